From an optimization exercise on the open Yosys and OpenROAD flow, aimed at small area and a short achievable clock period; shortcuts taken in it are not production practice. The RTL was checked by simulation tests, not by an equivalence proof against the original design. Runs are listed by start time; runs that overlapped did not see each other's results, and the first one shown may already differ from the original design. The series may have gaps, and a smaller design here may also do less where the tests do not look. Power and IR drop assume default switching activity.

===== flow/run.sh =====
#!/bin/bash
# synth_recipe.tcl (not shown) runs the flow's synth.tcl, then flattens the netlist and writes it again
# the make line also repeats each setting of config.mk as NAME=value (left out here)
make -C /OpenROAD-flow-scripts/flow DESIGN_CONFIG=/design/flow/config.mk WORK_HOME=/design/flow/orfs CLKGATE_MAP_FILE= SYNTH_SCRIPT=/design/flow/synth_recipe.tcl finish

===== flow/config.mk =====
export PLATFORM = sky130hd
export DESIGN_NAME = exe_top
export DESIGN_NICKNAME = exe_top
export VERILOG_FILES = /design/flow/design.v
export SDC_FILE = /design/flow/constraint.sdc
export NUM_CORES = 4
export LEC_CHECK = 0
export CAP_MARGIN = 20
export CORE_MARGIN = 2
export CORE_UTILIZATION = 30
export PLACE_DENSITY = 0.5
export SLEW_MARGIN = 20

===== flow/constraint.sdc =====
create_clock -name core_clock -period 11.0 [get_ports {clk_i}]
set_input_delay 2.2000 -clock core_clock [delete_from_list [all_inputs] [get_ports {clk_i}]]
set_output_delay 2.2000 -clock core_clock [all_outputs]
set_load 0.01 [all_outputs]

===== flow/design.v =====
package exe_pkg;
    localparam int XLEN     = 32;
    localparam int REG_AW   = 5;
    localparam int NUM_REGS = 32;
    localparam int IMM_W    = 16;
    localparam int JADDR_W  = 26;
    localparam int CODE_W   = 6;    
    localparam int SP_IDX   = 29;
    localparam int LINK_IDX = 31;   
    localparam logic [CODE_W-1:0] OP_RTYPE = 6'h00;
    localparam logic [CODE_W-1:0] OP_J     = 6'h02;
    localparam logic [CODE_W-1:0] OP_JAL   = 6'h03;
    localparam logic [CODE_W-1:0] OP_BEQ   = 6'h04;
    localparam logic [CODE_W-1:0] OP_BNE   = 6'h05;
    localparam logic [CODE_W-1:0] OP_ADDI  = 6'h08;
    localparam logic [CODE_W-1:0] OP_ADDIU = 6'h09;
    localparam logic [CODE_W-1:0] OP_SLTI  = 6'h0a;
    localparam logic [CODE_W-1:0] OP_SLTIU = 6'h0b;
    localparam logic [CODE_W-1:0] OP_ANDI  = 6'h0c;
    localparam logic [CODE_W-1:0] OP_ORI   = 6'h0d;
    localparam logic [CODE_W-1:0] OP_XORI  = 6'h0e;
    localparam logic [CODE_W-1:0] OP_LUI   = 6'h0f;
    localparam logic [CODE_W-1:0] OP_LW    = 6'h23;
    localparam logic [CODE_W-1:0] OP_SW    = 6'h2b;
    localparam logic [CODE_W-1:0] FN_SLL  = 6'h00;
    localparam logic [CODE_W-1:0] FN_SRL  = 6'h02;
    localparam logic [CODE_W-1:0] FN_SRA  = 6'h03;
    localparam logic [CODE_W-1:0] FN_SLLV = 6'h04;
    localparam logic [CODE_W-1:0] FN_SRLV = 6'h06;
    localparam logic [CODE_W-1:0] FN_SRAV = 6'h07;
    localparam logic [CODE_W-1:0] FN_JR   = 6'h08;
    localparam logic [CODE_W-1:0] FN_ADD  = 6'h20;
    localparam logic [CODE_W-1:0] FN_ADDU = 6'h21;
    localparam logic [CODE_W-1:0] FN_SUB  = 6'h22;
    localparam logic [CODE_W-1:0] FN_SUBU = 6'h23;
    localparam logic [CODE_W-1:0] FN_AND  = 6'h24;
    localparam logic [CODE_W-1:0] FN_OR   = 6'h25;
    localparam logic [CODE_W-1:0] FN_XOR  = 6'h26;
    localparam logic [CODE_W-1:0] FN_NOR  = 6'h27;
    localparam logic [CODE_W-1:0] FN_SLT  = 6'h2a;
    localparam logic [CODE_W-1:0] FN_SLTU = 6'h2b;
    typedef logic [REG_AW-1:0] reg_idx_t;
    typedef logic [XLEN-1:0]   word_t;
    localparam word_t SP_RESET = 32'h0000_3fff;
    typedef struct packed {
        logic [CODE_W-1:0] opcode;
        reg_idx_t          rs;
        reg_idx_t          rt;
        reg_idx_t          rd;
        logic [REG_AW-1:0] shamt;
        logic [CODE_W-1:0] funct;
    } instr_r_t;
    typedef struct packed {
        logic [CODE_W-1:0] opcode;
        reg_idx_t          rs;
        reg_idx_t          rt;
        logic [IMM_W-1:0]  imm;
    } instr_i_t;
    typedef struct packed {
        logic [CODE_W-1:0]  opcode;
        logic [JADDR_W-1:0] target;
    } instr_j_t;
    typedef union packed {
        instr_r_t r;
        instr_i_t i;
        instr_j_t j;
    } instr_u;
endpackage
module exe_alu (
    input  logic                         instr_valid_i,
    input  exe_pkg::instr_u              instr_i,
    input  exe_pkg::word_t               pc_plus4_i,
    output exe_pkg::reg_idx_t            rs_idx_o,
    output exe_pkg::reg_idx_t            rt_idx_o,
    input  exe_pkg::word_t               rs_data_i,
    input  exe_pkg::word_t               rt_data_i,
    output logic                         alu_wr_en_o,
    output exe_pkg::reg_idx_t            alu_wr_idx_o,
    output exe_pkg::word_t               alu_wr_data_o,
    output logic                         is_lw_o,
    output logic                         is_sw_o,
    output logic                         is_beq_o,
    output logic                         is_bne_o,
    output logic                         is_jump_o,
    output logic [exe_pkg::JADDR_W-1:0]  jump_target_o,
    output exe_pkg::word_t               mem_addr_o,
    output exe_pkg::word_t               store_data_o,
    output logic                         rs_eq_rt_o,
    output logic [exe_pkg::IMM_W-1:0]    branch_off_o
);
    exe_pkg::word_t rs_val;
    exe_pkg::word_t rt_val;
    exe_pkg::word_t imm_zx;
    exe_pkg::word_t imm_sx;
    logic  is_rtype;
    logic  is_jr;
    logic  wr_en;
    assign rs_idx_o  = instr_i.r.rs;
    assign rt_idx_o  = instr_i.r.rt;
    assign rs_val    = rs_data_i;
    assign rt_val    = rt_data_i;
    assign imm_zx = {{(exe_pkg::XLEN-exe_pkg::IMM_W){1'b0}}, instr_i.i.imm};
    assign imm_sx = {{(exe_pkg::XLEN-exe_pkg::IMM_W){instr_i.i.imm[exe_pkg::IMM_W-1]}}, instr_i.i.imm};
    assign is_rtype = (instr_i.r.opcode == exe_pkg::OP_RTYPE);
    assign is_jr    = is_rtype && (instr_i.r.funct == exe_pkg::FN_JR);
    always_comb begin
        wr_en         = 1'b0;
        alu_wr_idx_o  = instr_i.i.rt;   
        alu_wr_data_o = '0;
        if (is_rtype) begin
            alu_wr_idx_o = instr_i.r.rd;
            wr_en        = 1'b1;
            case (instr_i.r.funct)
                exe_pkg::FN_SLL:          alu_wr_data_o = rt_val << instr_i.r.shamt;
                exe_pkg::FN_SRL:          alu_wr_data_o = rt_val >> instr_i.r.shamt;
                exe_pkg::FN_SRA:          alu_wr_data_o = $signed(rt_val) >>> instr_i.r.shamt;
                exe_pkg::FN_SLLV:         alu_wr_data_o = rt_val << rs_val[exe_pkg::REG_AW-1:0];
                exe_pkg::FN_SRLV:         alu_wr_data_o = rt_val >> rs_val[exe_pkg::REG_AW-1:0];
                exe_pkg::FN_SRAV:         alu_wr_data_o = $signed(rt_val) >>> rs_val[exe_pkg::REG_AW-1:0];
                exe_pkg::FN_ADD, exe_pkg::FN_ADDU: alu_wr_data_o = rs_val + rt_val;
                exe_pkg::FN_SUB, exe_pkg::FN_SUBU: alu_wr_data_o = rs_val - rt_val;
                exe_pkg::FN_AND:          alu_wr_data_o = rs_val & rt_val;
                exe_pkg::FN_OR:           alu_wr_data_o = rs_val | rt_val;
                exe_pkg::FN_XOR:          alu_wr_data_o = rs_val ^ rt_val;
                exe_pkg::FN_NOR:          alu_wr_data_o = ~(rs_val | rt_val);
                exe_pkg::FN_SLT:          alu_wr_data_o = exe_pkg::word_t'($signed(rs_val) < $signed(rt_val));
                exe_pkg::FN_SLTU:         alu_wr_data_o = exe_pkg::word_t'(rs_val < rt_val);
                default:         wr_en = 1'b0;   
            endcase
        end else begin
            wr_en = 1'b1;
            case (instr_i.i.opcode)
                exe_pkg::OP_ADDI, exe_pkg::OP_ADDIU: alu_wr_data_o = rs_val + imm_zx;
                exe_pkg::OP_SLTI:  alu_wr_data_o = exe_pkg::word_t'($signed(rs_val) < $signed(imm_sx));
                exe_pkg::OP_SLTIU: alu_wr_data_o = exe_pkg::word_t'(rs_val < imm_zx);
                exe_pkg::OP_ANDI:  alu_wr_data_o = rs_val & imm_zx;
                exe_pkg::OP_ORI:   alu_wr_data_o = rs_val | imm_zx;
                exe_pkg::OP_XORI:  alu_wr_data_o = rs_val ^ imm_zx;
                exe_pkg::OP_LUI:   alu_wr_data_o = {instr_i.i.imm, {(exe_pkg::XLEN-exe_pkg::IMM_W){1'b0}}};
                exe_pkg::OP_JAL: begin
                    alu_wr_idx_o  = exe_pkg::reg_idx_t'(exe_pkg::LINK_IDX);
                    alu_wr_data_o = pc_plus4_i;
                end
                default:  wr_en = 1'b0;   
            endcase
        end
    end
    assign alu_wr_en_o = instr_valid_i && wr_en;
    assign is_lw_o   = instr_valid_i && (instr_i.i.opcode == exe_pkg::OP_LW);
    assign is_sw_o   = instr_valid_i && (instr_i.i.opcode == exe_pkg::OP_SW);
    assign is_beq_o  = instr_valid_i && (instr_i.i.opcode == exe_pkg::OP_BEQ);
    assign is_bne_o  = instr_valid_i && (instr_i.i.opcode == exe_pkg::OP_BNE);
    assign is_jump_o = instr_valid_i
                       && (is_jr || instr_i.j.opcode == exe_pkg::OP_J || instr_i.j.opcode == exe_pkg::OP_JAL);
    assign jump_target_o = is_jr ? rs_val[exe_pkg::JADDR_W-1:0] : instr_i.j.target;
    assign mem_addr_o    = rs_val + imm_zx;   
    assign store_data_o  = rt_val;
    assign rs_eq_rt_o    = (rs_val == rt_val);
    assign branch_off_o  = instr_i.i.imm;
endmodule
module exe_regfile (
    input  logic     clk_i,
    input  logic     arst_n_i,
    input  exe_pkg::reg_idx_t rs_idx_i,
    input  exe_pkg::reg_idx_t rt_idx_i,
    output exe_pkg::word_t    rs_data_o,
    output exe_pkg::word_t    rt_data_o,
    input  logic     wr_en_i,
    input  exe_pkg::reg_idx_t wr_idx_i,
    input  exe_pkg::word_t    wr_data_i
);
    exe_pkg::word_t regs [exe_pkg::NUM_REGS];
    always_ff @(posedge clk_i or negedge arst_n_i) begin
        if (!arst_n_i) begin
            for (int k = 0; k < exe_pkg::NUM_REGS; k++) begin
                regs[k] <= (k == exe_pkg::SP_IDX) ? exe_pkg::SP_RESET : '0;   
            end
        end else if (wr_en_i && (wr_idx_i != '0)) begin
            regs[wr_idx_i] <= wr_data_i;
        end
    end
    assign rs_data_o = (rs_idx_i == '0) ? '0 : regs[rs_idx_i];
    assign rt_data_o = (rt_idx_i == '0) ? '0 : regs[rt_idx_i];
endmodule
module exe_mem_branch (
    input  logic                         clk_i,
    input  logic                         arst_n_i,
    input  exe_pkg::word_t               data_load_i,
    input  logic                         alu_wr_en_i,
    input  exe_pkg::reg_idx_t            alu_wr_idx_i,
    input  exe_pkg::word_t               alu_wr_data_i,
    input  logic                         is_lw_i,
    input  logic                         is_sw_i,
    input  logic                         is_beq_i,
    input  logic                         is_bne_i,
    input  logic                         is_jump_i,
    input  logic [exe_pkg::JADDR_W-1:0]  jump_target_i,
    input  exe_pkg::word_t               mem_addr_i,
    input  exe_pkg::word_t               store_data_i,
    input  logic                         rs_eq_rt_i,
    input  logic [exe_pkg::IMM_W-1:0]    branch_off_i,
    output logic                         wr_en_o,
    output exe_pkg::reg_idx_t            wr_idx_o,
    output exe_pkg::word_t               wr_data_o,
    output exe_pkg::word_t               data_addr_o,
    output logic                         data_wen_o,
    output exe_pkg::word_t               data_store_o,
    output logic                         j_valid_o,
    output logic [exe_pkg::JADDR_W-1:0]  j_addr_o,
    output logic                         b_valid_o,
    output logic [exe_pkg::IMM_W-1:0]    b_addr_o
);
    exe_pkg::reg_idx_t ld_idx_q;   
    logic     ld_wr;
    always_ff @(posedge clk_i or negedge arst_n_i) begin
        if (!arst_n_i) begin
            ld_idx_q   <= '0;
            j_valid_o  <= 1'b0;
            b_valid_o  <= 1'b0;
            data_wen_o <= 1'b0;
        end else begin
            ld_idx_q   <= is_lw_i ? alu_wr_idx_i : '0;
            j_valid_o  <= is_jump_i;
            b_valid_o  <= (is_beq_i && rs_eq_rt_i) || (is_bne_i && !rs_eq_rt_i);
            data_wen_o <= is_sw_i;
        end
    end
    always_ff @(posedge clk_i) begin
        if (is_jump_i) begin
            j_addr_o <= jump_target_i;
        end
        if (is_beq_i || is_bne_i) begin
            b_addr_o <= branch_off_i;
        end
        if (is_lw_i || is_sw_i) begin
            data_addr_o <= mem_addr_i;
        end
        if (is_sw_i) begin
            data_store_o <= store_data_i;
        end
    end
    assign ld_wr = (ld_idx_q != '0);
    assign wr_en_o = ld_wr || alu_wr_en_i;
    assign wr_idx_o = ld_wr ? ld_idx_q : alu_wr_idx_i;
    assign wr_data_o = ld_wr ? data_load_i : alu_wr_data_i;   
endmodule
module exe_top (
    input  logic                         clk_i,
    input  logic                         arst_n_i,
    input  logic                         instr_valid_i,
    input  exe_pkg::word_t               instr_i,
    input  exe_pkg::word_t               pc_plus4_i,
    input  exe_pkg::word_t               data_load_i,
    output exe_pkg::word_t               data_addr_o,
    output logic                         data_wen_o,
    output exe_pkg::word_t               data_store_o,
    output logic                         j_valid_o,
    output logic [exe_pkg::JADDR_W-1:0]  j_addr_o,
    output logic                         b_valid_o,
    output logic [exe_pkg::IMM_W-1:0]    b_addr_o
);
    logic               alu_wr_en;
    exe_pkg::reg_idx_t           alu_wr_idx;
    exe_pkg::word_t              alu_wr_data;
    logic               is_lw;
    logic               is_sw;
    logic               is_beq;
    logic               is_bne;
    logic               is_jump;
    logic [exe_pkg::JADDR_W-1:0] jump_target;
    exe_pkg::word_t              mem_addr;
    exe_pkg::word_t              store_data;
    logic               rs_eq_rt;
    logic [exe_pkg::IMM_W-1:0]   branch_off;
    exe_pkg::reg_idx_t           rs_idx;
    exe_pkg::reg_idx_t           rt_idx;
    exe_pkg::word_t              rs_data;
    exe_pkg::word_t              rt_data;
    logic               wr_en;
    exe_pkg::reg_idx_t           wr_idx;
    exe_pkg::word_t              wr_data;
    exe_alu i_alu (
        .instr_valid_i (instr_valid_i),
        .instr_i       (instr_i),
        .pc_plus4_i    (pc_plus4_i),
        .rs_idx_o      (rs_idx),
        .rt_idx_o      (rt_idx),
        .rs_data_i     (rs_data),
        .rt_data_i     (rt_data),
        .alu_wr_en_o   (alu_wr_en),
        .alu_wr_idx_o  (alu_wr_idx),
        .alu_wr_data_o (alu_wr_data),
        .is_lw_o       (is_lw),
        .is_sw_o       (is_sw),
        .is_beq_o      (is_beq),
        .is_bne_o      (is_bne),
        .is_jump_o     (is_jump),
        .jump_target_o (jump_target),
        .mem_addr_o    (mem_addr),
        .store_data_o  (store_data),
        .rs_eq_rt_o    (rs_eq_rt),
        .branch_off_o  (branch_off)
    );
    exe_regfile i_regfile (
        .clk_i    (clk_i),
        .arst_n_i (arst_n_i),
        .rs_idx_i  (rs_idx),
        .rt_idx_i  (rt_idx),
        .rs_data_o (rs_data),
        .rt_data_o (rt_data),
        .wr_en_i   (wr_en),
        .wr_idx_i  (wr_idx),
        .wr_data_i (wr_data)
    );
    exe_mem_branch i_mem_branch (
        .clk_i         (clk_i),
        .arst_n_i      (arst_n_i),
        .data_load_i   (data_load_i),
        .alu_wr_en_i   (alu_wr_en),
        .alu_wr_idx_i  (alu_wr_idx),
        .alu_wr_data_i (alu_wr_data),
        .is_lw_i       (is_lw),
        .is_sw_i       (is_sw),
        .is_beq_i      (is_beq),
        .is_bne_i      (is_bne),
        .is_jump_i     (is_jump),
        .jump_target_i (jump_target),
        .mem_addr_i    (mem_addr),
        .store_data_i  (store_data),
        .rs_eq_rt_i    (rs_eq_rt),
        .branch_off_i  (branch_off),
        .wr_en_o       (wr_en),
        .wr_idx_o      (wr_idx),
        .wr_data_o     (wr_data),
        .data_addr_o   (data_addr_o),
        .data_wen_o    (data_wen_o),
        .data_store_o  (data_store_o),
        .j_valid_o     (j_valid_o),
        .j_addr_o      (j_addr_o),
        .b_valid_o     (b_valid_o),
        .b_addr_o      (b_addr_o)
    );
endmodule

==> results of run 1 <==
[power by group]
| group | internal, W | switching [W] |
|---|---|---|
| Sequential | 0.00425 | 0.000128 |
| Combinational | 0.000506 | 0.00138 |
| Clock | 0.00268 | 0.00210 |
[registers in the layout, indices dropped and copies added, names as in the netlist]
register,cells
i_mem_branch.b_addr_o,16
i_mem_branch.b_valid_o,1
i_mem_branch.data_addr_o,32
i_mem_branch.data_store_o,32
i_mem_branch.data_wen_o,1
i_mem_branch.j_addr_o,26
i_mem_branch.j_valid_o,1
i_mem_branch.ld_idx_q,5
i_regfile.regs,992
[worst max-delay path: stages]
cell      delay, ps
buf_2           590
buf_4           430
nand3_2         650
nor2_2          320
buf_4           530
a22oi_1         180
nand4_1         120
nor4_1           90
a21oi_1         600
inv_1           150
ha_1            350
nor2b_1         300
nand4b_1        260
nor4_1          820
buf_4           250
o31ai_1         100
buf_4           190
buf_4           140
a21oi_1         190
a211oi_1        120
o211a_1         340
buf_4           170
a31oi_1         190
o22ai_1         110
o21ai_1         460
a41oi_2         490
buf_12          330
mux2_2          290
[worst max path at each step]
stage / to / start / depth (start not counted) / slack, ps
after floorplan: i_regfile.regs[10][30]$_DFFE_PN0P_ / instr_i[22] / 28 / 2560
after global placement: i_regfile.regs[30][27]$_DFFE_PN0P_ / instr_i[22] / 27 / 70
after detailed placement: i_regfile.regs[15][27]$_DFFE_PN0P_ / instr_i[24] / 28 / 420
after CTS: i_regfile.regs[9][27]$_DFFE_PN0P_ / instr_i[24] / 28 / 1260
after global routing: i_regfile.regs[9][27]$_DFFE_PN0P_ / instr_i[25] / 27 / 970
final: i_regfile.regs[9][27]$_DFFE_PN0P_ / instr_i[25] / 28 / 690
[metal layers]
layer	up-vias	global-route usage [%]	routed length (um)
li1	31400	-	-
met1	40000	49.6	193000
met2	6891	58.6	214000
met3	2151	13.5	63700
met4	38	34.5	55200
met5	-	0	289
[logic make-up (layout without fill, tap and decap cells)]
family	after synthesis	in the layout	share of synthesized area (%)
buf+inv	943	1242	5.78
mux	555	555	8.94
fa+ha+maj	174	174	3.00
xor+xnor	77	77	0.920
compound gates	2379	2379	21.9
flops	1106	1106	38.5
other cells	0	47	0
simple gates	3042	3042	20.9
[cell type report]
type	instances	area share (%)
clock inverters	65	1.03
clock buffers	184	4.36
diodes	47	0.136
repair buffers	841	8.44
well taps	3202	4.62
multi-input cells	6227	48.2
flip-flops and latches	1106	32.5
inverters	152	0.659
[per-stage QoR]
| stage | hold WS [ps] | std cells | power [W] | util, % |
|---|---|---|---|---|
| floorplan | 450 | 8276 | 0.00521 | - |
| global placement | 469 | 11500 | 0.00624 | 33.7 |
| detailed placement | 475 | 11500 | 0.00623 | 33.7 |
| CTS | 488 | 11800 | 0.0110 | 35.6 |
| global route | 513 | 11800 | 0.0113 | 35.7 |
| finish | 489 | 11800 | 0.0110 | 35.7 |
[cell usage after synthesis, types with 43 or more instances]
| cell type | n |
|---|---|
| o22ai_1 | 71 |
| and3_1 | 530 |
| nor4_1 | 70 |
| nand3_1 | 471 |
| buf_6 | 43 |
| mux2i_1 | 115 |
| nor2_1 | 499 |
| o211ai_1 | 63 |
| nand4_1 | 176 |
| a2111oi_0 | 128 |
| o21ai_0 | 657 |
| nor3_1 | 93 |
| a31oi_1 | 80 |
| a211oi_1 | 70 |
| o31ai_1 | 70 |
| a21oi_1 | 382 |
| inv_1 | 146 |
| a221oi_1 | 80 |
| nand2_1 | 887 |
| a22oi_1 | 297 |
| dfrtp_1 | 986 |
| mux2_4 | 61 |
| clkbuf_1 | 500 |
| buf_2 | 173 |
| ha_1 | 171 |
| edfxtp_1 | 106 |
| xnor2_1 | 65 |
| mux2_2 | 358 |
==> impl_results.md, run 1 <==
* CTS Hold Bufs at 0
* DP HPWL at 373000 um
* Synth warnings at 4
* FF+latch area at 28200 um2
* Post-synth top area share at 33.7%
* Hold Crit Start: i_regfile.regs[17][2]$_DFFE_PN0P_
* Yosys reg bits at 1106
* Sequential fraction of the synthesis area at 38.5%
* Max-cap check violation count at 0
* Pleak at 37.5 nW
* DRT iter0 DRCs at 13200
* Clock transition at path regs at 60 ps
* Top FF cell, synth: dfrtp_1
* Latest clock arrival within the worst-skew pair at 870 ps
* Layout area overhead at 18.4%
* Final Cell Area at 86800 um2
* Starting Density at 30.2%
* Layout cell share with drive strength beyond 1 at 18.7%
* Synthesized cell area at 73300 um2
* WP data required at 11740 ps
* Post-route DRC at 0
* Wirelength per Cell at 44.5 um
* CTS root buffer: clkbuf_16
* Post-synthesis cell type count at 136
* Setup Total Neg Slack at 0 ps
* WHS Endpoint: i_regfile.regs[17][2]$_DFFE_PN0P_
* CTS Buf Count at 136
* Largest net degree at the start of global routing at 174
* Synth top area cells: dfrtp_1, mux2_2, nand2_1
* Finish-stage setup viols at 0
* Port bufs at 207
* # fillers at 24900
* Final nets at 8737
* Final hold vios at 0
* Cell count after synthesis at 8276
* Worst setup EP type: flop
* Bufs on Longest Clock Path at 3
* Status: complete, no violations
* Vias after detailed routing at 80400
* Critical path class: input port to flop
* Post-CTS Setup Bufs at 0
* Initial antenna violation count at 74
* Worst reg2reg path depth at 22
* Die Wd at 498 um
* Crit path max fanout at 31
* Grt ovf at 0
* RSZ-0062 raised after global routing: false
* Initial DRT Pass Iterations at 6
* Commonest non-fill, non-tap cell in the layout: dfrtp_1
* Post-Route WL at 526000 um
* Chip height at 498 um
* Post-synth EDFFs at 106
* Reg-to-Reg Start: i_regfile.regs[12][9]$_DFFE_PN0P_
* Global Route Usage Sum at 41.0%
* Antenna Nets Post-Route at 0
* Routability Congestion at 1.07
* Critical Path AT at 11050 ps
* First-pass GRT wire length at 700000 um
* Vias/cell at 6.80
* Power Density at 127 nW/um2
* Dpl cell area at 81900 um2
* Worst Hold Depth at 2
* Max-slew headroom at 17.5%
* FFs w/ async S/R, synth at 90.4%
* I/O pins at 208
* Worst R2R Setup Slack at 3350 ps
* Worst Clk Skew at 76.3 ps
* Clock sinks at 1106
* Period utilization at 93.7%
* Pre-CTS WS at 418 ps
* Net Count, Synth at 8549
* Post-synth top area cell: dfrtp_1
* Peak ir drop on the vdd network at 125 uV
* Most frequent cells in the layout: dfrtp_1, nand2_1, o21ai_0
* Die Area at 248000 um2
* Maximum clock frequency at 0.0970 GHz
* Final slew viol count at 0
* CORE AREA at 243000 um2
* Post-Synthesis Mean Instance Area at 8.85 um2
* Vias in the first global route at 75300
* Post-cts resize count at 0
* Setup ws final at 690 ps
* Area of the multi-input gates at 41800 um2
* Cell Rows at 181
* H-tree depth at 4
* Startpoint types: input port
* Final period demand of the worst path at 10310 ps
* Worst-Margin Slew at 1230 ps
* CTS tree: built
* Class of the worst hold path: flop to flop
* Reg2reg end: i_regfile.regs[9][27]$_DFFE_PN0P_
==> inputs of run 2 (changes only) <==
==> flow/design.v (replaced) <==
package exe_pkg;
    localparam int XLEN     = 32;
    localparam int REG_AW   = 5;
    localparam int NUM_REGS = 32;
    localparam int IMM_W    = 16;
    localparam int JADDR_W  = 26;
    localparam int CODE_W   = 6;    
    localparam int SP_IDX   = 29;
    localparam int LINK_IDX = 31;   
    localparam logic [CODE_W-1:0] OP_RTYPE = 6'h00;
    localparam logic [CODE_W-1:0] OP_J     = 6'h02;
    localparam logic [CODE_W-1:0] OP_JAL   = 6'h03;
    localparam logic [CODE_W-1:0] OP_BEQ   = 6'h04;
    localparam logic [CODE_W-1:0] OP_BNE   = 6'h05;
    localparam logic [CODE_W-1:0] OP_ADDI  = 6'h08;
    localparam logic [CODE_W-1:0] OP_ADDIU = 6'h09;
    localparam logic [CODE_W-1:0] OP_SLTI  = 6'h0a;
    localparam logic [CODE_W-1:0] OP_SLTIU = 6'h0b;
    localparam logic [CODE_W-1:0] OP_ANDI  = 6'h0c;
    localparam logic [CODE_W-1:0] OP_ORI   = 6'h0d;
    localparam logic [CODE_W-1:0] OP_XORI  = 6'h0e;
    localparam logic [CODE_W-1:0] OP_LUI   = 6'h0f;
    localparam logic [CODE_W-1:0] OP_LW    = 6'h23;
    localparam logic [CODE_W-1:0] OP_SW    = 6'h2b;
    localparam logic [CODE_W-1:0] FN_SLL  = 6'h00;
    localparam logic [CODE_W-1:0] FN_SRL  = 6'h02;
    localparam logic [CODE_W-1:0] FN_SRA  = 6'h03;
    localparam logic [CODE_W-1:0] FN_SLLV = 6'h04;
    localparam logic [CODE_W-1:0] FN_SRLV = 6'h06;
    localparam logic [CODE_W-1:0] FN_SRAV = 6'h07;
    localparam logic [CODE_W-1:0] FN_JR   = 6'h08;
    localparam logic [CODE_W-1:0] FN_ADD  = 6'h20;
    localparam logic [CODE_W-1:0] FN_ADDU = 6'h21;
    localparam logic [CODE_W-1:0] FN_SUB  = 6'h22;
    localparam logic [CODE_W-1:0] FN_SUBU = 6'h23;
    localparam logic [CODE_W-1:0] FN_AND  = 6'h24;
    localparam logic [CODE_W-1:0] FN_OR   = 6'h25;
    localparam logic [CODE_W-1:0] FN_XOR  = 6'h26;
    localparam logic [CODE_W-1:0] FN_NOR  = 6'h27;
    localparam logic [CODE_W-1:0] FN_SLT  = 6'h2a;
    localparam logic [CODE_W-1:0] FN_SLTU = 6'h2b;
    typedef logic [REG_AW-1:0] reg_idx_t;
    typedef logic [XLEN-1:0]   word_t;
    localparam word_t SP_RESET = 32'h0000_3fff;
    typedef struct packed {
        logic [CODE_W-1:0] opcode;
        reg_idx_t          rs;
        reg_idx_t          rt;
        reg_idx_t          rd;
        logic [REG_AW-1:0] shamt;
        logic [CODE_W-1:0] funct;
    } instr_r_t;
    typedef struct packed {
        logic [CODE_W-1:0] opcode;
        reg_idx_t          rs;
        reg_idx_t          rt;
        logic [IMM_W-1:0]  imm;
    } instr_i_t;
    typedef struct packed {
        logic [CODE_W-1:0]  opcode;
        logic [JADDR_W-1:0] target;
    } instr_j_t;
    typedef union packed {
        instr_r_t r;
        instr_i_t i;
        instr_j_t j;
    } instr_u;
endpackage
module exe_alu (
    input  logic                         instr_valid_i,
    input  exe_pkg::word_t               instr_i,
    input  exe_pkg::word_t               pc_plus4_i,
    input  exe_pkg::word_t               rs_val_i,
    input  exe_pkg::word_t               rt_val_i,
    output logic                         alu_wr_en_o,
    output exe_pkg::reg_idx_t            alu_wr_idx_o,
    output exe_pkg::word_t               alu_wr_data_o,
    output logic                         is_lw_o,
    output logic                         is_sw_o,
    output logic                         is_jump_o,
    output logic                         b_taken_o,
    output exe_pkg::word_t               addr_d_o    
);
    logic [5:0]  op;
    logic [5:0]  fn;
    logic [4:0]  rt;
    logic [4:0]  rd;
    logic [4:0]  shamt;
    logic [15:0] imm;
    assign op    = instr_i[31:26];
    assign rt    = instr_i[20:16];
    assign rd    = instr_i[15:11];
    assign shamt = instr_i[10:6];
    assign fn    = instr_i[5:0];
    assign imm   = instr_i[15:0];
    logic is_r;
    logic r_shl, r_shr, r_add, r_log, r_slt, r_jr;
    logic i_add, i_slt, i_log, i_lui, i_jal, i_j, i_br, i_lw, i_sw, i_slti;
    assign is_r  = (op == exe_pkg::OP_RTYPE);
    assign r_shl = is_r && (fn == exe_pkg::FN_SLL || fn == exe_pkg::FN_SLLV);
    assign r_shr = is_r && (fn == exe_pkg::FN_SRL || fn == exe_pkg::FN_SRA
                            || fn == exe_pkg::FN_SRLV || fn == exe_pkg::FN_SRAV);
    assign r_add = is_r && (fn[5:2] == 4'b1000);           
    assign r_log = is_r && (fn[5:2] == 4'b1001);           
    assign r_slt = is_r && (fn[5:1] == 5'b10101);          
    assign r_jr  = is_r && (fn == exe_pkg::FN_JR);
    assign i_add = (op[5:1] == 5'b00100);                  
    assign i_slt = (op[5:1] == 5'b00101);                  
    assign i_slti = (op == exe_pkg::OP_SLTI);
    assign i_log = (op[5:2] == 4'b0011) && (op[1:0] != 2'b11);   
    assign i_lui = (op == exe_pkg::OP_LUI);
    assign i_jal = (op == exe_pkg::OP_JAL);
    assign i_j   = (op == exe_pkg::OP_J);
    assign i_br  = (op[5:1] == 5'b00010);                  
    assign i_lw  = (op == exe_pkg::OP_LW);
    assign i_sw  = (op == exe_pkg::OP_SW);
    logic        use_rt;
    logic        sub;
    exe_pkg::word_t opb;
    exe_pkg::word_t sum;
    logic        cout;
    logic [32:0] add_full;
    assign use_rt = is_r || i_br;
    assign sub    = is_r ? fn[1] : (i_slt || i_br);
    assign opb    = use_rt ? rt_val_i : {{16{i_slti & imm[15]}}, imm};
    assign add_full = {1'b0, rs_val_i} + {1'b0, opb ^ {32{sub}}} + {32'b0, sub};
    assign sum  = add_full[31:0];
    assign cout = add_full[32];
    logic lt_u, lt_s, lt, eq;
    assign lt_u = !cout;
    assign lt_s = (rs_val_i[31] ^ opb[31]) ? rs_val_i[31] : sum[31];
    assign lt   = (is_r ? fn[0] : op[0]) ? lt_u : lt_s;
    assign eq   = (sum == '0);
    logic [1:0]     lsel;
    exe_pkg::word_t logic_res;
    assign lsel = is_r ? fn[1:0] : op[1:0];
    always_comb begin
        case (lsel)
            2'b00:   logic_res = rs_val_i & opb;
            2'b01:   logic_res = rs_val_i | opb;
            2'b10:   logic_res = rs_val_i ^ opb;
            default: logic_res = ~(rs_val_i | opb);
        endcase
    end
    logic [4:0]     amt;
    logic           fill;
    exe_pkg::word_t sh_in;
    exe_pkg::word_t sh_out;
    exe_pkg::word_t rt_rev;
    exe_pkg::word_t sh_rev;
    assign amt  = fn[2] ? rs_val_i[4:0] : shamt;
    assign fill = fn[0] & fn[1] & rt_val_i[31];    
    always_comb begin
        for (int i = 0; i < 32; i++) begin
            rt_rev[i] = rt_val_i[31-i];
        end
    end
    assign sh_in  = r_shl ? rt_rev : rt_val_i;
    assign sh_out = exe_pkg::word_t'($signed({fill, sh_in}) >>> amt);
    always_comb begin
        for (int i = 0; i < 32; i++) begin
            sh_rev[i] = sh_out[31-i];
        end
    end
    always_comb begin
        alu_wr_data_o = ({32{r_add | i_add}} & sum)
                      | ({32{r_log | i_log}} & logic_res)
                      | ({32{r_slt | i_slt}} & {31'b0, lt})
                      | ({32{r_shl}}         & sh_rev)
                      | ({32{r_shr}}         & sh_out)
                      | ({32{i_lui}}         & {imm, 16'b0})
                      | ({32{i_jal}}         & pc_plus4_i);
    end
    assign alu_wr_en_o  = instr_valid_i
                          && (r_add || r_log || r_slt || r_shl || r_shr
                              || i_add || i_log || i_slt || i_lui || i_jal);
    assign alu_wr_idx_o = is_r ? rd : (i_jal ? exe_pkg::reg_idx_t'(exe_pkg::LINK_IDX) : rt);
    assign is_lw_o   = instr_valid_i && i_lw;
    assign is_sw_o   = instr_valid_i && i_sw;
    assign is_jump_o = instr_valid_i && (r_jr || i_j || i_jal);
    assign b_taken_o = instr_valid_i && i_br && (eq ^ op[0]);
    assign addr_d_o[31:26] = sum[31:26];
    assign addr_d_o[25:16] = r_jr ? rs_val_i[25:16] : ((i_j || i_jal) ? instr_i[25:16] : sum[25:16]);
    assign addr_d_o[15:0]  = r_jr ? rs_val_i[15:0]
                                  : ((i_j || i_jal || i_br) ? instr_i[15:0] : sum[15:0]);
endmodule
module exe_regfile (
    input  logic              clk_i,
    input  logic              arst_n_i,
    input  exe_pkg::reg_idx_t rs_idx_i,
    input  exe_pkg::reg_idx_t rt_idx_i,
    output exe_pkg::word_t    rs_data_o,
    output exe_pkg::word_t    rt_data_o,
    input  logic              wr_en_i,
    input  exe_pkg::reg_idx_t wr_idx_i,
    input  exe_pkg::word_t    wr_data_i
);
    exe_pkg::word_t regs [1:exe_pkg::NUM_REGS-1];
    logic [exe_pkg::NUM_REGS-1:1] written_q;
    logic [exe_pkg::NUM_REGS-1:1] wr_sel;
    always_comb begin
        for (int k = 1; k < exe_pkg::NUM_REGS; k++) begin
            wr_sel[k] = wr_en_i && (wr_idx_i == exe_pkg::reg_idx_t'(k));
        end
    end
    always_ff @(posedge clk_i or negedge arst_n_i) begin
        if (!arst_n_i) begin
            written_q <= '0;
        end else begin
            written_q <= written_q | wr_sel;
        end
    end
    always_ff @(posedge clk_i) begin
        for (int k = 1; k < exe_pkg::NUM_REGS; k++) begin
            if (wr_sel[k]) begin
                regs[k] <= wr_data_i;
            end
        end
    end
    always_comb begin
        rs_data_o = '0;
        rt_data_o = '0;
        for (int k = 1; k < exe_pkg::NUM_REGS; k++) begin
            rs_data_o = rs_data_o
                | ({exe_pkg::XLEN{(rs_idx_i == exe_pkg::reg_idx_t'(k)) && written_q[k]}} & regs[k]);
            rt_data_o = rt_data_o
                | ({exe_pkg::XLEN{(rt_idx_i == exe_pkg::reg_idx_t'(k)) && written_q[k]}} & regs[k]);
        end
        rs_data_o = rs_data_o
            | ({exe_pkg::XLEN{(rs_idx_i == exe_pkg::reg_idx_t'(exe_pkg::SP_IDX)) && !written_q[exe_pkg::SP_IDX]}}
               & exe_pkg::SP_RESET);
        rt_data_o = rt_data_o
            | ({exe_pkg::XLEN{(rt_idx_i == exe_pkg::reg_idx_t'(exe_pkg::SP_IDX)) && !written_q[exe_pkg::SP_IDX]}}
               & exe_pkg::SP_RESET);
    end
endmodule
module exe_top (
    input  logic                         clk_i,
    input  logic                         arst_n_i,
    input  logic                         instr_valid_i,
    input  exe_pkg::word_t               instr_i,
    input  exe_pkg::word_t               pc_plus4_i,
    input  exe_pkg::word_t               data_load_i,
    output exe_pkg::word_t               data_addr_o,
    output logic                         data_wen_o,
    output exe_pkg::word_t               data_store_o,
    output logic                         j_valid_o,
    output logic [exe_pkg::JADDR_W-1:0]  j_addr_o,
    output logic                         b_valid_o,
    output logic [exe_pkg::IMM_W-1:0]    b_addr_o
);
    exe_pkg::word_t    rs_data;
    exe_pkg::word_t    rt_data;
    logic              alu_wr_en;
    exe_pkg::reg_idx_t alu_wr_idx;
    exe_pkg::word_t    alu_wr_data;
    logic              is_lw;
    logic              is_sw;
    logic              is_jump;
    logic              b_taken;
    exe_pkg::word_t    addr_d;
    exe_pkg::reg_idx_t ld_idx_q;   
    logic              ld_wr;
    logic              wr_en;
    exe_pkg::reg_idx_t wr_idx;
    exe_pkg::word_t    wr_data;
    exe_pkg::word_t    addr_q;
    exe_alu i_alu (
        .instr_valid_i (instr_valid_i),
        .instr_i       (instr_i),
        .pc_plus4_i    (pc_plus4_i),
        .rs_val_i      (rs_data),
        .rt_val_i      (rt_data),
        .alu_wr_en_o   (alu_wr_en),
        .alu_wr_idx_o  (alu_wr_idx),
        .alu_wr_data_o (alu_wr_data),
        .is_lw_o       (is_lw),
        .is_sw_o       (is_sw),
        .is_jump_o     (is_jump),
        .b_taken_o     (b_taken),
        .addr_d_o      (addr_d)
    );
    exe_regfile i_regfile (
        .clk_i     (clk_i),
        .arst_n_i  (arst_n_i),
        .rs_idx_i  (instr_i[25:21]),
        .rt_idx_i  (instr_i[20:16]),
        .rs_data_o (rs_data),
        .rt_data_o (rt_data),
        .wr_en_i   (wr_en),
        .wr_idx_i  (wr_idx),
        .wr_data_i (wr_data)
    );
    always_ff @(posedge clk_i or negedge arst_n_i) begin
        if (!arst_n_i) begin
            ld_idx_q   <= '0;
            j_valid_o  <= 1'b0;
            b_valid_o  <= 1'b0;
            data_wen_o <= 1'b0;
        end else begin
            ld_idx_q   <= is_lw ? instr_i[20:16] : '0;
            j_valid_o  <= is_jump;
            b_valid_o  <= b_taken;
            data_wen_o <= is_sw;
        end
    end
    always_ff @(posedge clk_i) begin
        addr_q       <= addr_d;
        data_store_o <= rt_data;
    end
    assign data_addr_o = addr_q;
    assign j_addr_o    = addr_q[exe_pkg::JADDR_W-1:0];
    assign b_addr_o    = addr_q[exe_pkg::IMM_W-1:0];
    assign ld_wr   = (ld_idx_q != '0);
    assign wr_en   = ld_wr || alu_wr_en;
    assign wr_idx  = ld_wr ? ld_idx_q : alu_wr_idx;
    assign wr_data = ld_wr ? data_load_i : alu_wr_data;   
endmodule
==> impl_results.md, run 2 <==
* DRT iter0 DRCs at 12800
* WP data required at 11550 ps
* Latest clock arrival within the worst-skew pair at 830 ps
* Class of the worst hold path: flop to flop
* Max reg flops at 992
* Starting Density at 30.2%
* Max-cap check violation count at 0
* Top delay family on crit path: compound AO/OA/AOI/OAI gates
* DP HPWL at 228000 um
* CP dominant cell by count: buf_4
* Routability Congestion at 1.06
* Finish-stage setup viols at 0
* Slowest stage delay, CP at 870 ps
* Top FF cell, synth: edfxtp_1
* Setup ws final at 1040 ps
* Biggest regs: i_regfile.regs x992, addr_q x32, data_store_o x32
* Layout cell share with drive strength beyond 1 at 14.6%
* Final slew viol count at 0
* Commonest non-fill, non-tap cell in the layout: edfxtp_1
* Critical Path AT at 10510 ps
* Critical path class: input port to flop
* Antenna Nets Post-Route at 0
* Largest net degree at the start of global routing at 59
* Post-CTS Setup Bufs at 0
* Total power draw at 0.00958 W
* Clock transition at path regs at 60 ps
* CTS Hold Bufs at 0
* Worst setup EP type: flop
* Sequential fraction of the synthesis area at 57.3%
* Synthesized cell area at 55900 um2
* Worst Hold Depth at 1
* CTS tree: built
* Reg with most FFs: i_regfile.regs
* Worst-Margin Slew at 1380 ps
* Vias/cell at 7.07
* Worst R2R Setup Slack at 2730 ps
* CP max stage cell: a2111oi_0
* Peak ir drop on the vdd network at 127 uV
* Setup Total Neg Slack at 0 ps
* Clock sinks at 1095
* Initial DRT Pass Iterations at 14
* First-pass GRT wire length at 448000 um
* Final period demand of the worst path at 9960 ps
* Net Count, Synth at 4907
* Cell Rows at 158
* Vias after detailed routing at 53700
* Die Wd at 436 um
* Startpoint types: input port
* Final hold vios at 0
* Power Density at 144 nW/um2
* Yosys reg bits at 1095
* Die Area at 190000 um2
* Status: complete, no violations
* Initial antenna violation count at 39
* I/O pins at 208
* Final nets at 5169
* Post-Route WL at 346000 um
* Synth top area cells: edfxtp_1, a22oi_1, and3_1
* Pleak at 26.3 nW
* Grt ovf at 0
* Bufs on Longest Clock Path at 3
* WP depth at 23
* Cell count after synthesis at 4712
* Post-cts resize count at 0
* Post-synth top area share at 53.3%
* Maximum clock frequency at 0.100 GHz
* Worst Clk Skew at 82.4 ps
* Chip height at 436 um
* Crit path max fanout at 31
* Wirelength per Cell at 45.5 um
* Period utilization at 90.5%
* Bufs and invs on worst path at 5
* # fillers at 18200
* Pre-CTS WS at 676 ps
* CORE AREA at 185000 um2
* Global Route Usage Sum at 34.7%
* Post-Synthesis Mean Instance Area at 11.9 um2
* Post-synthesis cell type count at 103
* Port bufs at 207
* Top cells by count, synth: edfxtp_1, a22oi_1, and3_1
* Post-route DRC at 0
* Post-synth EDFFs at 992
* FFs w/ async S/R, synth at 3.56%
* Layout area overhead at 18.8%
* CTS Buf Count at 117
* Post-synth top area cell: edfxtp_1
* CTS root buffer: clkbuf_16
* Most frequent cell after synthesis: edfxtp_1
* Worst reg2reg path depth at 21
* Synth warnings at 4
* Vias in the first global route at 48300
* Most frequent cells in the layout: edfxtp_1, a22oi_1, buf_4
* Worst-path cell chain: clkdlybuf4s50_1 > and3b_2 > buf_4 > and2_4 > buf_4 > a22oi_1 > nand3_1 > or3_1 > nand2_1 > nand2_1 > xnor2_1 > ha_1 > nand4_1 > a2111oi_0 > o21ai_0 > a2111oi_0 > o221ai_1 > a21oi_1 > buf_4 > xor2_1 > nor3b_1 > a211o_1 > buf_4
* H-tree depth at 3
* RSZ-0062 raised after global routing: false
* Max-slew headroom at 8.27%
[run 2: cell types whose count changed after synthesis, moves of 253 or more]
cell | previous run | this run
o21ai_0 | 657 | 109
edfxtp_1 | 106 | 992
nor2_1 | 499 | 143
mux2_2 | 358 | 11
dfrtp_1 | 986 | 39
a21oi_1 | 382 | 125
nand2_1 | 887 | 226
clkbuf_1 | 500 | 247
[run 2: metrics by stage]
step / instance area (um2) / util [%] / hold slack, ps / instances
2_1_floorplan: 55900 / - / 461 / 4712
3_3_place_gp: 62400 / 33.7 / 546 / 7333
3_5_place_dp: 62500 / 33.7 / 554 / 7335
4_1_cts: 66300 / 35.8 / 564 / 7551
5_1_grt: 66400 / 35.8 / 609 / 7553
6_report: 66500 / 35.8 / 561 / 7591
[run 2: report_power, final]
part	switching [W]	total (W)	leakage (nW)	internal, W
logic	0.000596	0.000869	12.2	0.000274
registers	0.0000520	0.00461	12.1	0.00456
clock network	0.00183	0.00410	1.89	0.00227
[run 2: final timing paths]
path	endpoint	from
hold / removal	i_regfile.written_q[24]$_DFF_PN0_	i_regfile.written_q[24]$_DFF_PN0_
setup / recovery	i_regfile.regs[8][28]$_DFFE_PP_	instr_i[19]
min in group asynchronous	i_regfile.written_q[3]$_DFF_PN0_	arst_n_i
max in group asynchronous	data_wen_o$_DFF_PN0_	arst_n_i
setup reg to reg	i_regfile.regs[8][28]$_DFFE_PP_	i_regfile.written_q[5]$_DFF_PN0_
hold reg to reg	i_regfile.written_q[24]$_DFF_PN0_	i_regfile.written_q[24]$_DFF_PN0_
[run 2: per-layer routing]
layer / global-route usage, % / vias up / wire length [um]
li1: - / 19500 / -
met1: 42.4 / 26100 / 120000
met3: 16.0 / 1854 / 56300
met5: 0.806 / - / 503
met4: 22.6 / 26 / 31200
met2: 49.0 / 6166 / 138000
[run 2: layout make-up]
cell class | instances | area, um2 | area share, %
Tap cell | 2480 | 3100 | 4.67
Clock buffer | 137 | 3040 | 4.57
Antenna cell | 40 | 100 | 0.151
Multi-Input combinational cell | 3105 | 22000 | 33.2
Timing Repair Buffer | 570 | 4980 | 7.49
Clock inverter | 79 | 835 | 1.26
Sequential cell | 1095 | 32000 | 48.2
Inverter | 85 | 319 | 0.480
[run 2: cell families (layout without fill, tap and decap cells)]
| kind of cell | Yosys count | in the layout | share of synthesized area, % |
|---|---|---|---|
| AND/OR/NAND/NOR | 1511 | 1511 | 15.1 |
| AO/OA/AOI/OAI | 1281 | 1281 | 17.4 |
| flip-flops | 1095 | 1095 | 57.3 |
| buffers and inverters | 512 | 871 | 4.16 |
| multiplexers | 166 | 166 | 3.11 |
| adder cells (fa/ha/maj) | 96 | 96 | 2.16 |
| XOR/XNOR | 51 | 51 | 0.799 |
| other | 0 | 40 | 0 |
==> inputs of run 3 (changes only) <==
==> flow/design.v (replaced) <==
package exe_pkg;
    localparam int XLEN     = 32;
    localparam int REG_AW   = 5;
    localparam int NUM_REGS = 32;
    localparam int IMM_W    = 16;
    localparam int JADDR_W  = 26;
    localparam int CODE_W   = 6;    
    localparam int SP_IDX   = 29;
    localparam int LINK_IDX = 31;   
    localparam logic [CODE_W-1:0] OP_RTYPE = 6'h00;
    localparam logic [CODE_W-1:0] OP_J     = 6'h02;
    localparam logic [CODE_W-1:0] OP_JAL   = 6'h03;
    localparam logic [CODE_W-1:0] OP_BEQ   = 6'h04;
    localparam logic [CODE_W-1:0] OP_BNE   = 6'h05;
    localparam logic [CODE_W-1:0] OP_ADDI  = 6'h08;
    localparam logic [CODE_W-1:0] OP_ADDIU = 6'h09;
    localparam logic [CODE_W-1:0] OP_SLTI  = 6'h0a;
    localparam logic [CODE_W-1:0] OP_SLTIU = 6'h0b;
    localparam logic [CODE_W-1:0] OP_ANDI  = 6'h0c;
    localparam logic [CODE_W-1:0] OP_ORI   = 6'h0d;
    localparam logic [CODE_W-1:0] OP_XORI  = 6'h0e;
    localparam logic [CODE_W-1:0] OP_LUI   = 6'h0f;
    localparam logic [CODE_W-1:0] OP_LW    = 6'h23;
    localparam logic [CODE_W-1:0] OP_SW    = 6'h2b;
    localparam logic [CODE_W-1:0] FN_SLL  = 6'h00;
    localparam logic [CODE_W-1:0] FN_SRL  = 6'h02;
    localparam logic [CODE_W-1:0] FN_SRA  = 6'h03;
    localparam logic [CODE_W-1:0] FN_SLLV = 6'h04;
    localparam logic [CODE_W-1:0] FN_SRLV = 6'h06;
    localparam logic [CODE_W-1:0] FN_SRAV = 6'h07;
    localparam logic [CODE_W-1:0] FN_JR   = 6'h08;
    localparam logic [CODE_W-1:0] FN_ADD  = 6'h20;
    localparam logic [CODE_W-1:0] FN_ADDU = 6'h21;
    localparam logic [CODE_W-1:0] FN_SUB  = 6'h22;
    localparam logic [CODE_W-1:0] FN_SUBU = 6'h23;
    localparam logic [CODE_W-1:0] FN_AND  = 6'h24;
    localparam logic [CODE_W-1:0] FN_OR   = 6'h25;
    localparam logic [CODE_W-1:0] FN_XOR  = 6'h26;
    localparam logic [CODE_W-1:0] FN_NOR  = 6'h27;
    localparam logic [CODE_W-1:0] FN_SLT  = 6'h2a;
    localparam logic [CODE_W-1:0] FN_SLTU = 6'h2b;
    typedef logic [REG_AW-1:0] reg_idx_t;
    typedef logic [XLEN-1:0]   word_t;
    localparam word_t SP_RESET = 32'h0000_3fff;
    typedef struct packed {
        logic [CODE_W-1:0] opcode;
        reg_idx_t          rs;
        reg_idx_t          rt;
        reg_idx_t          rd;
        logic [REG_AW-1:0] shamt;
        logic [CODE_W-1:0] funct;
    } instr_r_t;
    typedef struct packed {
        logic [CODE_W-1:0] opcode;
        reg_idx_t          rs;
        reg_idx_t          rt;
        logic [IMM_W-1:0]  imm;
    } instr_i_t;
    typedef struct packed {
        logic [CODE_W-1:0]  opcode;
        logic [JADDR_W-1:0] target;
    } instr_j_t;
    typedef union packed {
        instr_r_t r;
        instr_i_t i;
        instr_j_t j;
    } instr_u;
endpackage
module exe_alu (
    input  exe_pkg::word_t  op_a_i,       
    input  exe_pkg::word_t  op_b_i,       
    input  logic [15:0]     imm_i,
    input  logic [4:0]      shamt_i,
    input  logic            use_imm_i,    
    input  logic            imm_sx_i,     
    input  logic            sub_i,
    input  logic            slt_u_i,      
    input  logic [1:0]      log_op_i,     
    input  logic            sh_var_i,     
    input  logic            sh_fill_i,    
    input  logic            r_sum_i,      
    input  logic            r_log_i,
    input  logic            r_slt_i,
    input  logic            r_shl_i,
    input  logic            r_shr_i,
    input  logic            r_lui_i,
    input  logic            r_link_i,
    output exe_pkg::word_t  result_o,
    output exe_pkg::word_t  sum_o,
    output logic            eq_o          
);
    exe_pkg::word_t opb;
    exe_pkg::word_t opbx;
    logic [33:0]    add_full;
    logic           cout;
    assign opb  = use_imm_i ? {{16{imm_sx_i & imm_i[15]}}, imm_i} : op_b_i;
    assign opbx = opb ^ {32{sub_i}};
    assign add_full = {1'b0, op_a_i, 1'b1} + {1'b0, opbx, sub_i};
    assign sum_o = add_full[32:1];
    assign cout  = add_full[33];
    logic lt;
    assign lt   = slt_u_i ? !cout
                          : ((op_a_i[31] ^ opb[31]) ? op_a_i[31] : sum_o[31]);
    assign eq_o = &(op_a_i ^ opbx);    
    exe_pkg::word_t logic_res;
    always_comb begin
        case (log_op_i)
            2'b00:   logic_res = op_a_i & opb;
            2'b01:   logic_res = op_a_i | opb;
            2'b10:   logic_res = op_a_i ^ opb;
            default: logic_res = ~(op_a_i | opb);
        endcase
    end
    logic [4:0]     amt;
    exe_pkg::word_t rt_rev;
    exe_pkg::word_t sh_in;
    exe_pkg::word_t sh_out;
    exe_pkg::word_t sh_rev;
    assign amt = sh_var_i ? op_a_i[4:0] : shamt_i;
    always_comb begin
        for (int i = 0; i < 32; i++) begin
            rt_rev[i] = op_b_i[31-i];
        end
    end
    assign sh_in  = r_shl_i ? rt_rev : op_b_i;
    assign sh_out = exe_pkg::word_t'($signed({sh_fill_i & op_b_i[31], sh_in}) >>> amt);
    always_comb begin
        for (int i = 0; i < 32; i++) begin
            sh_rev[i] = sh_out[31-i];
        end
    end
    assign result_o = ({32{r_sum_i}}  & sum_o)
                    | ({32{r_log_i}}  & logic_res)
                    | ({32{r_slt_i}}  & {31'b0, lt})
                    | ({32{r_shl_i}}  & sh_rev)
                    | ({32{r_shr_i}}  & sh_out)
                    | ({32{r_lui_i}}  & {imm_i, 16'b0})
                    | ({32{r_link_i}} & op_b_i);
endmodule
module exe_regfile (
    input  logic              clk_i,
    input  logic              arst_n_i,
    input  exe_pkg::reg_idx_t rs_idx_i,
    input  exe_pkg::reg_idx_t rt_idx_i,
    input  logic              rt_mask_i,   
    output exe_pkg::word_t    rs_data_o,
    output exe_pkg::word_t    rt_data_o,
    input  logic              wr_en_i,     
    input  exe_pkg::reg_idx_t wr_idx_i,
    input  exe_pkg::word_t    wr_data_i,
    input  logic              byp_en_i     
);
    exe_pkg::word_t regs [1:exe_pkg::NUM_REGS-1];
    logic [exe_pkg::NUM_REGS-1:1] written_q;
    logic [exe_pkg::NUM_REGS-1:1] wsel;
    logic [exe_pkg::NUM_REGS-1:1] avail;    
    always_comb begin
        for (int k = 1; k < exe_pkg::NUM_REGS; k++) begin
            wsel[k]  = wr_en_i && (wr_idx_i == exe_pkg::reg_idx_t'(k));
            avail[k] = written_q[k] && !(byp_en_i && wsel[k]);
        end
    end
    always_ff @(posedge clk_i or negedge arst_n_i) begin
        if (!arst_n_i) begin
            written_q <= '0;
        end else begin
            written_q <= written_q | wsel;
        end
    end
    always_ff @(posedge clk_i) begin
        for (int k = 1; k < exe_pkg::NUM_REGS; k++) begin
            if (wsel[k]) begin
                regs[k] <= wr_data_i;
            end
        end
    end
    logic rs_byp, rt_byp, rs_sp, rt_sp;
    assign rs_byp = byp_en_i && wr_en_i && (rs_idx_i == wr_idx_i);
    assign rt_byp = byp_en_i && wr_en_i && (rt_idx_i == wr_idx_i) && !rt_mask_i;
    assign rs_sp  = (rs_idx_i == exe_pkg::reg_idx_t'(exe_pkg::SP_IDX))
                    && !written_q[exe_pkg::SP_IDX] && !(byp_en_i && wsel[exe_pkg::SP_IDX]);
    assign rt_sp  = (rt_idx_i == exe_pkg::reg_idx_t'(exe_pkg::SP_IDX))
                    && !written_q[exe_pkg::SP_IDX] && !(byp_en_i && wsel[exe_pkg::SP_IDX])
                    && !rt_mask_i;
    always_comb begin
        rs_data_o = ({exe_pkg::XLEN{rs_byp}} & wr_data_i) | ({exe_pkg::XLEN{rs_sp}} & exe_pkg::SP_RESET);
        rt_data_o = ({exe_pkg::XLEN{rt_byp}} & wr_data_i) | ({exe_pkg::XLEN{rt_sp}} & exe_pkg::SP_RESET);
        for (int k = 1; k < exe_pkg::NUM_REGS; k++) begin
            rs_data_o = rs_data_o
                | ({exe_pkg::XLEN{(rs_idx_i == exe_pkg::reg_idx_t'(k)) && avail[k]}} & regs[k]);
            rt_data_o = rt_data_o
                | ({exe_pkg::XLEN{(rt_idx_i == exe_pkg::reg_idx_t'(k)) && avail[k] && !rt_mask_i}} & regs[k]);
        end
    end
endmodule
module exe_top (
    input  logic                         clk_i,
    input  logic                         arst_n_i,
    input  logic                         instr_valid_i,
    input  exe_pkg::word_t               instr_i,
    input  exe_pkg::word_t               pc_plus4_i,
    input  exe_pkg::word_t               data_load_i,
    output exe_pkg::word_t               data_addr_o,
    output logic                         data_wen_o,
    output exe_pkg::word_t               data_store_o,
    output logic                         j_valid_o,
    output logic [exe_pkg::JADDR_W-1:0]  j_addr_o,
    output logic                         b_valid_o,
    output logic [exe_pkg::IMM_W-1:0]    b_addr_o
);
    logic [5:0] op;
    logic [5:0] fn;
    logic [4:0] rs;
    logic [4:0] rt;
    logic [4:0] rd;
    assign op = instr_i[31:26];
    assign rs = instr_i[25:21];
    assign rt = instr_i[20:16];
    assign rd = instr_i[15:11];
    assign fn = instr_i[5:0];
    logic is_r;
    logic r_shl, r_shr, r_add, r_log, r_slt, r_jr;
    logic i_add, i_slt, i_log, i_lui, i_jal, i_j, i_br, i_lw, i_sw;
    assign is_r  = (op == exe_pkg::OP_RTYPE);
    assign r_shl = is_r && (fn == exe_pkg::FN_SLL || fn == exe_pkg::FN_SLLV);
    assign r_shr = is_r && (fn == exe_pkg::FN_SRL || fn == exe_pkg::FN_SRA
                            || fn == exe_pkg::FN_SRLV || fn == exe_pkg::FN_SRAV);
    assign r_add = is_r && (fn[5:2] == 4'b1000);                 
    assign r_log = is_r && (fn[5:2] == 4'b1001);                 
    assign r_slt = is_r && (fn[5:1] == 5'b10101);                
    assign r_jr  = is_r && (fn == exe_pkg::FN_JR);
    assign i_add = (op[5:1] == 5'b00100);                        
    assign i_slt = (op[5:1] == 5'b00101);                        
    assign i_log = (op[5:2] == 4'b0011) && (op[1:0] != 2'b11);   
    assign i_lui = (op == exe_pkg::OP_LUI);
    assign i_jal = (op == exe_pkg::OP_JAL);
    assign i_j   = (op == exe_pkg::OP_J);
    assign i_br  = (op[5:1] == 5'b00010);                        
    assign i_lw  = (op == exe_pkg::OP_LW);
    assign i_sw  = (op == exe_pkg::OP_SW);
    logic              alu_wr;
    exe_pkg::reg_idx_t dest;
    assign alu_wr = r_add || r_log || r_slt || r_shl || r_shr
                    || i_add || i_log || i_slt || i_lui || i_jal;
    assign dest   = is_r ? rd : (i_jal ? exe_pkg::reg_idx_t'(exe_pkg::LINK_IDX) : rt);
    logic              we_q;      
    logic              lw_q;      
    exe_pkg::reg_idx_t dest_q;
    logic              jv_q, br_q, sw_q;
    logic              bne_q, jr_q;
    exe_pkg::word_t    op_a_q, op_b_q;
    logic [25:0]       ins_q;     
    logic              use_imm_q, imm_sx_q, sub_q, slt_u_q, sh_var_q, sh_fill_q;
    logic [1:0]        log_op_q;
    logic              r_sum_q, r_log_q, r_slt_q, r_shl_q, r_shr_q, r_lui_q, r_link_q;
    logic              ld_pend;   
    logic              we_d;
    exe_pkg::word_t    rs_data, rt_data;
    exe_pkg::word_t    result, sum, wr_data;
    logic              eq;
    assign ld_pend = we_q && lw_q;
    assign we_d    = instr_valid_i && (i_lw || (alu_wr && !ld_pend)) && (dest != '0);
    always_ff @(posedge clk_i or negedge arst_n_i) begin
        if (!arst_n_i) begin
            we_q <= 1'b0;
            jv_q <= 1'b0;
            br_q <= 1'b0;
            sw_q <= 1'b0;
        end else begin
            we_q <= we_d;
            jv_q <= instr_valid_i && (r_jr || i_j || i_jal);
            br_q <= instr_valid_i && i_br;
            sw_q <= instr_valid_i && i_sw;
        end
    end
    always_ff @(posedge clk_i) begin
        lw_q      <= i_lw;
        dest_q    <= dest;
        bne_q     <= op[0];
        jr_q      <= is_r;
        op_a_q    <= rs_data;
        op_b_q    <= i_jal ? pc_plus4_i : rt_data;
        ins_q     <= instr_i[25:0];
        use_imm_q <= !(is_r || i_br);
        imm_sx_q  <= (op == exe_pkg::OP_SLTI);
        sub_q     <= is_r ? fn[1] : (i_slt || i_br);
        slt_u_q   <= is_r ? fn[0] : op[0];
        log_op_q  <= is_r ? fn[1:0] : op[1:0];
        sh_var_q  <= fn[2];
        sh_fill_q <= fn[1] && fn[0];
        r_sum_q   <= r_add || i_add;
        r_log_q   <= r_log || i_log;
        r_slt_q   <= r_slt || i_slt;
        r_shl_q   <= r_shl;
        r_shr_q   <= r_shr;
        r_lui_q   <= i_lui;
        r_link_q  <= i_jal;
    end
    assign wr_data = lw_q ? data_load_i : result;
    exe_regfile i_regfile (
        .clk_i     (clk_i),
        .arst_n_i  (arst_n_i),
        .rs_idx_i  (rs),
        .rt_idx_i  (rt),
        .rt_mask_i (i_jal),
        .rs_data_o (rs_data),
        .rt_data_o (rt_data),
        .wr_en_i   (we_q),
        .wr_idx_i  (dest_q),
        .wr_data_i (wr_data),
        .byp_en_i  (!lw_q)    
    );
    exe_alu i_alu (
        .op_a_i    (op_a_q),
        .op_b_i    (op_b_q),
        .imm_i     (ins_q[15:0]),
        .shamt_i   (ins_q[10:6]),
        .use_imm_i (use_imm_q),
        .imm_sx_i  (imm_sx_q),
        .sub_i     (sub_q),
        .slt_u_i   (slt_u_q),
        .log_op_i  (log_op_q),
        .sh_var_i  (sh_var_q),
        .sh_fill_i (sh_fill_q),
        .r_sum_i   (r_sum_q),
        .r_log_i   (r_log_q),
        .r_slt_i   (r_slt_q),
        .r_shl_i   (r_shl_q),
        .r_shr_i   (r_shr_q),
        .r_lui_i   (r_lui_q),
        .r_link_i  (r_link_q),
        .result_o  (result),
        .sum_o     (sum),
        .eq_o      (eq)
    );
    assign data_addr_o  = sum;        
    assign data_store_o = op_b_q;
    assign data_wen_o   = sw_q;
    assign j_valid_o    = jv_q;
    assign j_addr_o     = jr_q ? op_a_q[25:0] : ins_q;
    assign b_valid_o    = br_q && (eq ^ bne_q);
    assign b_addr_o     = ins_q[15:0];
endmodule
--- a/flow/config.mk
+++ b/flow/config.mk
@@ -9,4 +9,5 @@
 export CORE_MARGIN = 2
 export CORE_UTILIZATION = 30
 export PLACE_DENSITY = 0.5
+export SETUP_SLACK_MARGIN = 5
 export SLEW_MARGIN = 20
==> impl_results.md, run 3 <==
* Status: complete, no violations
* Setup Total Neg Slack at 0 ps
* WHS at 461 ps
* Antenna Nets Post-Route at 0
* CTS Buf Count at 119
* Int Pwr at 0.00743 W
* Vias after detailed routing at 51300
* Post-synth top area cell: edfxtp_1
* Simple-gate area share of the yosys netlist at 8.82%
* Slowest stage delay, CP at 460 ps
* Pre-CTS WS at 3990 ps
* Period utilization at 56.1%
* Final slew viol count at 0
* Worst setup EP type: output port
* Critical Path AT at 3980 ps
* Post-synthesis xor/xnor area fraction at 1.19%
* Setup ws final at 4820 ps
* Cell Rows at 157
* Startpoint types: flop
* Global Route Usage Sum at 34.2%
* Initial DRT Pass Iterations at 13
* Net Count, Synth at 4654
* Worst-path cell chain: buf_16 > mux2i_4 > xnor2_1 > ha_2 > nand3_1 > mux2_4 > and3b_2 > a21oi_4 > a21boi_2 > o31a_1 > xnor2_4 > buf_6
* Final Cell Area at 68200 um2
* Class of the worst hold path: flop to flop
* CTS tree: built
* Post-route DRC at 0
* Die Area at 188000 um2
* Final period demand of the worst path at 6180 ps
* Pleak at 22.9 nW
* Vias/cell at 6.96
* Grt ovf at 0
* Final nets at 4988
* Latest clock arrival within the worst-skew pair at 820 ps
* Post-synthesis compound-gate area fraction at 20.4%
* Sw frac at 26.6%
* Bufs and invs on worst path at 2
* Biggest regs: i_regfile.regs x992, op_a_q x32, op_b_q x32
* Top delay family on crit path: compound AO/OA/AOI/OAI gates
* Critical path class: flop to output port
* Yosys reg bits at 1138
* WP data required at 8800 ps
* Clock share of power at 41.1%
* Port bufs at 207
* Most frequent cell after synthesis: edfxtp_1
* DP HPWL at 204000 um
* Sequential fraction of the synthesis area at 59.5%
* Total power draw at 0.0101 W
* Starting Density at 30.2%
* CORE AREA at 183000 um2
* Comb power frac at 11.4%
* Cell count after synthesis at 4459
* Sw Pwr at 0.00270 W
* Max reg flops at 992
* Commonest non-fill, non-tap cell in the layout: edfxtp_1
* Peak ir drop on the vdd network at 126 uV
* Vias in the first global route at 47600
* Chip height at 433 um
* Max-cap check violation count at 0
* Bufs on Longest Clock Path at 3
* Layout area overhead at 23.4%
* Post-synthesis mux area share at 4.26%
* Worst-Margin Slew at 1400 ps
* Synth top area cells: edfxtp_1, a22oi_1, dfxtp_1
* Power Density at 149 nW/um2
* H-tree depth at 3
* FFs w/ async S/R, synth at 3.08%
* Post-synth EDFFs at 992
* Top FF cell, synth: edfxtp_1
* Reg power frac at 47.4%
* Post-synth top area share at 53.9%
* Clock transition at path regs at 60 ps
* Crit path max fanout at 8
* Top cells by count, synth: edfxtp_1, a22oi_1, nand2_1
* Layout cell share with drive strength beyond 1 at 21.0%
* Routability Congestion at 1.02
* Largest net degree at the start of global routing at 53
* Max-slew headroom at 6.17%
* Wirelength per Cell at 45.0 um
* Synthesized cell area at 55300 um2
* Reg with most FFs: i_regfile.regs
* Synth warnings at 4
* DRT iter0 DRCs at 10100
* CTS Hold Bufs at 0
* Finish-stage setup viols at 0
* CTS root buffer: clkbuf_16
* Dpl cell area at 61600 um2
* Maximum clock frequency at 0.162 GHz
* Initial antenna violation count at 22
* Most frequent cells in the layout: edfxtp_1, a22oi_1, buf_4
* Adder-cell share of the synthesized area at 2.17%
* I/O pins at 208
* RSZ-0062 raised after global routing: true
* Largest family of logic cells by synthesized area: compound AO/OA/AOI/OAI gates
* Final hold vios at 0
* CP max stage cell: dfxtp_4
* Post-Route WL at 332000 um
* Clock sinks at 1138
* Worst R2R Setup Slack at 5230 ps
* First-pass GRT wire length at 434000 um
* Die Wd at 433 um
* Post-synthesis cell type count at 93
* Post-Synthesis Mean Instance Area at 12.4 um2
* Worst Clk Skew at 92.3 ps
==> run 3: timing repair <==
item	4_1_cts	5_1_grt
setup buffers	80	37
gates resized for setup	342	92
cloned	3	0
pin swaps	66	54
endpoints found under the setup margin	62	36
==> run 3: worst register-to-register path: stages, from the launching register on <==
cell       delay, ps
dfxtp_1          310
buf_4            360
mux2i_4          320
buf_4            500
mux4_1           820
a221oi_1         330
nor2_1            90
a21oi_1          610
nor2_1           110
a211oi_1         740
o2bb2ai_1        500
inv_1            680
==> run 3: power groups by stage <==
stage / clock [W] / sequential (W) / combinational [W]
6_report: 0.00417 / 0.00481 / 0.00116
5_1_grt: 0.00434 / 0.00481 / 0.00119
4_1_cts: 0.00416 / 0.00481 / 0.00107
3_5_place_dp: 0 / 0.00489 / 0.000968
3_3_place_gp: 0 / 0.00489 / 0.000969
2_1_floorplan: 0 / 0.00485 / 0.000466
==> run 3: final timing paths <==
kind,start,endpoint,cells after the start
min reg2reg,i_regfile.written_q[11]$_DFF_PN0_,i_regfile.written_q[11]$_DFF_PN0_,1
max in group asynchronous,arst_n_i,we_q$_DFF_PN0_,1
min,i_regfile.written_q[11]$_DFF_PN0_,i_regfile.written_q[11]$_DFF_PN0_,1
min in group asynchronous,arst_n_i,i_regfile.written_q[22]$_DFF_PN0_,1
max reg2reg,ins_q[2]$_DFF_P_,i_regfile.regs[17][16]$_DFFE_PP_,11
max,use_imm_q$_DFF_P_,data_addr_o[19],12
==> run 3: metrics by stage <==
stage	utilization [%]	std cells
after floorplan	-	4459
after global placement	33.6	7012
after detailed placement	33.6	7015
after CTS	36.8	7323
after global routing	37.3	7364
final	37.3	7376
==> run 3: metal layers <==
metal / global-route usage (%) / up-vias / share of wire, %
met5: 0.911 / - / 0.21
met4: 23.6 / 26 / 8.9
met3: 13.6 / 1514 / 15
met2: 49.4 / 5238 / 41
met1: 41.6 / 25600 / 35
li1: - / 18900 / -
==> run 3: kinds of logic (layout without fill, tap and decap cells) <==
logic type / Yosys count / in the layout
buffers and inverters: 491 / 929
AOI/OAI and AO/OA: 1487 / 1487
adders and majority gates: 96 / 96
xor gates and xnor gates: 75 / 75
and+or+nand+nor: 993 / 993
muxes: 179 / 179
other: 0 / 15
DFF: 1138 / 1138
==> run 3: layout make-up <==
class,count,area (um2)
fillers,17700,115000
flip-flops and latches,1138,32900
multi-input cells,2830,22800
repair buffers,567,4960
clock buffers,149,3180
well taps,2464,3080
clock inverters,76,783
inverters,137,514
diodes,15,37.5
==> inputs of run 4 (changes only) <==
--- a/flow/design.v
+++ b/flow/design.v
@@ -91,17 +91,20 @@
 );
     exe_pkg::word_t opb;
     exe_pkg::word_t opbx;
-    logic [33:0]    add_full;
     logic           cout;
     assign opb  = use_imm_i ? {{16{imm_sx_i & imm_i[15]}}, imm_i} : op_b_i;
     assign opbx = opb ^ {32{sub_i}};
-    assign add_full = {1'b0, op_a_i, 1'b1} + {1'b0, opbx, sub_i};
-    assign sum_o = add_full[32:1];
-    assign cout  = add_full[33];
+    exe_add32 i_add (
+        .a_i   (op_a_i),
+        .b_i   (opbx),
+        .c_i   (sub_i),
+        .sum_o (sum_o),
+        .c_o   (cout)
+    );
     logic lt;
     assign lt   = slt_u_i ? !cout
                           : ((op_a_i[31] ^ opb[31]) ? op_a_i[31] : sum_o[31]);
-    assign eq_o = &(op_a_i ^ opbx);    
+    assign eq_o = (op_a_i == op_b_i);
     exe_pkg::word_t logic_res;
     always_comb begin
         case (log_op_i)
@@ -137,6 +140,34 @@
                     | ({32{r_lui_i}}  & {imm_i, 16'b0})
                     | ({32{r_link_i}} & op_b_i);
 endmodule
+module exe_add32 (
+    input  exe_pkg::word_t a_i,
+    input  exe_pkg::word_t b_i,
+    input  logic           c_i,
+    output exe_pkg::word_t sum_o,
+    output logic           c_o
+);
+    logic [31:0] p0;
+    logic [31:0] g [6];
+    logic [31:0] p [6];
+    assign p0   = a_i ^ b_i;
+    assign g[0] = (a_i & b_i) | {31'b0, p0[0] & c_i};
+    assign p[0] = p0;
+    for (genvar l = 0; l < 5; l++) begin : g_lvl
+        localparam int D = 1 << l;
+        for (genvar i = 0; i < 32; i++) begin : g_bit
+            if (i >= D) begin : g_op
+                assign g[l+1][i] = g[l][i] | (p[l][i] & g[l][i-D]);
+                assign p[l+1][i] = p[l][i] & p[l][i-D];
+            end else begin : g_pass
+                assign g[l+1][i] = g[l][i];
+                assign p[l+1][i] = p[l][i];
+            end
+        end
+    end
+    assign sum_o = p0 ^ {g[5][30:0], c_i};
+    assign c_o   = g[5][31];
+endmodule
 module exe_regfile (
     input  logic              clk_i,
     input  logic              arst_n_i,
@@ -333,7 +364,13 @@
         .sum_o     (sum),
         .eq_o      (eq)
     );
-    assign data_addr_o  = sum;        
+    exe_add32 i_addr_add (
+        .a_i   (op_a_q),
+        .b_i   ({16'b0, ins_q[15:0]}),
+        .c_i   (1'b0),
+        .sum_o (data_addr_o),
+        .c_o   ()
+    );
     assign data_store_o = op_b_q;
     assign data_wen_o   = sw_q;
     assign j_valid_o    = jv_q;
==> flow/flow/run.sh (new file) <==
#!/bin/bash
set -euo pipefail
work=$(pwd)
rm -rf "$work/orfs_scripts"
cp -r "$FLOW_HOME/scripts" "$work/orfs_scripts"
cp "$work/flow/abc_speed.script" "$work/orfs_scripts/abc_speed.script"
bash standard.sh SCRIPTS_DIR="$work/orfs_scripts" SETUP_SLACK_MARGIN=6 finish > "$work/standard_flow.log" 2>&1
==> flow/flow/abc_speed.script (new file) <==
&get -n
&st
&syn2
&nf
&put
buffer -c
upsize -c
dnsize -c
==> flow/standard.sh (new file) <==
#!/bin/bash
# synth_recipe.tcl (not shown) runs the flow's synth.tcl, then flattens the netlist and writes it again
# the make line also repeats each setting of config.mk as NAME=value (left out here)
make -C /OpenROAD-flow-scripts/flow DESIGN_CONFIG=/design/flow/config.mk WORK_HOME=/design/flow/orfs CLKGATE_MAP_FILE= SYNTH_SCRIPT=/design/flow/synth_recipe.tcl "${@:-finish}"
removed: flow/run.sh
==> impl_results.md, run 4 <==
* CTS tree: built
* Post-synth EDFFs at 992
* Latest clock arrival within the worst-skew pair at 810 ps
* Layout area overhead at 22.5%
* FFs w/ async S/R, synth at 3.08%
* Largest net degree at the start of global routing at 65
* Vias after detailed routing at 48000
* Status: complete, no violations
* Class of the worst hold path: flop to flop
* Biggest regs: i_regfile.regs x992, op_a_q x32, op_b_q x32
* Reg-to-Reg Start: ins_q[2]$_DFF_P_
* Net Count, Synth at 4610
* Worst-path cell chain: buf_6 > ha_4 > inv_2 > fa_2 > nand3b_1 > a21oi_4 > nor2b_2 > nand3b_1 > nand3_2 > nand4_1 > xnor2_2 > buf_2
* Bufs on Longest Clock Path at 3
* Top cells by count, synth: edfxtp_1, a221oi_1, a22o_1
* Peak ir drop on the vdd network at 134 uV
* Hold Crit Start: i_regfile.written_q[1]$_DFF_PN0_
* Top FF cell, synth: edfxtp_1
* Non-Filler Instances at 7278
* Worst-Margin Slew at 1160 ps
* Final nets at 4907
* # placed instances at 6938
* Most frequent cells in the layout: edfxtp_1, a221oi_1, a22o_1
* Total power draw at 0.0105 W
* Sequential fraction of the synthesis area at 59.2%
* Die Area at 189000 um2
* Pre-CTS WS at 4500 ps
* Cell count after synthesis at 4398
* H-tree depth at 4
* Most frequent cell after synthesis: edfxtp_1
* Top delay family on crit path: simple AND/OR/NAND/NOR gates
* Routability Congestion at 0.987
* Slowest stage delay, CP at 410 ps
* Bufs and invs on worst path at 3
* DP HPWL at 174000 um
* CTS root buffer: clkbuf_16
* Worst setup EP type: output port
* Post-synth top area share at 53.6%
* Vias in the first global route at 44800
* Critical Path AT at 3310 ps
* Power Density at 154 nW/um2
* CP dominant cell by count: nand3b_1
* Max reg flops at 992
* Reg with most FFs: i_regfile.regs
* CORE AREA at 184000 um2
* Post-Route WL at 290000 um
* WP data required at 8800 ps
* Final slew viol count at 0
* CP max stage cell: fa_2
* Global Route Usage Sum at 29.8%
* Layout cell share with drive strength beyond 1 at 19.5%
* Setup Total Neg Slack at 0 ps
* Starting Density at 30.3%
* Commonest non-fill, non-tap cell in the layout: edfxtp_1
* Port bufs at 207
* Clock sinks at 1138
* Post-Synthesis Mean Instance Area at 12.6 um2
* Wirelength per Cell at 39.9 um
* Critical path class: flop to output port
* Initial DRT Pass Iterations at 7
* Post-route DRC at 0
* Period utilization at 50.1%
* Cell Rows at 157
* Die Wd at 434 um
* Vias/cell at 6.60
* CTS Hold Bufs at 0
* Finish-stage setup viols at 0
* Final period demand of the worst path at 5510 ps
* Post-synthesis cell type count at 82
* Maximum clock frequency at 0.181 GHz
* Post-synth top area cell: edfxtp_1
* RSZ-0062 raised after global routing: true
* First-pass GRT wire length at 384000 um
* Max-cap check violation count at 0
* Grt ovf at 0
* Crit path max fanout at 3
* Pleak at 23.6 nW
* Max-slew headroom at 22.6%
* Synthesized cell area at 55600 um2
* Worst Clk Skew at 29.5 ps
* Synth warnings at 7
* CTS Buf Count at 132
* Final hold vios at 0
* Initial antenna violation count at 23
* Setup ws final at 5490 ps
* Worst R2R Setup Slack at 6040 ps
* Yosys reg bits at 1138
* Antenna Nets Post-Route at 0
* DRT iter0 DRCs at 7867
* Chip height at 434 um
* Worst Setup SP: op_a_q[0]$_DFF_P_
* Synth top area cells: edfxtp_1, a221oi_1, a22o_1
* I/O pins at 208
* Clock transition at path regs at 60 ps
* Startpoint types: flop
-- run 4: cells by family (layout without fill, tap and decap cells) --
group | Yosys count | after routing | synth area share, %
buffers and inverters | 487 | 893 | 3.52
other | 0 | 9 | 0
DFF | 1138 | 1138 | 59.2
and+or+nand+nor | 804 | 805 | 7.16
AOI/OAI and AO/OA | 1546 | 1546 | 21.7
adders and majority gates | 113 | 113 | 2.57
xor gates and xnor gates | 135 | 135 | 2.13
muxes | 175 | 175 | 3.77
-- run 4: per-stage QoR --
stage | hold WS, ps | cell area (um2) | util, %
global route | 477 | 68100 | 37.1
finish | 464 | 68100 | 37.1
detailed placement | 446 | 61600 | 33.5
CTS | 464 | 67400 | 36.7
global placement | 443 | 61500 | 33.5
floorplan | 427 | 55600 | -
-- run 4: final cells by class --
type | count | area (um2)
Timing Repair Buffer | 504 | 4550
Multi-Input combinational cell | 2774 | 22500
Fill cell | 17700 | 116000
Clock buffer | 182 | 3690
Timing Repair inverter | 3 | 22.5
Clock inverter | 62 | 674
Inverter | 142 | 549
Tap cell | 2464 | 3080
Antenna cell | 9 | 22.5
Sequential cell | 1138 | 33000
-- run 4: what timing repair did --
| action | 4_1_cts | 5_1_grt |
|---|---|---|
| setup buffers | 56 | 24 |
| pin swaps | 51 | 34 |
| gates resized for setup | 372 | 124 |
| gates cloned | 3 | 3 |
| setup endpoints to repair | 195 | 150 |
-- run 4: per-layer routing --
layer	up-vias	routed length (um)	global-route usage [%]
li1	18700	-	-
met1	24200	109000	38.4
met2	4126	121000	44.1
met3	975	39000	9.15
met4	14	21000	17.2
met5	-	87	0
-- run 4: path summary, 6_finish.rpt --
path / endpoint / depth (start not counted)
max reg2reg: op_a_q[26]$_DFF_P_ / 13
max: data_addr_o[24] / 12
min: i_regfile.written_q[1]$_DFF_PN0_ / 1
min reg2reg: i_regfile.written_q[1]$_DFF_PN0_ / 1
min in group asynchronous: sw_q$_DFF_PN0_ / 1
max in group asynchronous: i_regfile.written_q[27]$_DFF_PN0_ / 1
-- run 4: worst reg2reg max path: stages (launching register included) --
cell and delay [ps]:
dfxtp_1 400, buf_4 340, mux2i_4 520, buf_6 380, mux2_2 400, mux2i_1 260, nor2_1 80, a21oi_1 270
a21oi_1 210, mux2i_1 640, a221oi_1 230, a21oi_2 300, buf_4 400, a211o_1 420
-- run 4: where the power goes --
group          internal [W]  switching [W]  leakage (nW)
Clock               0.00256        0.00190          2.12
Sequential          0.00472      0.0000880          10.5
Combinational      0.000450       0.000773          11.0
Total               0.00774        0.00276          23.6
==> inputs of run 5 (changes only) <==
==> flow/flow/run.sh (replaced) <==
#!/bin/bash
# Layout: the standard flow (standard.sh), with these changes:
#  - ABC maps with a lighter script (flow/abc_speed.script: one &syn2 pass,
#    then &nf) that keeps more of the RTL's adder and read-multiplexer
#    structure than ORFS's default speed script;
#  - the port buffers are buf_2 (repair may resize them);
#  - CTS runs without dummy loads, with sink clusters of up to 30 within 60 um.
# The make output goes to standard_flow.log; ORFS's own logs are under orfs/logs.
set -euo pipefail
work=$(pwd)
rm -rf "$work/orfs_scripts"
cp -r "$FLOW_HOME/scripts" "$work/orfs_scripts"
cp "$work/flow/abc_speed.script" "$work/orfs_scripts/abc_speed.script"
bash standard.sh \
    SCRIPTS_DIR="$work/orfs_scripts" \
    SETUP_SLACK_MARGIN=6 \
    "BUFFER_PORTS_ARGS=-buffer_cell sky130_fd_sc_hd__buf_2" \
    "CTS_ARGS=-sink_clustering_enable -repair_clock_nets -dont_use_dummy_load -sink_clustering_size 30 -sink_clustering_max_diameter 60" \
    finish > "$work/standard_flow.log" 2>&1
==> impl_results.md, run 5 <==
* Status: complete, no violations
* Worst reg2reg path depth at 15
* Slowest stage delay, CP at 440 ps
* Top FF cell, synth: edfxtp_1
* Reg with most FFs: i_regfile.regs
* Latest clock arrival within the worst-skew pair at 770 ps
* H-tree depth at 3
* Global Route Usage Sum at 28.6%
* Post-synth EDFFs at 992
* Top cells by count, synth: edfxtp_1, a221oi_1, a22o_1
* Pleak at 22.6 nW
* FFs w/ async S/R, synth at 3.08%
* # fillers at 17800
* CTS root buffer: clkbuf_16
* First-pass GRT wire length at 369000 um
* Initial DRT Pass Iterations at 8
* Maximum clock frequency at 0.185 GHz
* DRT iter0 DRCs at 7272
* Grt ovf at 0
* Vias in the first global route at 42900
* Most frequent cells in the layout: edfxtp_1, a221oi_1, a22o_1
* Final slew viol count at 0
* Chip height at 434 um
* I/O pins at 208
* Commonest non-fill, non-tap cell in the layout: edfxtp_1
* Starting Density at 30.3%
* Most frequent cell after synthesis: edfxtp_1
* Worst R2R Setup Slack at 6010 ps
* Initial antenna violation count at 15
* Final period demand of the worst path at 5420 ps
* Startpoint types: flop
* Post-route DRC at 0
* Post-Route WL at 279000 um
* Period utilization at 49.3%
* Sequential fraction of the synthesis area at 59.2%
* Peak ir drop on the vdd network at 123 uV
* RSZ-0062 raised after global routing: true
* Layout cell share with drive strength beyond 1 at 21.5%
* Finish-stage setup viols at 0
* Crit path max fanout at 2
* Synthesized cell area at 55600 um2
* Power Density at 140 nW/um2
* Yosys reg bits at 1138
* Clock sinks at 1138
* Biggest regs: i_regfile.regs x992, op_a_q x32, op_b_q x32
* Vias after detailed routing at 46300
* Hold Crit Start: i_regfile.written_q[8]$_DFF_PN0_
* Largest net degree at the start of global routing at 65
* Critical Path AT at 3220 ps
* Critical path class: flop to output port
* Die Wd at 434 um
* Total power draw at 0.00909 W
* Bufs on Longest Clock Path at 3
* Worst Clk Skew at 85.7 ps
* Post-synth top area share at 53.6%
* Clock transition at path regs at 60 ps
* Final hold vios at 0
* WP data required at 8800 ps
* # placed instances at 6935
* Setup ws final at 5580 ps
* WHS Endpoint: i_regfile.written_q[8]$_DFF_PN0_
* Max-slew headroom at 20.3%
* CP max stage cell: nor4_4
* Routability Congestion at 0.961
* Max-cap check violation count at 0
* Max reg flops at 992
* Cell count after synthesis at 4398
* Worst Hold Depth at 1
* Non-Filler Instances at 7119
* Post-synthesis cell type count at 82
* Net Count, Synth at 4610
* Post-Synthesis Mean Instance Area at 12.6 um2
* CTS Buf Count at 100
* Vias/cell at 6.51
* Class of the worst hold path: flop to flop
* Post-synth top area cell: edfxtp_1
* CORE AREA at 184000 um2
* Die Area at 189000 um2
* Worst-Margin Slew at 1200 ps
* Pre-CTS WS at 4470 ps
* WHS at 459 ps
* Reg-to-Reg Start: op_a_q[0]$_DFF_P_
* Worst-path cell chain: buf_12 > buf_4 > buf_8 > xor2_4 > nor4_4 > nand4_1 > or3_1 > a21boi_2 > buf_2
* Worst setup EP type: output port
* CTS tree: built
* Final nets at 4865
* Synth top area cells: edfxtp_1, a221oi_1, a22o_1
* Wirelength per Cell at 39.2 um
* Synth warnings at 7
* DP HPWL at 171000 um
* Reg2reg end: op_b_q[29]$_DFF_P_
* Setup Total Neg Slack at 0 ps
* Antenna Nets Post-Route at 0
* Cell Rows at 157
* Port bufs at 207
* Layout area overhead at 17.0%
-- run 5: area by class of cell --
class / count / area [um2] / area share [%]
tap: 2464 / 3080 / 4.74
inverter: 142 / 557 / 0.856
timing repair buffer: 495 / 3450 / 5.30
sequential: 1138 / 33000 / 50.7
timing repair inverter: 3 / 17.5 / 0.0269
antenna: 4 / 10.0 / 0.0154
clock buffer: 100 / 2500 / 3.85
multi-input combinational: 2773 / 22500 / 34.5
-- run 5: worst max-delay path, delay by kind of cell, from the launching register on --
family,cells,cell delay (ps)
AND/OR/NAND/NOR,3,1130
buffers and inverters,4,560
flip-flops,1,380
AO/OA/AOI/OAI,1,220
XOR/XNOR,1,180
-- run 5: worst max path at each step --
stage                                     to              start  slack, ps
after floorplan           op_b_q[29]$_DFF_P_  use_imm_q$_DFF_P_       6260
after global placement    op_b_q[23]$_DFF_P_        instr_i[31]       4290
after detailed placement   op_b_q[0]$_DFF_P_        instr_i[31]       4470
after CTS                    data_addr_o[30]  op_a_q[0]$_DFF_P_       5490
after global routing         data_addr_o[30]  op_a_q[0]$_DFF_P_       5500
final                              b_valid_o  op_a_q[0]$_DFF_P_       5580
-- run 5: layer usage --
layer / vias up / GRT usage, % / part of all wire [%]
li1: 18500 / - / -
met1: 23400 / 36.4 / 37
met2: 3566 / 43.5 / 43
met3: 854 / 7.57 / 12
met4: 4 / 17.5 / 7.3
met5: - / 0 / 0.010
-- run 5: repair_timing --
| item | in CTS | in global routing |
|---|---|---|
| hold buffers | 0 | 0 |
| setup buffers | 45 | 28 |
| cloned | 2 | 2 |
| gates resized for setup | 237 | 77 |
| endpoints found under the hold margin | 0 | 0 |
| setup endpoints to repair | 139 | 125 |
| pin swaps | 40 | 46 |
-- run 5: metrics by stage --
step                cell area, um2  util, %
floorplan                    55600        -
global placement             60500     32.9
detailed placement           60500     32.9
CTS                          64400     35.1
global route                 65000     35.4
finish                       65000     35.4
-- run 5: power breakdown --
part / internal (W) / switching (W) / leakage, nW
logic: 0.000394 / 0.000775 / 10.9
registers: 0.00472 / 0.0000811 / 10.5
clock network: 0.00159 / 0.00154 / 1.23
total: 0.00670 / 0.00239 / 22.6
-- run 5: logic make-up (layout without fill, tap and decap cells) --
kind of cell | count (synthesis) | after routing | share of synthesized area [%]
buffers and inverters | 487 | 740 | 3.52
AOI/OAI and AO/OA | 1546 | 1546 | 21.7
DFF | 1138 | 1138 | 59.2
muxes | 175 | 175 | 3.77
xor gates and xnor gates | 135 | 135 | 2.13
and+or+nand+nor | 804 | 804 | 7.16
adders and majority gates | 113 | 113 | 2.57
other | 0 | 4 | 0
==> inputs of run 6 (changes only) <==
--- a/flow/design.v
+++ b/flow/design.v
@@ -84,7 +84,6 @@
     input  logic            r_shl_i,
     input  logic            r_shr_i,
     input  logic            r_lui_i,
-    input  logic            r_link_i,
     output exe_pkg::word_t  result_o,
     output exe_pkg::word_t  sum_o,
     output logic            eq_o          
@@ -94,7 +93,7 @@
     logic           cout;
     assign opb  = use_imm_i ? {{16{imm_sx_i & imm_i[15]}}, imm_i} : op_b_i;
     assign opbx = opb ^ {32{sub_i}};
-    exe_add32 i_add (
+    exe_add32_sk i_add (
         .a_i   (op_a_i),
         .b_i   (opbx),
         .c_i   (sub_i),
@@ -137,10 +136,9 @@
                     | ({32{r_slt_i}}  & {31'b0, lt})
                     | ({32{r_shl_i}}  & sh_rev)
                     | ({32{r_shr_i}}  & sh_out)
-                    | ({32{r_lui_i}}  & {imm_i, 16'b0})
-                    | ({32{r_link_i}} & op_b_i);
+                    | ({32{r_lui_i}}  & {imm_i, 16'b0});
 endmodule
-module exe_add32 (
+module exe_add32_sk (
     input  exe_pkg::word_t a_i,
     input  exe_pkg::word_t b_i,
     input  logic           c_i,
@@ -156,6 +154,34 @@
     for (genvar l = 0; l < 5; l++) begin : g_lvl
         localparam int D = 1 << l;
         for (genvar i = 0; i < 32; i++) begin : g_bit
+            if ((i / D) % 2 == 1) begin : g_op
+                localparam int J = (i / (2 * D)) * (2 * D) + D - 1;
+                assign g[l+1][i] = g[l][i] | (p[l][i] & g[l][J]);
+                assign p[l+1][i] = p[l][i] & p[l][J];
+            end else begin : g_pass
+                assign g[l+1][i] = g[l][i];
+                assign p[l+1][i] = p[l][i];
+            end
+        end
+    end
+    assign sum_o = p0 ^ {g[5][30:0], c_i};
+    assign c_o   = g[5][31];
+endmodule
+module exe_addr_add (
+    input  logic [15:0]    a_hi_i,
+    input  logic [15:0]    p_lo_i,
+    input  logic [15:0]    imm_i,
+    output exe_pkg::word_t sum_o
+);
+    logic [31:0] p0;
+    logic [31:0] g [6];
+    logic [31:0] p [6];
+    assign p0   = {a_hi_i, p_lo_i};
+    assign g[0] = {16'b0, ~p_lo_i & imm_i};    
+    assign p[0] = p0;
+    for (genvar l = 0; l < 5; l++) begin : g_lvl
+        localparam int D = 1 << l;
+        for (genvar i = 0; i < 32; i++) begin : g_bit
             if (i >= D) begin : g_op
                 assign g[l+1][i] = g[l][i] | (p[l][i] & g[l][i-D]);
                 assign p[l+1][i] = p[l][i] & p[l][i-D];
@@ -165,21 +191,21 @@
             end
         end
     end
-    assign sum_o = p0 ^ {g[5][30:0], c_i};
-    assign c_o   = g[5][31];
+    assign sum_o = p0 ^ {g[5][30:0], 1'b0};
 endmodule
 module exe_regfile (
     input  logic              clk_i,
     input  logic              arst_n_i,
     input  exe_pkg::reg_idx_t rs_idx_i,
     input  exe_pkg::reg_idx_t rt_idx_i,
-    input  logic              rt_mask_i,   
     output exe_pkg::word_t    rs_data_o,
     output exe_pkg::word_t    rt_data_o,
     input  logic              wr_en_i,     
     input  exe_pkg::reg_idx_t wr_idx_i,
     input  exe_pkg::word_t    wr_data_i,
-    input  logic              byp_en_i     
+    input  logic              byp_en_i,    
+    input  logic              link_we_i,
+    input  exe_pkg::word_t    link_data_i
 );
     exe_pkg::word_t regs [1:exe_pkg::NUM_REGS-1];
     logic [exe_pkg::NUM_REGS-1:1] written_q;
@@ -196,23 +222,28 @@
             written_q <= '0;
         end else begin
             written_q <= written_q | wsel;
+            if (link_we_i) begin
+                written_q[exe_pkg::LINK_IDX] <= 1'b1;
+            end
         end
     end
     always_ff @(posedge clk_i) begin
         for (int k = 1; k < exe_pkg::NUM_REGS; k++) begin
-            if (wsel[k]) begin
+            if (k == exe_pkg::LINK_IDX && link_we_i) begin
+                regs[k] <= link_data_i;
+            end else if (wsel[k]) begin
                 regs[k] <= wr_data_i;
             end
         end
     end
     logic rs_byp, rt_byp, rs_sp, rt_sp;
     assign rs_byp = byp_en_i && wr_en_i && (rs_idx_i == wr_idx_i);
-    assign rt_byp = byp_en_i && wr_en_i && (rt_idx_i == wr_idx_i) && !rt_mask_i;
+    assign rt_byp = byp_en_i && wr_en_i && (rt_idx_i == wr_idx_i);
     assign rs_sp  = (rs_idx_i == exe_pkg::reg_idx_t'(exe_pkg::SP_IDX))
                     && !written_q[exe_pkg::SP_IDX] && !(byp_en_i && wsel[exe_pkg::SP_IDX]);
     assign rt_sp  = (rt_idx_i == exe_pkg::reg_idx_t'(exe_pkg::SP_IDX))
                     && !written_q[exe_pkg::SP_IDX] && !(byp_en_i && wsel[exe_pkg::SP_IDX])
-                    && !rt_mask_i;
+                   ;
     always_comb begin
         rs_data_o = ({exe_pkg::XLEN{rs_byp}} & wr_data_i) | ({exe_pkg::XLEN{rs_sp}} & exe_pkg::SP_RESET);
         rt_data_o = ({exe_pkg::XLEN{rt_byp}} & wr_data_i) | ({exe_pkg::XLEN{rt_sp}} & exe_pkg::SP_RESET);
@@ -220,7 +251,7 @@
             rs_data_o = rs_data_o
                 | ({exe_pkg::XLEN{(rs_idx_i == exe_pkg::reg_idx_t'(k)) && avail[k]}} & regs[k]);
             rt_data_o = rt_data_o
-                | ({exe_pkg::XLEN{(rt_idx_i == exe_pkg::reg_idx_t'(k)) && avail[k] && !rt_mask_i}} & regs[k]);
+                | ({exe_pkg::XLEN{(rt_idx_i == exe_pkg::reg_idx_t'(k)) && avail[k]}} & regs[k]);
         end
     end
 endmodule
@@ -272,18 +303,19 @@
     logic              alu_wr;
     exe_pkg::reg_idx_t dest;
     assign alu_wr = r_add || r_log || r_slt || r_shl || r_shr
-                    || i_add || i_log || i_slt || i_lui || i_jal;
-    assign dest   = is_r ? rd : (i_jal ? exe_pkg::reg_idx_t'(exe_pkg::LINK_IDX) : rt);
+                    || i_add || i_log || i_slt || i_lui;
+    assign dest   = is_r ? rd : rt;
     logic              we_q;      
     logic              lw_q;      
     exe_pkg::reg_idx_t dest_q;
     logic              jv_q, br_q, sw_q;
     logic              bne_q, jr_q;
-    exe_pkg::word_t    op_a_q, op_b_q;
+    exe_pkg::word_t    op_a_q, op_b_q;    
+    exe_pkg::word_t    rs_q;
     logic [25:0]       ins_q;     
     logic              use_imm_q, imm_sx_q, sub_q, slt_u_q, sh_var_q, sh_fill_q;
     logic [1:0]        log_op_q;
-    logic              r_sum_q, r_log_q, r_slt_q, r_shl_q, r_shr_q, r_lui_q, r_link_q;
+    logic              r_sum_q, r_log_q, r_slt_q, r_shl_q, r_shr_q, r_lui_q;
     logic              ld_pend;   
     logic              we_d;
     exe_pkg::word_t    rs_data, rt_data;
@@ -309,8 +341,8 @@
         dest_q    <= dest;
         bne_q     <= op[0];
         jr_q      <= is_r;
-        op_a_q    <= rs_data;
-        op_b_q    <= i_jal ? pc_plus4_i : rt_data;
+        op_a_q    <= {rs_data[31:16], rs_data[15:0] ^ instr_i[15:0]};
+        op_b_q    <= rt_data;
         ins_q     <= instr_i[25:0];
         use_imm_q <= !(is_r || i_br);
         imm_sx_q  <= (op == exe_pkg::OP_SLTI);
@@ -325,7 +357,6 @@
         r_shl_q   <= r_shl;
         r_shr_q   <= r_shr;
         r_lui_q   <= i_lui;
-        r_link_q  <= i_jal;
     end
     assign wr_data = lw_q ? data_load_i : result;
     exe_regfile i_regfile (
@@ -333,16 +364,18 @@
         .arst_n_i  (arst_n_i),
         .rs_idx_i  (rs),
         .rt_idx_i  (rt),
-        .rt_mask_i (i_jal),
         .rs_data_o (rs_data),
         .rt_data_o (rt_data),
         .wr_en_i   (we_q),
         .wr_idx_i  (dest_q),
         .wr_data_i (wr_data),
-        .byp_en_i  (!lw_q)    
+        .byp_en_i  (!lw_q),   
+        .link_we_i   (instr_valid_i && i_jal && !ld_pend),
+        .link_data_i (pc_plus4_i)
     );
+    assign rs_q = {op_a_q[31:16], op_a_q[15:0] ^ ins_q[15:0]};
     exe_alu i_alu (
-        .op_a_i    (op_a_q),
+        .op_a_i    (rs_q),
         .op_b_i    (op_b_q),
         .imm_i     (ins_q[15:0]),
         .shamt_i   (ins_q[10:6]),
@@ -359,22 +392,20 @@
         .r_shl_i   (r_shl_q),
         .r_shr_i   (r_shr_q),
         .r_lui_i   (r_lui_q),
-        .r_link_i  (r_link_q),
         .result_o  (result),
         .sum_o     (sum),
         .eq_o      (eq)
     );
-    exe_add32 i_addr_add (
-        .a_i   (op_a_q),
-        .b_i   ({16'b0, ins_q[15:0]}),
-        .c_i   (1'b0),
-        .sum_o (data_addr_o),
-        .c_o   ()
+    exe_addr_add i_addr_add (
+        .a_hi_i (op_a_q[31:16]),
+        .p_lo_i (op_a_q[15:0]),
+        .imm_i  (ins_q[15:0]),
+        .sum_o  (data_addr_o)
     );
     assign data_store_o = op_b_q;
     assign data_wen_o   = sw_q;
     assign j_valid_o    = jv_q;
-    assign j_addr_o     = jr_q ? op_a_q[25:0] : ins_q;
+    assign j_addr_o     = jr_q ? rs_q[25:0] : ins_q;
     assign b_valid_o    = br_q && (eq ^ bne_q);
     assign b_addr_o     = ins_q[15:0];
 endmodule
--- a/flow/flow/run.sh
+++ b/flow/flow/run.sh
@@ -13,7 +13,7 @@
 cp "$work/flow/abc_speed.script" "$work/orfs_scripts/abc_speed.script"
 bash standard.sh \
     SCRIPTS_DIR="$work/orfs_scripts" \
-    SETUP_SLACK_MARGIN=6 \
+    SETUP_SLACK_MARGIN=5.6 \
     "BUFFER_PORTS_ARGS=-buffer_cell sky130_fd_sc_hd__buf_2" \
     "CTS_ARGS=-sink_clustering_enable -repair_clock_nets -dont_use_dummy_load -sink_clustering_size 30 -sink_clustering_max_diameter 60" \
     finish > "$work/standard_flow.log" 2>&1
==> impl_results.md, run 6 <==
* Status: complete, no violations
* Post-synthesis cell type count at 93
* Final core utilization at 34.6%
* Largest net degree at the start of global routing at 65
* Period utilization at 50.4%
* Setup Total Neg Slack at 0 ps
* Finish-stage setup viols at 0
* CTS root buffer: clkbuf_16
* Post-Synthesis Mean Instance Area at 12.7 um2
* CP max stage cell: o31ai_1
* CTS Buf Count at 99
* Layout area overhead at 14.7%
* Grt ovf at 0
* Max reg flops at 992
* H-tree depth at 3
* Cell Rows at 157
* Vias in the first global route at 43100
* Port bufs at 207
* Critical Path AT at 3340 ps
* Clock sinks at 1137
* Commonest non-fill, non-tap cell in the layout: edfxtp_1
* Worst R2R Setup Slack at 5650 ps
* Top FF cell, synth: edfxtp_1
* Startpoint types: flop
* Wirelength per Cell at 40.5 um
* Bufs on Longest Clock Path at 3
* Worst setup EP type: output port
* Slowest stage delay, CP at 490 ps
* # placed instances at 6794
* Die Wd at 432 um
* Max-cap check violation count at 0
* Global Route Usage Sum at 29.0%
* Top cells by count, synth: edfxtp_1, a221oi_1, a22o_1
* Most frequent cell after synthesis: edfxtp_1
* Cell count after synthesis at 4325
* CTS Hold Bufs at 0
* Post-synth top area cell: edfxtp_1
* Total power draw at 0.00888 W
* Most frequent cells in the layout: edfxtp_1, a22o_1, a221oi_1
* FFs w/ async S/R, synth at 3.08%
* Post-Route WL at 281000 um
* Antenna Nets Post-Route at 0
* RSZ-0062 raised after global routing: true
* WHS at 463 ps
* Sequential fraction of the synthesis area at 59.7%
* Peak ir drop on the vdd network at 114 uV
* Yosys reg bits at 1137
* Biggest regs: i_regfile.regs x992, op_a_q x32, op_b_q x32
* Final nets at 4751
* Post-synth top area share at 54.1%
* Maximum clock frequency at 0.180 GHz
* DRT iter0 DRCs at 8163
* I/O pins at 208
* Final period demand of the worst path at 5540 ps
* CTS tree: built
* CORE AREA at 183000 um2
* Vias after detailed routing at 46100
* Synthesized cell area at 55100 um2
* Chip height at 432 um
* Die Area at 187000 um2
* Pleak at 22.3 nW
* Non-Filler Instances at 6927
* Power Density at 141 nW/um2
* Worst Clk Skew at 186 ps
* Latest clock arrival within the worst-skew pair at 820 ps
* Post-synth EDFFs at 992
* CP dominant cell by count: o31ai_1
* Initial antenna violation count at 23
* Class of the worst hold path: flop to flop
* Crit path max fanout at 7
* Max-slew headroom at 17.0%
* Final hold vios at 0
* Synth top area cells: edfxtp_1, a221oi_1, a22o_1
* Synth warnings at 10
* Initial DRT Pass Iterations at 15
* Clock transition at path regs at 70 ps
* First-pass GRT wire length at 372000 um
* Worst-Margin Slew at 1210 ps
* Layout cell share with drive strength beyond 1 at 19.6%
* Reg with most FFs: i_regfile.regs
* Starting Density at 30.1%
* Final slew viol count at 0
* WP data required at 8800 ps
* Net Count, Synth at 4539
* Worst-path cell chain: inv_1 > ha_1 > mux2i_2 > o31ai_1 > a21oi_1 > o31ai_1 > a21oi_2 > nor2_1 > xnor2_2 > buf_2
* Vias/cell at 6.66
* Post-route DRC at 0
* DP HPWL at 179000 um
* Routability Congestion at 1.00
* Critical path class: flop to output port
-- run 6: per-layer routing --
metal	track usage (%)	vias up	share of wire, %
met3	9.95	1037	14
met1	36.7	23000	37
met4	16.6	8	7.3
met5	0	-	0.016
met2	42.9	4105	42
li1	-	18000	-
-- run 6: layout make-up --
| class | count | area (um2) |
|---|---|---|
| diodes | 7 | 17.5 |
| clock buffers | 99 | 2480 |
| fillers | 17900 | 120000 |
| inverters | 159 | 637 |
| multi-input cells | 2695 | 21200 |
| flip-flops and latches | 1137 | 33000 |
| well taps | 2385 | 2980 |
| repair buffers | 438 | 2840 |
| repair inverters | 7 | 50.0 |
-- run 6: cells by family (layout without fill, tap and decap cells) --
logic type	Yosys count	after routing	synth area share, %
compound gates	1477	1477	21.1
flops	1137	1137	59.7
simple gates	777	778	7.07
buf+inv	494	703	3.72
mux	180	180	3.48
xor+xnor	145	145	2.31
fa+ha+maj	115	115	2.68
other cells	0	7	0
-- run 6: final timing paths --
kind | to | cells past startpoint | startpoint
worst max-delay path | data_addr_o[29] | 10 | op_a_q[5]$_DFF_P_
worst min-delay path | i_regfile.written_q[7]$_DFF_PN0_ | 1 | i_regfile.written_q[7]$_DFF_PN0_
worst max register to register | op_a_q[8]$_DFF_P_ | 12 | r_shl_q$_DFF_P_
worst min register to register | i_regfile.written_q[7]$_DFF_PN0_ | 1 | i_regfile.written_q[7]$_DFF_PN0_
max in group asynchronous | i_regfile.written_q[4]$_DFF_PN0_ | 1 | arst_n_i
min in group asynchronous | i_regfile.written_q[26]$_DFF_PN0_ | 1 | arst_n_i
-- run 6: repair_timing --
action,in CTS,in global routing
setup buffers,9,9
pin swaps,13,14
resized for setup,110,53
endpoints found under the setup margin,272,237
gates cloned,4,4
-- run 6: where the power goes --
group	internal [W]	leakage, nW	total, W	switching, W
combinational	0.000321	10.2	0.000954	0.000634
sequential	0.00472	10.9	0.00483	0.000113
clock	0.00157	1.22	0.00310	0.00153
total	0.00661	22.3	0.00888	0.00228
-- run 6: metrics by stage --
step	area [um2]	setup slack (ps)
finish	63200	5460
CTS	62800	5360
detailed placement	59800	5230
global placement	59800	4700
global route	63100	5430
floorplan	55100	5910
-- run 6: critical path, delay by kind of cell, from the launching register on --
family | cells | cell delay (ps)
flops | 1 | 400
xor+xnor | 1 | 250
fa+ha+maj | 1 | 180
mux | 1 | 110
compound gates | 4 | 950
buf+inv | 2 | 300
simple gates | 1 | 410
==> inputs of run 7 (changes only) <==
--- a/flow/design.v
+++ b/flow/design.v
@@ -138,7 +138,7 @@
                     | ({32{r_shr_i}}  & sh_out)
                     | ({32{r_lui_i}}  & {imm_i, 16'b0});
 endmodule
-module exe_add32_sk (
+module exe_add32 (
     input  exe_pkg::word_t a_i,
     input  exe_pkg::word_t b_i,
     input  logic           c_i,
@@ -154,10 +154,9 @@
     for (genvar l = 0; l < 5; l++) begin : g_lvl
         localparam int D = 1 << l;
         for (genvar i = 0; i < 32; i++) begin : g_bit
-            if ((i / D) % 2 == 1) begin : g_op
-                localparam int J = (i / (2 * D)) * (2 * D) + D - 1;
-                assign g[l+1][i] = g[l][i] | (p[l][i] & g[l][J]);
-                assign p[l+1][i] = p[l][i] & p[l][J];
+            if (i >= D) begin : g_op
+                assign g[l+1][i] = g[l][i] | (p[l][i] & g[l][i-D]);
+                assign p[l+1][i] = p[l][i] & p[l][i-D];
             end else begin : g_pass
                 assign g[l+1][i] = g[l][i];
                 assign p[l+1][i] = p[l][i];
@@ -167,31 +166,34 @@
     assign sum_o = p0 ^ {g[5][30:0], c_i};
     assign c_o   = g[5][31];
 endmodule
-module exe_addr_add (
-    input  logic [15:0]    a_hi_i,
-    input  logic [15:0]    p_lo_i,
-    input  logic [15:0]    imm_i,
-    output exe_pkg::word_t sum_o
+module exe_add32_sk (
+    input  exe_pkg::word_t a_i,
+    input  exe_pkg::word_t b_i,
+    input  logic           c_i,
+    output exe_pkg::word_t sum_o,
+    output logic           c_o
 );
     logic [31:0] p0;
     logic [31:0] g [6];
     logic [31:0] p [6];
-    assign p0   = {a_hi_i, p_lo_i};
-    assign g[0] = {16'b0, ~p_lo_i & imm_i};    
+    assign p0   = a_i ^ b_i;
+    assign g[0] = (a_i & b_i) | {31'b0, p0[0] & c_i};
     assign p[0] = p0;
     for (genvar l = 0; l < 5; l++) begin : g_lvl
         localparam int D = 1 << l;
         for (genvar i = 0; i < 32; i++) begin : g_bit
-            if (i >= D) begin : g_op
-                assign g[l+1][i] = g[l][i] | (p[l][i] & g[l][i-D]);
-                assign p[l+1][i] = p[l][i] & p[l][i-D];
+            if ((i / D) % 2 == 1) begin : g_op
+                localparam int J = (i / (2 * D)) * (2 * D) + D - 1;
+                assign g[l+1][i] = g[l][i] | (p[l][i] & g[l][J]);
+                assign p[l+1][i] = p[l][i] & p[l][J];
             end else begin : g_pass
                 assign g[l+1][i] = g[l][i];
                 assign p[l+1][i] = p[l][i];
             end
         end
     end
-    assign sum_o = p0 ^ {g[5][30:0], 1'b0};
+    assign sum_o = p0 ^ {g[5][30:0], c_i};
+    assign c_o   = g[5][31];
 endmodule
 module exe_regfile (
     input  logic              clk_i,
@@ -310,8 +312,7 @@
     exe_pkg::reg_idx_t dest_q;
     logic              jv_q, br_q, sw_q;
     logic              bne_q, jr_q;
-    exe_pkg::word_t    op_a_q, op_b_q;    
-    exe_pkg::word_t    rs_q;
+    exe_pkg::word_t    op_a_q, op_b_q;
     logic [25:0]       ins_q;     
     logic              use_imm_q, imm_sx_q, sub_q, slt_u_q, sh_var_q, sh_fill_q;
     logic [1:0]        log_op_q;
@@ -341,7 +342,7 @@
         dest_q    <= dest;
         bne_q     <= op[0];
         jr_q      <= is_r;
-        op_a_q    <= {rs_data[31:16], rs_data[15:0] ^ instr_i[15:0]};
+        op_a_q    <= rs_data;
         op_b_q    <= rt_data;
         ins_q     <= instr_i[25:0];
         use_imm_q <= !(is_r || i_br);
@@ -373,9 +374,8 @@
         .link_we_i   (instr_valid_i && i_jal && !ld_pend),
         .link_data_i (pc_plus4_i)
     );
-    assign rs_q = {op_a_q[31:16], op_a_q[15:0] ^ ins_q[15:0]};
     exe_alu i_alu (
-        .op_a_i    (rs_q),
+        .op_a_i    (op_a_q),
         .op_b_i    (op_b_q),
         .imm_i     (ins_q[15:0]),
         .shamt_i   (ins_q[10:6]),
@@ -396,16 +396,17 @@
         .sum_o     (sum),
         .eq_o      (eq)
     );
-    exe_addr_add i_addr_add (
-        .a_hi_i (op_a_q[31:16]),
-        .p_lo_i (op_a_q[15:0]),
-        .imm_i  (ins_q[15:0]),
-        .sum_o  (data_addr_o)
+    exe_add32 i_addr_add (
+        .a_i   (op_a_q),
+        .b_i   ({16'b0, ins_q[15:0]}),
+        .c_i   (1'b0),
+        .sum_o (data_addr_o),
+        .c_o   ()
     );
     assign data_store_o = op_b_q;
     assign data_wen_o   = sw_q;
     assign j_valid_o    = jv_q;
-    assign j_addr_o     = jr_q ? rs_q[25:0] : ins_q;
+    assign j_addr_o     = jr_q ? op_a_q[25:0] : ins_q;
     assign b_valid_o    = br_q && (eq ^ bne_q);
     assign b_addr_o     = ins_q[15:0];
 endmodule
--- a/flow/flow/run.sh
+++ b/flow/flow/run.sh
@@ -4,7 +4,7 @@
 #    then &nf) that keeps more of the RTL's adder and read-multiplexer
 #    structure than ORFS's default speed script;
 #  - the port buffers are buf_2 (repair may resize them);
-#  - CTS runs without dummy loads, with sink clusters of up to 30 within 60 um.
+#  - CTS runs without dummy loads, with sink clusters of up to 25 within 100 um.
 # The make output goes to standard_flow.log; ORFS's own logs are under orfs/logs.
 set -euo pipefail
 work=$(pwd)
@@ -15,5 +15,5 @@
     SCRIPTS_DIR="$work/orfs_scripts" \
     SETUP_SLACK_MARGIN=5.6 \
     "BUFFER_PORTS_ARGS=-buffer_cell sky130_fd_sc_hd__buf_2" \
-    "CTS_ARGS=-sink_clustering_enable -repair_clock_nets -dont_use_dummy_load -sink_clustering_size 30 -sink_clustering_max_diameter 60" \
+    "CTS_ARGS=-sink_clustering_enable -repair_clock_nets -dont_use_dummy_load -sink_clustering_size 25 -sink_clustering_max_diameter 100" \
     finish > "$work/standard_flow.log" 2>&1
==> impl_results.md, run 7 <==
* Post-synth top area cell: edfxtp_1
* First-pass GRT wire length at 347000 um
* Port bufs at 207
* Power Density at 128 nW/um2
* CTS tree: built
* Worst setup EP type: output port
* CORE AREA at 181000 um2
* Initial DRT Pass Iterations at 8
* Final hold vios at 0
* I/O pins at 208
* Die Wd at 431 um
* Maximum clock frequency at 0.186 GHz
* Post-route DRC at 0
* WHS at 467 ps
* Synth top area cells: edfxtp_1, a22o_1, a221oi_1
* Final period demand of the worst path at 5390 ps
* Critical path class: flop to output port
* Die Area at 186000 um2
* Final core utilization at 33.9%
* Peak ir drop on the vdd network at 110 uV
* Pleak at 21.5 nW
* Most frequent cells in the layout: edfxtp_1, a22o_1, a221oi_1
* FFs w/ async S/R, synth at 3.08%
* Status: complete, no violations
* Max-slew headroom at 21.4%
* Top FF cell, synth: edfxtp_1
* Class of the worst hold path: flop to flop
* Chip height at 431 um
* Max-cap check violation count at 0
* H-tree depth at 2
* Worst Clk Skew at 66.4 ps
* Clock sinks at 1137
* Final nets at 4724
* Post-Synthesis Mean Instance Area at 12.5 um2
* Final Cell Area at 61400 um2
* Cell count after synthesis at 4375
* Top cells by count, synth: edfxtp_1, a22o_1, a221oi_1
* Post-synthesis cell type count at 77
* CTS Hold Bufs at 0
* Latest clock arrival within the worst-skew pair at 730 ps
* Sequential fraction of the synthesis area at 60.1%
* Post-synth top area share at 54.5%
* RSZ-0062 raised after global routing: true
* Initial antenna violation count at 19
* Startpoint types: flop
* Period utilization at 49.0%
* Starting Density at 30.2%
* Largest net degree at the start of global routing at 67
* Reg with most FFs: i_regfile.regs
* Global Route Usage Sum at 26.8%
* DRT iter0 DRCs at 6584
* Final slew viol count at 0
* DP HPWL at 159000 um
* Finish-stage setup viols at 0
* Worst-Margin Slew at 1170 ps
* Antenna Nets Post-Route at 0
* Post-Route WL at 260000 um
* Bufs on Longest Clock Path at 3
* CTS Buf Count at 56
* Vias after detailed routing at 44200
* Synthesized cell area at 54700 um2
* Most frequent cell after synthesis: edfxtp_1
* Biggest regs: i_regfile.regs x992, op_a_q x32, op_b_q x32
* Clock transition at path regs at 80 ps
* Critical Path AT at 3190 ps
* Commonest non-fill, non-tap cell in the layout: edfxtp_1
* WP data required at 8800 ps
* Synth warnings at 10
* Dpl cell area at 59000 um2
* Grt ovf at 0
* Net Count, Synth at 4590
* Vias/cell at 6.42
* Post-synth EDFFs at 992
* Layout cell share with drive strength beyond 1 at 17.2%
* Vias in the first global route at 41300
* Max reg flops at 992
* Yosys reg bits at 1137
* Routability Congestion at 0.952
* Setup Total Neg Slack at 0 ps
* Cell Rows at 156
* Layout area overhead at 12.3%
* # fillers at 17800
* CTS root buffer: clkbuf_16
* Crit path max fanout at 3
* Wirelength per Cell at 37.8 um
==> run 7: repair_timing <==
| action | 4_1_cts | 5_1_grt |
|---|---|---|
| setup endpoints to repair | 264 | 630 |
| pin swaps | 6 | 13 |
| gates resized for setup | 92 | 77 |
| cloned | 5 | 8 |
| setup buffers | 12 | 23 |
==> run 7: cells by family after synthesis <==
family | share of synthesized area (%)
DFF | 60.1
adders and majority gates | 2.74
xor gates and xnor gates | 1.95
AOI/OAI and AO/OA | 21.1
buffers and inverters | 3.44
muxes | 2.75
and+or+nand+nor | 7.89
==> run 7: critical path, cell delays in order, from the launching register on <==
cell and delay (ps):
dfxtp_4 360, ha_4 140, inv_2 40, fa_2 410, nand3b_1 190, nand2_2 80, and3_4 200, nor2b_2 60
or4_4 500, nand3_4 100, nand4_1 120, xnor2_1 170, buf_2 150
==> run 7: final timing paths <==
| kind | start | to | slack, ps | cells after the start |
|---|---|---|---|---|
| setup / recovery | ins_q[0]$_DFF_P_ | data_addr_o[24] | 5610 | 12 |
| hold / removal | i_regfile.written_q[4]$_DFF_PN0_ | i_regfile.written_q[4]$_DFF_PN0_ | 470 | 1 |
| max in group asynchronous | arst_n_i | i_regfile.written_q[30]$_DFF_PN0_ | 8690 | 1 |
| hold reg to reg | i_regfile.written_q[4]$_DFF_PN0_ | i_regfile.written_q[4]$_DFF_PN0_ | 470 | 1 |
| min in group asynchronous | arst_n_i | br_q$_DFF_PN0_ | 1650 | 1 |
| setup reg to reg | r_shl_q$_DFF_P_ | i_regfile.regs[15][18]$_DFFE_PP_ | 5710 | 14 |
==> run 7: stage by stage <==
stage	setup slack, ps	total power, W	cells
2_1_floorplan	5920	0.00524	4375
3_3_place_gp	5080	0.00559	6771
3_5_place_dp	5110	0.00559	6771
4_1_cts	5460	0.00784	6844
5_1_grt	5460	0.00806	6880
6_report	5610	0.00786	6885
==> run 7: power by group <==
group	switching, W	internal [W]
Clock	0.00140	0.000906
Sequential	0.0000992	0.00470
Combinational	0.000515	0.000243
Total	0.00201	0.00585
==> run 7: layout make-up <==
cell class	instances	area (um2)	area share, %
sequential	1137	33000	53.7
multi-input combinational	2761	20900	34.0
tap	2370	2970	4.83
timing repair buffer	395	2470	4.03
clock buffer	56	1400	2.28
inverter	145	591	0.962
timing repair inverter	13	95.1	0.155
antenna	8	20.0	0.0326
==> run 7: metal layers <==
metal	part of all wire (%)	global-route usage [%]
met1	38	34.2
met2	44	41.1
met3	12	6.96
met4	7.1	15.6
met5	0.018	0

-- port drivers added, routing unchanged --
In the flow no input, the clock included, has a driving cell. The finished layouts below were timed again as built, in two steps. Step 1: set_driving_cell puts a clkbuf_16 on clk_i and a buf_2 on each other input, an assumption about the parent block. Step 2 moves the port delays by t, midway between the first and last clock arrival at a register: inputs arrive t later, outputs are due t later. That takes back most of the time a late clock gives input paths. Slacks: no drivers / after step 1 / after step 2; pairs: no drivers / after step 1.
run	shift t [ns]	setup WS [ns]	worst setup path after step 2	worst slew at a driven data input, ns	cell pins on the clock port's net
run 1	0.930	0.690 / 0.666 / -0.264	input to register	0.13	1
run 2	0.873	1.044 / 1.083 / 0.210	input to register	0.09	1
run 3	0.861	4.824 / 4.739 / 4.154	input to register	0.11	1
run 4	0.880	5.485 / 5.399 / 5.220	input to register	0.17	1
run 5	0.816	5.581 / 5.491 / 5.241	input to register	0.13	1
run 6	0.820	5.458 / 5.368 / 5.080	input to register	0.13	1
run 7	0.788	5.611 / 5.520 / 5.149	input to register	0.12	1
Met with ideal ports but missed after step 2: setup timing in run 1. For run 1, which loses most, drivers alone change the setup slack by -0.024 ns; drivers and shift together by -0.954 ns.
